Context: an optimization exercise on an open-source flow, tuned for small area. The choices shown serve that exercise and are no tape-out recipe.
Function was checked by simulation only, so behaviour that the tests miss may differ from the original.
The runs stand in the order in which they began. Some may have run side by side, so a run need not build on the results above it, and the first need not be the original design.
Not every run is shown, and edits may drop behaviour that the tests do not exercise.
Power figures rest on the tool's default switching activity, not on a simulated workload.

**flow/design.v**
```verilog
module bank_serializer #(
    parameter int DATA_WIDTH = 16,
    parameter int NUM_BANKS  = 40,
    parameter int OUT_WIDTH  = 1
) (
    input  logic                            clk,
    input  logic                            reset_n,
    input  logic [NUM_BANKS*DATA_WIDTH-1:0] s_data,
    input  logic                            s_valid,
    output logic                            s_ready,
    output logic [OUT_WIDTH*DATA_WIDTH-1:0] m_data,
    output logic [OUT_WIDTH-1:0]            m_keep,
    output logic                            m_valid,
    input  logic                            m_ready,
    output logic                            m_last,
    output logic [15:0]                     frames_done
);
    localparam int NUM_BEATS = (NUM_BANKS + OUT_WIDTH - 1) / OUT_WIDTH;
    localparam int PAD_BANKS = NUM_BEATS * OUT_WIDTH;
    localparam int BEAT_W    = $clog2(NUM_BEATS + 1);
    localparam logic [BEAT_W-1:0] LAST_BEAT = BEAT_W'(NUM_BEATS - 1);
    logic [NUM_BANKS-1:0][DATA_WIDTH-1:0] drain_reg;
    logic [NUM_BANKS-1:0][DATA_WIDTH-1:0] hold_reg;
    logic [PAD_BANKS-1:0][DATA_WIDTH-1:0] padded;
    logic              drain_full_reg, drain_full_next;
    logic              hold_full_reg,  hold_full_next;
    logic [BEAT_W-1:0] beat_reg,       beat_next;
    logic [15:0]       frames_done_reg, frames_done_next;
    logic in_hs, out_hs, last_hs;
    logic load_drain, load_hold, move_hold;
    assign s_ready     = !hold_full_reg;
    assign m_valid     = drain_full_reg;
    assign m_last      = drain_full_reg && (beat_reg == LAST_BEAT);
    assign frames_done = frames_done_reg;
    assign in_hs   = s_valid && s_ready;
    assign out_hs  = m_valid && m_ready;
    assign last_hs = out_hs && (beat_reg == LAST_BEAT);
    assign load_drain = in_hs && (!drain_full_reg || last_hs);
    assign load_hold  = in_hs && drain_full_reg && !last_hs;
    assign move_hold  = last_hs && hold_full_reg;
    always_comb begin
        drain_full_next  = drain_full_reg;
        hold_full_next   = hold_full_reg;
        beat_next        = beat_reg;
        frames_done_next = frames_done_reg;
        if (load_drain || move_hold) begin
            drain_full_next = 1'b1;
        end else if (last_hs) begin
            drain_full_next = 1'b0;
        end
        if (move_hold) begin
            hold_full_next = 1'b0;
        end else if (load_hold) begin
            hold_full_next = 1'b1;
        end
        if (last_hs) begin
            beat_next        = '0;
            frames_done_next = frames_done_reg + 16'd1;
        end else if (out_hs) begin
            beat_next = beat_reg + 1'b1;
        end
    end
    always_ff @(posedge clk or negedge reset_n) begin
        if (!reset_n) begin
            drain_full_reg  <= 1'b0;
            hold_full_reg   <= 1'b0;
            beat_reg        <= '0;
            frames_done_reg <= '0;
        end else begin
            drain_full_reg  <= drain_full_next;
            hold_full_reg   <= hold_full_next;
            beat_reg        <= beat_next;
            frames_done_reg <= frames_done_next;
        end
    end
    always_ff @(posedge clk) begin
        if (move_hold) begin
            drain_reg <= hold_reg;
        end else if (load_drain) begin
            drain_reg <= s_data;
        end
        if (load_hold) begin
            hold_reg <= s_data;
        end
    end
    generate
        for (genvar gi = 0; gi < PAD_BANKS; gi++) begin : g_pad
            if (gi < NUM_BANKS) begin : g_real
                assign padded[gi] = drain_reg[gi];
            end else begin : g_zero
                assign padded[gi] = '0;
            end
        end
        for (genvar gi = 0; gi < OUT_WIDTH; gi++) begin : g_lane
            logic [DATA_WIDTH-1:0] lane_data;
            logic                  lane_keep;
            always_comb begin
                lane_data = '0;
                lane_keep = 1'b0;
                if (drain_full_reg) begin
                    for (int b = 0; b < NUM_BEATS; b++) begin
                        if (beat_reg == BEAT_W'(b)) begin
                            lane_data = padded[b * OUT_WIDTH + gi];
                            lane_keep = ((b * OUT_WIDTH + gi) < NUM_BANKS);
                        end
                    end
                end
            end
            assign m_data[gi*DATA_WIDTH +: DATA_WIDTH] = lane_data;
            assign m_keep[gi] = lane_keep;
        end
    endgenerate
endmodule
```
**flow/run.sh**
```bash
#!/bin/bash
# synth_recipe.tcl (not shown) runs the flow's synth.tcl, then flattens the netlist and writes it again
# the make line also repeats each setting of config.mk as NAME=value (left out here)
make -C /OpenROAD-flow-scripts/flow DESIGN_CONFIG=/design/flow/config.mk WORK_HOME=/design/flow/orfs CLKGATE_MAP_FILE= SYNTH_SCRIPT=/design/flow/synth_recipe.tcl finish
```
**flow/config.mk**
```make
export PLATFORM = sky130hd
export DESIGN_NAME = bank_serializer
export DESIGN_NICKNAME = bank_serializer
export VERILOG_FILES = /design/flow/design.v
export SDC_FILE = /design/flow/constraint.sdc
export NUM_CORES = 4
export LEC_CHECK = 0
export CAP_MARGIN = 20
export CORE_MARGIN = 2
export CORE_UTILIZATION = 40
export SETUP_SLACK_MARGIN = 0.2
export SLEW_MARGIN = 20
```
**flow/constraint.sdc**
```tcl
create_clock -name core_clock -period 7.0 [get_ports {clk}]
set_input_delay 1.4000 -clock core_clock [delete_from_list [all_inputs] [get_ports {clk}]]
set_output_delay 1.4000 -clock core_clock [all_outputs]
set_load 0.01 [all_outputs]
```
==> results of run 1 <==
[area by class of cell]
class                           count  share of cell area, %
Sequential cell                  1304                   58.0
Multi-Input combinational cell   1688                   20.4
Tap cell                         1768                   3.29
Clock inverter                     74                   1.09
Antenna cell                       21                 0.0781
Timing Repair Buffer              780                   11.5
Inverter                            9                 0.0502
Clock buffer                      178                   5.56
[synthesized netlist by cell type, types with 5 or more instances]
master / count
edfxtp_1: 1280
mux2_2: 642
nor2_1: 132
nand2_1: 125
a21oi_1: 101
buf_2: 90
o21ai_0: 77
o22ai_1: 68
clkbuf_1: 60
nand3_1: 60
a221oi_1: 54
o221ai_1: 50
nor3_1: 39
dfrtp_1: 24
nand4_1: 21
nor4_1: 21
a221o_1: 20
xnor2_1: 16
a211oi_1: 15
a22oi_1: 15
a31oi_1: 12
and3_1: 12
a222oi_1: 11
buf_1: 11
o211ai_1: 11
and2_1: 10
o21a_1: 10
a2111oi_0: 9
inv_1: 8
o21ai_1: 8
or3_1: 8
a22o_1: 7
nand2b_1: 7
o22a_1: 7
o31ai_1: 6
a211o_1: 5
a21o_1: 5
and3b_1: 5
buf_6: 5
ha_1: 5
nand3b_1: 5
[critical path, delay by kind of cell (launching register included)]
kind                       cells  cell delay [ns]
and+or+nand+nor                4             1.66
buffers and inverters          4             1.15
AOI/OAI and AO/OA              2             1.11
DFF                            1             0.41
adders and majority gates      1             0.31
[per-stage QoR]
step	cell area [µm²]	setup slack, ns	std cells	hold slack (ns)
finish	67300	0.175	5822	0.484
global route	67300	0.154	5812	0.487
CTS	67200	0.134	5801	0.483
detailed placement	62700	0.223	5545	0.472
global placement	62700	0.252	5545	0.467
floorplan	53500	0.208	3167	0.504
[layout by cell type (no fill, tap or decap), types with 21 or more instances in the layout]
cell / instances
mux2_2: 642
edfxtp_1: 1280
nor2_1: 128
nand2_1: 125
o22ai_1: 68
nor3_1: 38
clkbuf_16: 143
nand3_1: 59
o21ai_0: 75
buf_4: 85
clkbuf_1: 32
a221oi_1: 54
o221ai_1: 50
diode_2: 21
clkdlybuf4s50_1: 679
nand4_1: 21
clkinv_1: 24
dfrtp_1: 22
a21oi_1: 101
[timing repair]
item | in CTS | in global routing
setup buffers | 4 | 0
pin swaps | 2 | 0
setup endpoints to repair | 10 | 13
hold endpoints to repair | 0 | 0
resized for setup | 12 | 14
[metal layers]
layer,routed length [µm],part of all wire (%),global-route usage [%],vias up
met1,71800,38,34.2,16900
li1,-,-,-,14400
met2,93400,49,45.4,1853
met4,6760,3.6,9.78,38
met5,243,0.13,0,-
met3,16900,8.9,6.29,354
[how the worst min path moves through the flow]
stage | startpoint | to | slack, ns | cells after the start
after floorplan | frames_done_reg[15]$_DFFE_PN0P_ | frames_done_reg[15]$_DFFE_PN0P_ | 0.50 | 1
after detailed placement | frames_done_reg[15]$_DFFE_PN0P_ | frames_done_reg[15]$_DFFE_PN0P_ | 0.47 | 1
final | frames_done_reg[15]$_DFFE_PN0P_ | frames_done_reg[15]$_DFFE_PN0P_ | 0.48 | 1
after CTS | frames_done_reg[15]$_DFFE_PN0P_ | frames_done_reg[15]$_DFFE_PN0P_ | 0.48 | 1
after global routing | frames_done_reg[15]$_DFFE_PN0P_ | frames_done_reg[15]$_DFFE_PN0P_ | 0.49 | 1
after global placement | frames_done_reg[15]$_DFFE_PN0P_ | frames_done_reg[15]$_DFFE_PN0P_ | 0.47 | 1
[logic make-up after synthesis]
| kind of cell | after synthesis | share of synthesized area [%] |
|---|---|---|
| AOI/OAI and AO/OA | 533 | 7.01 |
| xor gates and xnor gates | 20 | 0.327 |
| adders and majority gates | 5 | 0.117 |
| buffers and inverters | 175 | 1.51 |
| DFF | 1304 | 73.0 |
| muxes | 643 | 13.5 |
| and+or+nand+nor | 487 | 4.53 |
[power by group through the flow]
stage	Clock (mW)	Sequential, mW	Combinational (mW)
after detailed placement	0	9.51	5.39
after global routing	7.74	9.38	5.79
after global placement	0	9.50	5.39
final	7.33	9.35	5.64
after floorplan	0	9.47	2.48
after CTS	7.45	9.34	5.45
==> metrics.md, run 1 <==
| Metric | Value |
|---|---|
| Status | finished clean |
| Sequential share of the synthesized area | between 70% and 80% |
| Crit. End Element | output pin |
| Post-CTS Hold Fix Bufs | 0 |
| Peak VDD IR | 180 µV |
| Yosys top cell area share | 71.9% |
| Reg power frac | between 40% and 50% |
| Reg2reg setup slack | approximately 2.2 ns |
| Num CTS Buffers | 142 |
| Largest net degree at the start of global routing | between 150 and 200 |
| Post-DP HPWL | between 100 and 150 mm |
| FF+latch area | around 40000 µm² |
| CTS Root Buffer Type | clkbuf_16 |
| DRC errors left | 0 |
| Max Cap Viol | 0 |
| Via count | between 30000 and 40000 |
| Worst Skew | between 0.02 and 0.025 ns |
| Number of synthesized flops with an enable pin | 1280 |
| Worst hold path class | register to register |
| Type of the worst setup path | register to output pin |
| Critical Path AT | around 5.4 ns |
| Core area | approximately 130000 µm² |
| # IOs | a little under 700 |
| CP max FO | 15 |
| Yosys warning total | 1 |
| Worst Setup EP | m_data[1] |
| Mean Syn Cell Area | approximately 17 µm² |
| Clk buf depth | 3 |
| Tmin final | roughly 7 ns |
| Fraction of power consumed by the clock network | around 33% |
| Total power | around 22 mW |
| IO buf count | 679 |
| Rows | approximately 130 |
| Total congestion overflow | 0 |
| Synth-to-layout area growth | 25.8% |
| Period utilization | approximately 97% |
| Wirelength per Cell | around 32 µm |
| Largest stage delay on the critical path | 0.78 ns |
| Crit-path slowest cell | or4_1 |
| CTS tree | done |
| Library cells used by synthesis | a little over 90 |
| Post-layout util | between 50 and 60% |
| Wire length of the first global-routing pass | 257 mm |
| Fillers | 11200 |
| Reg2Reg Depth | 8 |
| R2r endpoint | drain_reg[422]$_DFFE_PP_ |
| FMAX | 147 MHz |
| TNS Setup | 0 ns |
| Starting Density | about two fifths |
| Die ar. | 137000 µm² |
| Total track usage | a little over a quarter |
| Net switching power | ~7 mW |
| Slew of the pin with the lowest slew margin | 1.13 ns |
| Start of the worst register-to-register path | beat_reg[5]$_DFFE_PN0P_ |
| Via density | about 5.8 |
| Register bit total from synthesis | 1304 |
| Synthesized area | about 53000 µm² |
| Static Leak | between 20 and 25 nW |
| Power Internal | about 15 mW |
| Final Setup Violations | 0 |
| PD cells | 332 nW/µm² |
| Vias in the first global route | approximately 33000 |
| Worst setup path start | beat_reg[0]$_DFFE_PN0P_ |
| Antenna violations before repair | 42 |
| Largest area contributor in the netlist | edfxtp_1 |
| Chip width | 370 µm |
| Hold Vio Cnt, Final | 0 |
| Final Max Tran Viols | 0 |
| Async SR Flop Fraction | 1.84% |
| Crit start category | register |
| Clk Latency, worst-skew pair | about 0.78 ns |
| Switching share of power | about a third |
| Crit-path most repeated cell | buf_4 |
| Iteration-0 DRC Markers | ~4400 |
| Main area contributors after synthesis | edfxtp_1 72%, mux2_2 14%, dfrtp_1 1.1% |
| Post-DRT Antenna Nets | 0 |
| Chip height | 370 µm |
| Multi-input logic area | around 14000 µm² |
| Crit path cell chain | inv_1, ha_2, buf_4, nand3b_1, nor2_1, buf_4, a221oi_1, nand4_1, or4_1, a221o_1, clkdlybuf4s50_1 |
| Share of cells above drive strength 1 | 24.4% |
| Combinational Power Share | between 20% and 30% |
| RSZ-0062 raised after global routing | true |
| CP required | ~5.6 ns |
| CTS sink count | between 1000 and 1500 |
| Wirelength, routed | between 150 and 200 mm |
| Slew headroom | between 20% and 30% |
| NumNets Final | 4574 |
| GPL Wtd Cong | around 1 |
| Detailed Routing Iterations Pass 1 | 8 |
| Primary FF master, synth | edfxtp_1 |
| Clock transition at the registers of the reported paths | around 0.06 ns |
| Cells after Synth | about 3200 |
| Total number of H-tree levels | 4 |
==> inputs of run 2 (changes only) <==
==> flow/design.v (replaced) <==
module bank_serializer #(
    parameter int DATA_WIDTH = 16,
    parameter int NUM_BANKS  = 40,
    parameter int OUT_WIDTH  = 1
) (
    input  logic                            clk,
    input  logic                            reset_n,
    input  logic [NUM_BANKS*DATA_WIDTH-1:0] s_data,
    input  logic                            s_valid,
    output logic                            s_ready,
    output logic [OUT_WIDTH*DATA_WIDTH-1:0] m_data,
    output logic [OUT_WIDTH-1:0]            m_keep,
    output logic                            m_valid,
    input  logic                            m_ready,
    output logic                            m_last,
    output logic [15:0]                     frames_done
);
    localparam int BEAT_W = $clog2(NUM_BANKS);
    localparam logic [BEAT_W-1:0] LAST_BEAT = BEAT_W'(NUM_BANKS - 1);
    logic [NUM_BANKS-1:0][DATA_WIDTH-1:0] x_reg, y_reg;
    logic              x_full;    
    logic              y_full;    
    logic              y_off;     
    logic              x_pol;     
    logic              y_pol;     
    logic [BEAT_W-1:0] beat;
    logic [15:0]       frames_done_reg;
    logic in_hs, out_hs, last_hs, is_last, xfer, y_shift, y_hold;
    assign s_ready     = !(x_full && y_full);
    assign m_valid     = x_full || y_full;
    assign m_keep      = m_valid;
    assign is_last     = (beat == LAST_BEAT);
    assign m_last      = m_valid && is_last;
    assign frames_done = frames_done_reg;
    assign in_hs   = s_valid && s_ready;
    assign out_hs  = m_valid && m_ready;
    assign last_hs = out_hs && is_last;
    assign xfer    = x_full && (!y_full || last_hs);
    assign y_shift = !xfer && out_hs;
    assign y_hold  = !xfer && !out_hs;
    always_ff @(posedge clk or negedge reset_n) begin
        if (!reset_n) begin
            x_full          <= 1'b0;
            y_full          <= 1'b0;
            y_off           <= 1'b0;
            x_pol           <= 1'b0;
            y_pol           <= 1'b0;
            beat            <= '0;
            frames_done_reg <= '0;
        end else begin
            x_full <= in_hs || (x_full && !xfer);
            y_full <= xfer || (y_full && !last_hs);
            x_pol  <= in_hs || !x_pol;
            y_pol  <= xfer ? !x_pol : !y_pol;
            if (xfer) y_off <= !y_full && out_hs;
            if (last_hs) begin
                beat            <= '0;
                frames_done_reg <= frames_done_reg + 16'd1;
            end else if (out_hs) begin
                beat <= beat + 1'b1;
            end
        end
    end
    logic x_ld_n;
    assign x_ld_n = !in_hs;
    generate
        for (genvar b = 0; b < NUM_BANKS; b++) begin : g_bank
            bs_xbank #(.W(DATA_WIDTH)) u_x (
                .clk(clk), .d(s_data[b*DATA_WIDTH +: DATA_WIDTH]),
                .ld(in_hs), .ld_n(x_ld_n), .q(x_reg[b]));
            bs_ybank #(.W(DATA_WIDTH)) u_y (
                .clk(clk), .x(x_reg[b]),
                .nxt(b == NUM_BANKS - 1 ? y_reg[b] : y_reg[(b + 1) % NUM_BANKS]),
                .t(xfer), .s(b == NUM_BANKS - 1 ? 1'b0 : y_shift),
                .h(b == NUM_BANKS - 1 ? !xfer : y_hold), .q(y_reg[b]));
        end
    endgenerate
    always_comb begin
        if (y_full) m_data = (y_off ? y_reg[1] : y_reg[0]) ^ {DATA_WIDTH{y_pol}};
        else if (x_full) m_data = x_reg[0] ^ {DATA_WIDTH{x_pol}};
        else m_data = '0;
    end
endmodule
module bs_xbank #(
    parameter int W = 16
) (
    input  logic         clk,
    input  logic [W-1:0] d,
    input  logic         ld,
    input  logic         ld_n,
    output logic [W-1:0] q
);
    for (genvar i = 0; i < W; i++) begin : g_bit
        bs_xbit u_b (.clk(clk), .d(d[i]), .ld(ld), .ld_n(ld_n), .q(q[i]));
    end
endmodule
module bs_xbit (
    input  logic clk,
    input  logic d,
    input  logic ld,
    input  logic ld_n,
    output logic q
);
    always_ff @(posedge clk) q <= ~((d | ld_n) & (q | ld));
endmodule
module bs_ybank #(
    parameter int W = 16
) (
    input  logic         clk,
    input  logic [W-1:0] x,
    input  logic [W-1:0] nxt,
    input  logic         t,
    input  logic         s,
    input  logic         h,
    output logic [W-1:0] q
);
    for (genvar i = 0; i < W; i++) begin : g_bit
        bs_ybit u_b (.clk(clk), .x(x[i]), .nxt(nxt[i]), .t(t), .s(s), .h(h), .q(q[i]));
    end
endmodule
module bs_ybit (
    input  logic clk,
    input  logic x,
    input  logic nxt,
    input  logic t,
    input  logic s,
    input  logic h,
    output logic q
);
    always_ff @(posedge clk) q <= ~((x & t) | (nxt & s) | (q & h));
endmodule
--- a/flow/config.mk
+++ b/flow/config.mk
@@ -10,3 +10,5 @@
 export CORE_UTILIZATION = 40
 export SETUP_SLACK_MARGIN = 0.2
 export SLEW_MARGIN = 20
+export SYNTH_HIERARCHICAL = 1
+export SYNTH_MINIMUM_KEEP_SIZE = 0
==> metrics.md, run 2 <==
| Metric | Value |
|---|---|
| Status | finished clean |
| CTS Root Buffer Type | clkbuf_16 |
| CTS tree | done |
| Total power | 19.8 mW |
| # IOs | around 700 |
| Worst hold path class | register to register |
| Clk buf depth | 3 |
| PD cells | just under 400 nW/µm² |
| Yosys top cell area share | 67.5% |
| Cells after Synth | 2767 |
| DRC errors left | 0 |
| Clk Latency, worst-skew pair | approximately 0.74 ns |
| TNS Setup | 0 ns |
| Critical Path AT | 3.26 ns |
| Sequential share of the synthesized area | slightly below 70% |
| Number of synthesized flops with an enable pin | 0 |
| Gates resized, CTS repair | 0 |
| Antenna violations before repair | 30 |
| Largest area contributor in the netlist | dfxtp_1 |
| Register bit total from synthesis | approximately 1300 |
| Final Max Tran Viols | 0 |
| Top cells by count, synth | 1280 x dfxtp_1, 640 x a222oi_1, 640 x o22ai_1, 41 x xnor2_1, 30 x nand2_1 |
| Yosys warning total | 9 |
| Total congestion overflow | 0 |
| Period utilization | between 60% and 70% |
| Placed inst area | around 47000 µm² |
| Synthesized area | approximately 38000 µm² |
| Core area | about 94000 µm² |
| Die ar. | just under 100000 µm² |
| Share of cells above drive strength 1 | approximately 6.8% |
| Iteration-0 DRC Markers | around 5000 |
| IO buf count | around 680 |
| Clock transition at the registers of the reported paths | approximately 0.060 ns |
| Chip width | 312 µm |
| Slew of the pin with the lowest slew margin | between 1 and 1.5 ns |
| Wire length of the first global-routing pass | 167 mm |
| Tmin final | about 4.7 ns |
| Library cells used by synthesis | 39 |
| FMAX | 215 MHz |
| Crit start category | register |
| Most frequent cells in the layout | 1280 x dfxtp_1, 679 x clkdlybuf4s50_1, 640 x o22ai_1, 640 x a222oi_1, 135 x clkbuf_16 |
| Crit-path slowest cell | dfrtp_1 |
| Hold Vio Cnt, Final | 0 |
| Final Setup Violations | 0 |
| FF+latch area | approximately 26000 µm² |
| Starting Density | between 40% and 50% |
| Most frequent cell after synthesis | dfxtp_1 |
| Total track usage | roughly 21% |
| Post-layout util | 54.8% |
| RSZ-0062 raised after global routing | false |
| Detailed Routing Iterations Pass 1 | 17 |
| Via density | between 6 and 7 |
| Static Leak | around 19 nW |
| Max Cap Viol | 0 |
| GPL Wtd Cong | just under 0.8 |
| CTS sink count | 1307 |
| Post-DP HPWL | around 68 mm |
| Slew headroom | 22.4% |
| Peak VDD IR | around 190 µV |
| Largest stage delay on the critical path | 1.01 ns |
| Post-CTS Setup Inserts | 0 |
| Crit path cell chain | nand2b_1, o21ai_0, clkdlybuf4s50_1 |
| Commonest non-fill, non-tap cell in the layout | dfxtp_1 |
| Multi-input logic area | about 12000 µm² |
| Worst Skew | roughly 0.025 ns |
| Total number of H-tree levels | 4 |
| Synth-to-layout area growth | 35.2% |
| Type of the worst setup path | register to output pin |
| Vias in the first global route | about 29000 |
| NumNets Final | 4268 |
| Post-CTS Hold Fix Bufs | 0 |
| CP max FO | 24 |
| Pre-CTS setup slack | ~2.2 ns |
| Fillers | between 8000 and 9000 |
| Via count | approximately 30000 |
| Rows | roughly 110 |
| Final worst slack | 2.34 ns |
| Num CTS Buffers | 133 |
| Primary FF master, synth | dfxtp_1 |
| CP required | approximately 5.6 ns |
| Post-DRT Antenna Nets | 0 |
| Largest net degree at the start of global routing | approximately 230 |
| Wirelength per Cell | 22.0 µm |
| Crit. End Element | output pin |
| Chip height | ~310 µm |
| Post-route cell area | 51300 µm² |
| Wirelength, routed | ~110 mm |
| Main area contributors after synthesis | dfxtp_1 68%, a222oi_1 17%, o22ai_1 11% |
| Async SR Flop Fraction | ~2.1% |
| Mean Syn Cell Area | 13.7 µm² |
==> run 2: cells by family after synthesis <==
family / Yosys count / synth area share [%]
AOI/OAI and AO/OA: 1309 / 27.9
adders and majority gates: 2 / 0.0659
xor gates and xnor gates: 49 / 1.13
and+or+nand+nor: 64 / 0.933
muxes: 18 / 0.478
other: 1 / 0.00988
DFF: 1307 / 69.3
buffers and inverters: 17 / 0.214
==> run 2: modules after synthesis (local to each module, per instance), excerpt <==
module / flip-flops and latches / area [µm²] / cells inside / copies in the design
bs_ybit: 1 / 30.0 / 2 / 640
bs_xbit: 1 / 26.3 / 2 / 640
bank_serializer: 27 / 1920 / 207 / 1
==> run 2: cell type report <==
cell class,instances,share of cell area [%]
sequential,1307,51.3
multi-input combinational,1458,22.8
timing repair buffer,717,14.3
clock buffer,201,7.48
tap,1254,3.06
clock inverter,42,0.995
antenna,16,0.0780
inverter,5,0.0585
==> run 2: worst max-delay path, delay by kind of cell, from the launching register on <==
family / cells / cell delay, ns
DFF: 1 / 1.01
and+or+nand+nor: 1 / 0.66
buffers and inverters: 1 / 0.55
AOI/OAI and AO/OA: 1 / 0.30
==> run 2: per-layer routing <==
metal	part of all wire [%]	wire (µm)	global-route usage [%]
met5	0.27	298	0
met4	2.3	2550	7.20
met3	7.3	8090	6.12
met2	48	52900	35.1
met1	42	46200	27.2
==> run 2: through the flow <==
step | std cells | hold WS (ns)
floorplan | 2782 | 0.411
detailed placement | 4739 | 0.426
global placement | 4739 | 0.418
CTS | 4982 | 0.425
global route | 4988 | 0.432
finish | 5000 | 0.421
==> run 2: power by group <==
part	leakage [nW]	total (mW)	switching (mW)	internal, mW
registers	11.2	10.7	1.18	9.54
clock network	2.14	6.96	2.91	4.05
logic	6.07	2.11	0.831	1.27
total	19.4	19.8	4.92	14.9
==> run 2: path summary, 6_finish.rpt <==
| path | start | end | slack, ns | depth (start not counted) |
|---|---|---|---|---|
| setup / recovery | y_full$_DFF_PN0_ | m_data[7] | 2.34 | 3 |
| hold / removal | g_bank[34].u_y.g_bit[2].u_b.q$_DFF_P_ | g_bank[33].u_y.g_bit[2].u_b.q$_DFF_P_ | 0.42 | 1 |
| setup reg to reg | beat[0]$_DFFE_PN0P_ | g_bank[39].u_y.g_bit[12].u_b.q$_DFF_P_ | 2.74 | 9 |
| hold reg to reg | g_bank[34].u_y.g_bit[2].u_b.q$_DFF_P_ | g_bank[33].u_y.g_bit[2].u_b.q$_DFF_P_ | 0.42 | 1 |
| max in group asynchronous | reset_n | beat[2]$_DFFE_PN0P_ | 5.62 | 2 |
| min in group asynchronous | reset_n | frames_done_reg[9]$_DFFE_PN0P_ | 1.08 | 2 |
==> inputs of run 3 (changes only) <==
==> flow/flow/run.sh (new file) <==
#!/bin/bash
# Own layout flow: the standard ORFS flow, with the port buffers that
# buffer_ports inserts on every input and output made the smallest buffer.
set -euo pipefail
export BUFFER_PORTS_ARGS="-buffer_cell sky130_fd_sc_hd__buf_1"
bash standard.sh > standard.log 2>&1
==> flow/standard.sh (new file) <==
#!/bin/bash
# synth_recipe.tcl (not shown) runs the flow's synth.tcl, then flattens the netlist and writes it again
# the make line also repeats each setting of config.mk as NAME=value (left out here)
make -C /OpenROAD-flow-scripts/flow DESIGN_CONFIG=/design/flow/config.mk WORK_HOME=/design/flow/orfs CLKGATE_MAP_FILE= SYNTH_SCRIPT=/design/flow/synth_recipe.tcl "${@:-finish}"
--- a/flow/config.mk
+++ b/flow/config.mk
@@ -8,6 +8,7 @@
 export CAP_MARGIN = 20
 export CORE_MARGIN = 2
 export CORE_UTILIZATION = 40
+export CTS_BUF_LIST = sky130_fd_sc_hd__clkbuf_4 sky130_fd_sc_hd__clkbuf_8
 export SETUP_SLACK_MARGIN = 0.2
 export SLEW_MARGIN = 20
 export SYNTH_HIERARCHICAL = 1
removed: flow/run.sh
==> metrics.md, run 3 <==
| Metric | Value |
|---|---|
| Starting Density | between 40% and 50% |
| Primary FF master, synth | dfxtp_1 |
| Yosys top cell area share | between 60 and 70% |
| Fraction of power consumed by the clock network | ~34% |
| CTS sink count | roughly 1300 |
| Register bit total from synthesis | about 1300 |
| Wirelength, routed | 106 mm |
| Total congestion overflow | 0 |
| Vias in the first global route | around 29000 |
| Cells after Synth | between 2000 and 3000 |
| Commonest non-fill, non-tap cell in the layout | dfxtp_1 |
| CTS Root Buffer Type | clkbuf_8 |
| Type of the worst setup path | register to register |
| Worst hold path class | register to register |
| Tmin final | 5.21 ns |
| RSZ-0062 raised after global routing | false |
| Final Max Tran Viols | 0 |
| Largest area contributor in the netlist | dfxtp_1 |
| Main area contributors after synthesis | dfxtp_1 68%, a222oi_1 17%, o22ai_1 11% |
| Synthesized area | about 38000 µm² |
| Status | finished clean |
| Via count | slightly above 30000 |
| Clock transition at the registers of the reported paths | around 0.060 ns |
| Hold Vio Cnt, Final | 0 |
| Detailed Routing Iterations Pass 1 | 22 |
| IO buf count | between 600 and 700 |
| Chip width | approximately 310 µm |
| Switching share of power | 25.6% |
| Synth-to-layout area growth | 23.2% |
| Most frequent cells in the layout | 1280 x dfxtp_1, 679 x buf_1, 640 x o22ai_1, 640 x a222oi_1, 244 x clkbuf_8 |
| Number of synthesized flops with an enable pin | 0 |
| Total number of H-tree levels | 4 |
| Via density | 5.97 |
| NumNets Final | roughly 4300 |
| Fillers | 8671 |
| Net switching power | ~5 mW |
| CTS tree | done |
| Combinational Power Share | about a tenth |
| Post-DP HPWL | 64.9 mm |
| Antenna violations before repair | 56 |
| Num CTS Buffers | 200 |
| Final Setup Violations | 0 |
| Slew of the pin with the lowest slew margin | approximately 1.3 ns |
| Clk buf depth | 3 |
| Crit. End Element | register |
| Max Cap Viol | 0 |
| Clk Latency, worst-skew pair | approximately 0.87 ns |
| Gates resized, CTS repair | 0 |
| Period utilization | about 74% |
| Hold slack | about 0.4 ns |
| Most frequent cell after synthesis | dfxtp_1 |
| PD cells | around 410 nW/µm² |
| Wire length of the first global-routing pass | about 160 mm |
| CP required | about 7.7 ns |
| Share of cells above drive strength 1 | roughly a tenth |
| Core area | 93600 µm² |
| Chip height | between 300 and 400 µm |
| GPL Wtd Cong | 0.779 |
| TNS Setup | 0 ns |
| Post-CTS Setup Inserts | 0 |
| Total power | around 19 mW |
| Pre-CTS setup slack | roughly 1.6 ns |
| # IOs | ~700 |
| Critical Path AT | 5.86 ns |
| Post-CTS Hold Fix Bufs | 0 |
| CP max FO | 160 |
| Slew headroom | 14.4% |
| Top cells by count, synth | 1280 x dfxtp_1, 640 x a222oi_1, 640 x o22ai_1, 41 x xnor2_1, 30 x nand2_1 |
| Reg2reg setup slack | 1.79 ns |
| Power Internal | around 14 mW |
| Worst Skew | approximately 0.041 ns |
| Die ar. | approximately 97000 µm² |
| Sequential share of the synthesized area | between 60% and 70% |
| Crit start category | register |
| Largest net degree at the start of global routing | between 200 and 250 |
| Post-DRT Antenna Nets | 0 |
| Rows | between 100 and 150 |
| Library cells used by synthesis | 39 |
| Yosys warning total | 9 |
| Mean Syn Cell Area | ~14 µm² |
| Wirelength per Cell | ~21 µm |
| Static Leak | between 15 and 20 nW |
| DRC errors left | 0 |
| Reg power frac | between 50% and 60% |
| Peak VDD IR | 224 µV |
| Final worst slack | approximately 1.8 ns |
| Iteration-0 DRC Markers | roughly 4400 |
| FMAX | about 190 MHz |
| Async SR Flop Fraction | approximately 2.1% |
| Total track usage | approximately 21% |
[run 3: cell counts after synthesis]
No cell type changed its count.
[run 3: through the flow]
step	cells	util, %	instance area [µm²]
after floorplan	2782	-	38000
after detailed placement	4743	45.5	42600
after CTS	5079	49.9	46700
after global placement	4743	45.5	42600
after global routing	5098	49.9	46700
final	5107	50.0	46800
[run 3: power by group through the flow]
stage / combinational, mW / clock (mW) / sequential (mW)
final: 1.80 / 6.40 / 10.7
after detailed placement: 1.80 / 0 / 10.9
after CTS: 1.81 / 6.59 / 10.7
after floorplan: 1.57 / 0 / 10.5
after global placement: 1.71 / 0 / 10.8
after global routing: 2.05 / 6.92 / 11.0
[run 3: layout make-up]
| cell class | count | area, µm² | share of cell area [%] |
|---|---|---|---|
| diodes | 28 | 70.1 | 0.150 |
| well taps | 1254 | 1570 | 3.36 |
| repair buffers | 719 | 3000 | 6.41 |
| clock inverters | 23 | 244 | 0.522 |
| clock buffers | 313 | 3880 | 8.29 |
| multi-input cells | 1458 | 11700 | 25.0 |
| flip-flops and latches | 1307 | 26300 | 56.2 |
| inverters | 5 | 30.0 | 0.0642 |
[run 3: metal layers]
layer  wire length, µm  track usage [%]  vias up
met5               393                0        -
met1             45000             26.2    14800
met2             50500             32.6     1032
met3              8100             6.83      179
met4              2300             7.78       56
li1                  -                -    14400
[run 3: kinds of logic (layout without fill, tap and decap cells)]
logic type	Yosys count	in the layout	share of synthesized area (%)
AO/OA/AOI/OAI	1309	1309	27.9
XOR/XNOR	49	49	1.13
adder cells (fa/ha/maj)	2	2	0.0659
buffers and inverters	17	1060	0.214
flip-flops	1307	1307	69.3
multiplexers	18	18	0.478
other	1	44	0.00988
AND/OR/NAND/NOR	64	64	0.933
[run 3: final timing paths]
| check | start | end | depth (start not counted) |
|---|---|---|---|
| worst max-delay path | y_full$_DFF_PN0_ | g_bank[37].u_y.g_bit[1].u_b.q$_DFF_P_ | 6 |
| worst max register to register | y_full$_DFF_PN0_ | g_bank[37].u_y.g_bit[1].u_b.q$_DFF_P_ | 6 |
| worst min-delay path | g_bank[22].u_y.g_bit[2].u_b.q$_DFF_P_ | g_bank[21].u_y.g_bit[2].u_b.q$_DFF_P_ | 1 |
| worst min register to register | g_bank[22].u_y.g_bit[2].u_b.q$_DFF_P_ | g_bank[21].u_y.g_bit[2].u_b.q$_DFF_P_ | 1 |
| min in group asynchronous | reset_n | frames_done_reg[1]$_DFFE_PN0P_ | 2 |
| max in group asynchronous | reset_n | frames_done_reg[10]$_DFFE_PN0P_ | 2 |
[run 3: Yosys stat by module (local to each module, per instance), excerpt]
module / copies in the design / area, µm² / cells inside
bs_xbit: 640 / 26.3 / 2
bank_serializer: 1 / 1920 / 207
bs_ybit: 640 / 30.0 / 2
[run 3: worst max-delay path: stages, from the launching register on]
cell and delay, ns:
dfrtp_1 1.02, nor2b_1 0.29, a31oi_4 0.92, clkinvlp_4 1.00, nor2_4 0.89, buf_12 0.54
a222oi_1 0.15
==> inputs of run 4 (changes only) <==
--- a/flow/design.v
+++ b/flow/design.v
@@ -17,7 +17,8 @@
 );
     localparam int BEAT_W = $clog2(NUM_BANKS);
     localparam logic [BEAT_W-1:0] LAST_BEAT = BEAT_W'(NUM_BANKS - 1);
-    logic [NUM_BANKS-1:0][DATA_WIDTH-1:0] x_reg, y_reg;
+    localparam int DW = DATA_WIDTH;
+    logic [NUM_BANKS*DW-1:0] x_reg, y_reg;
     logic              x_full;    
     logic              y_full;    
     logic              y_off;     
@@ -42,17 +43,11 @@
         if (!reset_n) begin
             x_full          <= 1'b0;
             y_full          <= 1'b0;
-            y_off           <= 1'b0;
-            x_pol           <= 1'b0;
-            y_pol           <= 1'b0;
             beat            <= '0;
             frames_done_reg <= '0;
         end else begin
             x_full <= in_hs || (x_full && !xfer);
             y_full <= xfer || (y_full && !last_hs);
-            x_pol  <= in_hs || !x_pol;
-            y_pol  <= xfer ? !x_pol : !y_pol;
-            if (xfer) y_off <= !y_full && out_hs;
             if (last_hs) begin
                 beat            <= '0;
                 frames_done_reg <= frames_done_reg + 16'd1;
@@ -61,24 +56,33 @@
             end
         end
     end
+    always_ff @(posedge clk) begin
+        x_pol <= in_hs || !x_pol;
+        y_pol <= xfer ? !x_pol : !y_pol;
+        if (xfer) y_off <= !y_full && out_hs;
+    end
     logic x_ld_n;
     assign x_ld_n = !in_hs;
     generate
         for (genvar b = 0; b < NUM_BANKS; b++) begin : g_bank
-            bs_xbank #(.W(DATA_WIDTH)) u_x (
-                .clk(clk), .d(s_data[b*DATA_WIDTH +: DATA_WIDTH]),
-                .ld(in_hs), .ld_n(x_ld_n), .q(x_reg[b]));
-            bs_ybank #(.W(DATA_WIDTH)) u_y (
-                .clk(clk), .x(x_reg[b]),
-                .nxt(b == NUM_BANKS - 1 ? y_reg[b] : y_reg[(b + 1) % NUM_BANKS]),
-                .t(xfer), .s(b == NUM_BANKS - 1 ? 1'b0 : y_shift),
-                .h(b == NUM_BANKS - 1 ? !xfer : y_hold), .q(y_reg[b]));
+            localparam int NB = (b == NUM_BANKS - 1) ? b : b + 1;
+            bs_xbank #(.W(DW)) u_x (
+                .clk(clk), .d(s_data[b*DW +: DW]),
+                .ld(in_hs), .ld_n(x_ld_n), .q(x_reg[b*DW +: DW]));
+            bs_ybank #(.W(DW)) u_y (
+                .clk(clk), .x(x_reg[b*DW +: DW]), .nxt(y_reg[NB*DW +: DW]),
+                .t(xfer), .s(y_shift), .h(y_hold), .q(y_reg[b*DW +: DW]));
         end
     endgenerate
-    always_comb begin
-        if (y_full) m_data = (y_off ? y_reg[1] : y_reg[0]) ^ {DATA_WIDTH{y_pol}};
-        else if (x_full) m_data = x_reg[0] ^ {DATA_WIDTH{x_pol}};
-        else m_data = '0;
+    logic sel_y0, sel_y1, sel_x0, out_inv;
+    assign sel_y0  = y_full && !y_off;
+    assign sel_y1  = y_full && y_off;
+    assign sel_x0  = !y_full && x_full;
+    assign out_inv = y_full ? !y_pol : (x_full ? !x_pol : 1'b1);
+    for (genvar i = 0; i < DW; i++) begin : g_out
+        bs_obit u_o (
+            .a(y_reg[i]), .b(y_reg[DW + i]), .c(x_reg[i]),
+            .sa(sel_y0), .sb(sel_y1), .sc(sel_x0), .inv(out_inv), .q(m_data[i]));
     end
 endmodule
 module bs_xbank #(
@@ -129,3 +133,15 @@
 );
     always_ff @(posedge clk) q <= ~((x & t) | (nxt & s) | (q & h));
 endmodule
+module bs_obit (
+    input  logic a,
+    input  logic b,
+    input  logic c,
+    input  logic sa,
+    input  logic sb,
+    input  logic sc,
+    input  logic inv,
+    output logic q
+);
+    assign q = !((a & sa) | (b & sb) | (c & sc)) ^ inv;
+endmodule
==> flow/flow/run.sh (replaced) <==
#!/bin/bash
# Own layout flow: the standard ORFS flow (standard.sh) with two changes:
#  - buffer_ports gives every input and output port the smallest buffer
#    (sky130_fd_sc_hd__buf_1) instead of the delay buffer it picks by default;
#  - clock tree synthesis uses clkbuf_8 on sink clusters of at most 16
#    flip-flops within 70 um, and inserts no dummy loads.
# The ORFS tools' own logs stay under orfs/logs; make's output goes to standard.log.
set -euo pipefail
export BUFFER_PORTS_ARGS="-buffer_cell sky130_fd_sc_hd__buf_1"
export CTS_ARGS="-sink_clustering_enable -repair_clock_nets -buf_list sky130_fd_sc_hd__clkbuf_8 -sink_clustering_size 16 -sink_clustering_max_diameter 70 -dont_use_dummy_load"
bash standard.sh > standard.log 2>&1
--- a/flow/config.mk
+++ b/flow/config.mk
@@ -6,9 +6,13 @@
 export NUM_CORES = 4
 export LEC_CHECK = 0
 export CAP_MARGIN = 20
+export CELL_PAD_IN_SITES_DETAIL_PLACEMENT = 1
+export CELL_PAD_IN_SITES_GLOBAL_PLACEMENT = 1
 export CORE_MARGIN = 2
 export CORE_UTILIZATION = 40
-export CTS_BUF_LIST = sky130_fd_sc_hd__clkbuf_4 sky130_fd_sc_hd__clkbuf_8
+export CTS_BUF_LIST = sky130_fd_sc_hd__clkbuf_8
+export CTS_CLUSTER_DIAMETER = 70
+export CTS_CLUSTER_SIZE = 16
 export SETUP_SLACK_MARGIN = 0.2
 export SLEW_MARGIN = 20
 export SYNTH_HIERARCHICAL = 1
==> metrics.md, run 4 <==
| Metric | Value |
|---|---|
| Wirelength, routed | 119 mm |
| Commonest non-fill, non-tap cell in the layout | dfxtp_1 |
| NumNets Final | about 4200 |
| Largest area contributor in the netlist | dfxtp_1 |
| Die ar. | 96500 µm² |
| WHS Path Cells | 1 |
| CTS Root Buffer Type | clkbuf_8 |
| Largest net degree at the start of global routing | about 230 |
| Yosys warning total | 9 |
| Post-DP HPWL | 75.5 mm |
| Total track usage | a little under a quarter |
| Library cells used by synthesis | 37 |
| Via density | roughly 6.3 |
| Mean Syn Cell Area | 13.9 µm² |
| Worst Skew | between 0.05 and 0.06 ns |
| Synth-to-layout area growth | 15.8% |
| Final Setup Violations | 0 |
| Final Max Tran Viols | 0 |
| PD cells | about 370 nW/µm² |
| Post-CTS Hold Fix Bufs | 0 |
| Share of cells above drive strength 1 | 4.02% |
| Max Cap Viol | 0 |
| Core area | 93300 µm² |
| Wire length of the first global-routing pass | between 150 and 200 mm |
| Reg2Reg Depth | 5 |
| Yosys top cell area share | 68.2% |
| CP Buf/Inv Count | 1 |
| Slew headroom | around a fifth |
| Crit path cell chain | and2_1, a222oi_1, xor2_1, buf_1 |
| Primary FF master, synth | dfxtp_1 |
| Cells after Synth | around 2700 |
| Clock transition at the registers of the reported paths | ~0.10 ns |
| Iteration-0 DRC Markers | approximately 4500 |
| Total number of H-tree levels | 3 |
| RSZ-0062 raised after global routing | false |
| CTS sink count | roughly 1300 |
| Number of synthesized flops with an enable pin | 1 |
| Top cells by count, synth | 1282 x dfxtp_1, 656 x a222oi_1, 640 x o22ai_1, 24 x dfrtp_1, 18 x xor2_1 |
| Wirelength per Cell | 24.6 µm |
| CP max FO | 16 |
| Chip height | around 310 µm |
| Gates resized, CTS repair | 0 |
| Top delay family on crit path | simple AND/OR/NAND/NOR gates |
| Slew of the pin with the lowest slew margin | 1.20 ns |
| Post-CTS Setup Inserts | 0 |
| FMAX | between 200 and 250 MHz |
| # IOs | ~700 |
| Largest stage delay on the critical path | roughly 0.73 ns |
| Type of the worst setup path | register to output pin |
| Main area contributors after synthesis | dfxtp_1 68%, a222oi_1 17%, o22ai_1 11% |
| Crit start category | register |
| Num CTS Buffers | 93 |
| Rows | 112 |
| Via count | ~30000 |
| Vias in the first global route | around 30000 |
| Static Leak | 15.9 nW |
| Final worst slack | around 2.9 ns |
| DRC errors left | 0 |
| Antenna violations before repair | a little over 90 |
| Critical Path AT | between 2 and 3 ns |
| Peak VDD IR | between 150 and 200 µV |
| Async SR Flop Fraction | around 1.8% |
| GPL Wtd Cong | between 0.8 and 0.9 |
| Most frequent cells in the layout | 1282 x dfxtp_1, 679 x buf_1, 656 x a222oi_1, 640 x o22ai_1, 93 x clkbuf_8 |
| Hold Vio Cnt, Final | 0 |
| Instance count on the critical path | 4 |
| Most frequent cell after synthesis | dfxtp_1 |
| Clk Latency, worst-skew pair | ~0.76 ns |
| Status | finished clean |
| CTS tree | done |
| Tmin final | roughly 4.1 ns |
| Worst hold path class | register to register |
| IO buf count | slightly below 700 |
| Post-DRT Antenna Nets | 0 |
| Register bit total from synthesis | 1307 |
| Hold slack | roughly 0.4 ns |
| Pre-CTS setup slack | about 2.8 ns |
| Chip width | approximately 310 µm |
| Detailed Routing Iterations Pass 1 | 17 |
| Crit-path slowest cell | and2_1 |
| Starting Density | between 40% and 50% |
| Total congestion overflow | 0 |
| Crit. End Element | output pin |
| Period utilization | between 50% and 60% |
| Synthesized area | between 30000 and 40000 µm² |
| Clk buf depth | 3 |
| Sequential share of the synthesized area | between 60% and 70% |
| CP required | 5.60 ns |
[run 4: cell types whose count changed after synthesis, sizes merged, moves of 2 or more]
cell,delta
mux2i,-16
a222oi,+16
o21ai,-16
nand2,-14
xnor2,-26
inv,-4
clkbuf,-5
dfxtp,+2
buf,-4
xor2,+10
nand4,+5
nor2,-2
dfrtp,-3
nor3,-3
[run 4: kinds of logic after synthesis]
kind of cell / after synthesis / synth area share (%)
xor+xnor: 33 / 0.768
mux: 2 / 0.0565
simple gates: 50 / 0.822
compound gates: 1309 / 28.3
flops: 1307 / 69.9
fa+ha+maj: 2 / 0.0665
buf+inv: 4 / 0.0565
[run 4: Yosys stat by module (local to each module, per instance), excerpt]
| module | copies in the design | cells inside | area (µm²) | flip-flops and latches |
|---|---|---|---|---|
| bs_obit | 16 | 2 | 18.8 | 0 |
| bs_ybit | 640 | 2 | 30.0 | 1 |
| bank_serializer | 1 | 115 | 1280 | 27 |
| bs_xbit | 640 | 2 | 26.3 | 1 |
[run 4: through the flow]
stage               util [%]  setup TNS [ns]  area, µm²  instances  power (mW)
global route            46.7               0      43600       4809        17.0
detailed placement      45.2               0      42200       4670        12.8
global placement        45.2               0      42100       4669        12.5
CTS                     46.5               0      43400       4763        16.2
finish                  46.7               0      43600       4818        16.1
floorplan                  -        -5540.72      37700       2707        12.1
[run 4: power by group]
part	leakage [nW]	total, mW	internal, mW	switching (mW)
combinational	4.06	1.87	1.05	0.820
clock	0.669	3.45	1.19	2.26
sequential	11.1	10.8	9.55	1.21
[run 4: area by class of cell]
| type | instances | area (µm²) |
|---|---|---|
| Sequential cell | 1307 | 26300 |
| Timing Repair Buffer | 712 | 2930 |
| Fill cell | 9978 | 49800 |
| Tap cell | 1254 | 1570 |
| Inverter | 1 | 11.3 |
| Antenna cell | 55 | 138 |
| Clock buffer | 93 | 1280 |
| Multi-Input combinational cell | 1396 | 11400 |
[run 4: metal layers]
| layer | vias up | wire, µm | track usage, % |
|---|---|---|---|
| li1 | 13900 | - | - |
| met1 | 15400 | 48600 | 28.2 |
| met2 | 890 | 57600 | 37.2 |
| met3 | 237 | 8420 | 6.80 |
| met4 | 68 | 3720 | 10.6 |
| met5 | - | 423 | 0 |
[run 4: final timing paths]
check                                                       start                                     end  slack, ns
min                        g_bank[19].u_y.g_bit[13].u_b.q$_DFF_P_  g_bank[18].u_y.g_bit[13].u_b.q$_DFF_P_       0.39
min in group asynchronous                                 reset_n         frames_done_reg[10]$_DFFE_PN0P_       0.65
max in group asynchronous                                 reset_n                     beat[5]$_DFFE_PN0P_       6.08
max reg2reg                                      y_full$_DFF_PN0_    g_bank[5].u_x.g_bit[9].u_b.q$_DFF_P_       3.40
max                                              y_full$_DFF_PN0_                              m_data[15]       2.90
min reg2reg                g_bank[19].u_y.g_bit[13].u_b.q$_DFF_P_  g_bank[18].u_y.g_bit[13].u_b.q$_DFF_P_       0.39
==> inputs of run 5 (changes only) <==
==> flow/flow/run.sh (replaced) <==
#!/bin/bash
# Own layout flow: the standard ORFS flow (standard.sh) with two changes:
#  - buffer_ports gives every input and output port the smallest buffer
#    (sky130_fd_sc_hd__buf_1) instead of the delay buffer it picks by default;
#  - clock tree synthesis uses clkbuf_4 on sink clusters of at most 10
#    flip-flops within 50 um, and inserts no dummy loads.
# The ORFS tools' own logs stay under orfs/logs; make's output goes to standard.log.
set -euo pipefail
export BUFFER_PORTS_ARGS="-buffer_cell sky130_fd_sc_hd__buf_1"
export CTS_ARGS="-sink_clustering_enable -repair_clock_nets -buf_list sky130_fd_sc_hd__clkbuf_4 -sink_clustering_size 10 -sink_clustering_max_diameter 50 -dont_use_dummy_load"
bash standard.sh > standard.log 2>&1
==> flow/config.mk (replaced) <==
export PLATFORM = sky130hd
export DESIGN_NAME = bank_serializer
export DESIGN_NICKNAME = bank_serializer
export VERILOG_FILES = /design/flow/design.v
export SDC_FILE = /design/flow/constraint.sdc
export NUM_CORES = 4
export LEC_CHECK = 0
export CAP_MARGIN = 10
export CELL_PAD_IN_SITES_DETAIL_PLACEMENT = 1
export CELL_PAD_IN_SITES_GLOBAL_PLACEMENT = 1
export CORE_MARGIN = 2
export CORE_UTILIZATION = 40
export CTS_BUF_LIST = sky130_fd_sc_hd__clkbuf_4
export CTS_CLUSTER_DIAMETER = 50
export CTS_CLUSTER_SIZE = 10
export SETUP_SLACK_MARGIN = 0.2
export SLEW_MARGIN = 10
export SYNTH_HIERARCHICAL = 1
export SYNTH_MINIMUM_KEEP_SIZE = 0
==> metrics.md, run 5 <==
| Metric | Value |
|---|---|
| Status | finished clean |
| Chip width | 311 µm |
| Commonest non-fill, non-tap cell in the layout | dfxtp_1 |
| Library cells used by synthesis | 37 |
| Number of synthesized flops with an enable pin | 1 |
| Post-CTS Setup Inserts | 0 |
| Rows | around 110 |
| Most frequent cell after synthesis | dfxtp_1 |
| Crit path cell chain | and2_1, a222oi_1, xor2_1, buf_1 |
| Hold slack | ~0.34 ns |
| Clk Latency, worst-skew pair | approximately 1.1 ns |
| Iteration-0 DRC Markers | around 4600 |
| IO buf count | 679 |
| Synth-to-layout area growth | 15.4% |
| Die ar. | approximately 97000 µm² |
| Crit start category | register |
| # IOs | 680 |
| Register bit total from synthesis | 1307 |
| Vias in the first global route | approximately 31000 |
| Num CTS Buffers | 152 |
| Fillers | around 10000 |
| Peak VDD IR | 156 µV |
| Sequential share of the synthesized area | 69.9% |
| CTS sink count | roughly 1300 |
| Pre-CTS setup slack | around 2.8 ns |
| Starting Density | 40.3% |
| Mean Syn Cell Area | between 10 and 15 µm² |
| CTS tree | done |
| Clk buf depth | 3 |
| RSZ-0062 raised after global routing | false |
| Share of cells above drive strength 1 | approximately 5.6% |
| DRC errors left | 0 |
| Yosys top cell area share | about two thirds |
| Top delay family on crit path | simple AND/OR/NAND/NOR gates |
| Largest stage delay on the critical path | 0.72 ns |
| CP Buf/Inv Count | 1 |
| NumNets Final | roughly 4200 |
| Placed inst area | about 42000 µm² |
| Crit. End Element | output pin |
| Wirelength, routed | between 100 and 150 mm |
| Final Max Tran Viols | 0 |
| FF+latch area | 26300 µm² |
| Gates resized, CTS repair | 0 |
| Post-DP HPWL | between 70 and 80 mm |
| Largest net degree at the start of global routing | 228 |
| Multi-input logic area | approximately 11000 µm² |
| Placed insts | between 4000 and 5000 |
| PD cells | between 300 and 400 nW/µm² |
| CP max FO | 16 |
| Via density | around 6.3 |
| Synthesized area | between 30000 and 40000 µm² |
| Via count | 30900 |
| Post-CTS Hold Fix Bufs | 0 |
| Non-Filler Instances | 4865 |
| Core area | 93300 µm² |
| Worst Skew | 0.0837 ns |
| Total power | 15.9 mW |
| Final worst slack | approximately 2.7 ns |
| CP required | around 5.6 ns |
| GPL Wtd Cong | 0.809 |
| Crit-path slowest cell | and2_1 |
| Detailed Routing Iterations Pass 1 | 15 |
| Max Cap Viol | 0 |
| Total track usage | 23.3% |
| Total number of H-tree levels | 4 |
| Yosys warning total | 9 |
| Most frequent cells in the layout | 1282 x dfxtp_1, 679 x buf_1, 656 x a222oi_1, 640 x o22ai_1, 152 x clkbuf_4 |
| FMAX | around 230 MHz |
| Final Setup Violations | 0 |
| CTS Root Buffer Type | clkbuf_4 |
| Slew of the pin with the lowest slew margin | ~1.3 ns |
| Cells after Synth | ~2700 |
| Main area contributors after synthesis | dfxtp_1 68%, a222oi_1 17%, o22ai_1 11% |
| Post-DRT Antenna Nets | 0 |
| Post-route cell area | about 43000 µm² |
| Period utilization | between 60% and 70% |
| Primary FF master, synth | dfxtp_1 |
| Hold Vio Cnt, Final | 0 |
| Worst hold path class | input pin to asynchronous set/reset pin |
| Async SR Flop Fraction | under 10% |
| Critical Path AT | roughly 2.9 ns |
| Largest area contributor in the netlist | dfxtp_1 |
| Static Leak | 15.9 nW |
| Clock transition at the registers of the reported paths | ~0.11 ns |
| Chip height | 311 µm |
| Wirelength per Cell | 24.5 µm |
| Type of the worst setup path | register to output pin |
| Top cells by count, synth | 1282 x dfxtp_1, 656 x a222oi_1, 640 x o22ai_1, 24 x dfrtp_1, 18 x xor2_1 |
| Total congestion overflow | 0 |
| Antenna violations before repair | 85 |
| Wire length of the first global-routing pass | 180 mm |
| Tmin final | 4.34 ns |
| Slew headroom | between 10 and 15% |
run 5: power breakdown:
part           internal [mW]  switching [mW]
sequential              9.54            1.21
clock                   1.00            2.31
combinational           1.05           0.819
total                   11.6            4.34
run 5: Yosys stat by module, one instance, submodules excluded, a selection:
module,flip-flops and latches,cells inside,copies in the design,cell area [µm²]
bank_serializer,27,115,1,1280
bs_obit,0,2,16,18.8
bs_xbit,1,2,640,26.3
bs_ybit,1,2,640,30.0
run 5: stage by stage:
stage	setup TNS [ns]	utilization, %
final	0	46.5
after global routing	0	46.5
after CTS	0	46.4
after detailed placement	0	45.2
after global placement	0	45.2
after floorplan	-5540.72	-
run 5: cells by family after synthesis:
family                   after synthesis  share of synthesized area, %
AO/OA/AOI/OAI                       1309                          28.3
XOR/XNOR                              33                         0.768
adder cells (fa/ha/maj)                2                        0.0665
buffers and inverters                  4                        0.0565
flip-flops                          1307                          69.9
multiplexers                           2                        0.0565
AND/OR/NAND/NOR                       50                         0.822
run 5: path summary, 6_finish.rpt:
kind / endpoint / cells after the start / start / slack (ns)
setup / recovery: m_data[15] / 4 / y_full$_DFF_PN0_ / 2.66
max in group asynchronous: beat[0]$_DFFE_PN0P_ / 2 / reset_n / 6.36
hold reg to reg: g_bank[7].u_y.g_bit[9].u_b.q$_DFF_P_ / 1 / g_bank[8].u_y.g_bit[9].u_b.q$_DFF_P_ / 0.39
hold / removal: frames_done_reg[12]$_DFFE_PN0P_ / 2 / reset_n / 0.34
min in group core_clock: g_bank[7].u_y.g_bit[9].u_b.q$_DFF_P_ / 1 / g_bank[8].u_y.g_bit[9].u_b.q$_DFF_P_ / 0.39
setup reg to reg: g_bank[5].u_x.g_bit[9].u_b.q$_DFF_P_ / 5 / y_full$_DFF_PN0_ / 3.39
run 5: worst reg2reg max path: cells and delay by family (launching register included):
kind / cells / cell delay, ns
AO/OA/AOI/OAI: 1 / 0.26
flip-flops: 1 / 0.57
AND/OR/NAND/NOR: 2 / 0.80
buffers and inverters: 2 / 1.81
run 5: cell type report:
type / count / area share (%)
Multi-Input combinational cell: 1396 / 26.2
Tap cell: 1254 / 3.61
Inverter: 1 / 0.0259
Sequential cell: 1307 / 60.6
Antenna cell: 43 / 0.248
Clock buffer: 152 / 2.63
Timing Repair Buffer: 712 / 6.75
run 5: per-layer routing:
metal	global-route usage, %	wire length, µm	vias up
met3	7.59	8640	269
met5	0	501	-
met1	28.4	48400	15500
li1	-	-	14100
met2	37.9	58100	940
met4	10.1	3550	80
==> inputs of run 6 (changes only) <==
--- a/flow/config.mk
+++ b/flow/config.mk
@@ -9,7 +9,7 @@
 export CELL_PAD_IN_SITES_DETAIL_PLACEMENT = 1
 export CELL_PAD_IN_SITES_GLOBAL_PLACEMENT = 1
 export CORE_MARGIN = 2
-export CORE_UTILIZATION = 40
+export CORE_UTILIZATION = 55
 export CTS_BUF_LIST = sky130_fd_sc_hd__clkbuf_4
 export CTS_CLUSTER_DIAMETER = 50
 export CTS_CLUSTER_SIZE = 10
==> metrics.md, run 6 <==
| Metric | Value |
|---|---|
| Primary FF master, synth | dfxtp_1 |
| Post-CTS Setup Inserts | 0 |
| Status | finished clean |
| Synthesized area | around 38000 µm² |
| Mean Syn Cell Area | 13.9 µm² |
| IO buf count | 679 |
| CTS tree | done |
| CTS Root Buffer Type | clkbuf_4 |
| CP required | between 5 and 6 ns |
| Placed inst area | 41700 µm² |
| Total number of H-tree levels | 4 |
| Type of the worst setup path | register to output pin |
| Slew headroom | approximately an eighth |
| Critical Path AT | roughly 3.6 ns |
| Post-DP HPWL | 75.8 mm |
| Static Leak | between 15 and 20 nW |
| Wirelength per Cell | ~26 µm |
| Final worst slack | 2.01 ns |
| Worst setup path start | x_full$_DFF_PN0_ |
| Top cells by count, synth | 1282 x dfxtp_1, 656 x a222oi_1, 640 x o22ai_1, 24 x dfrtp_1, 18 x xor2_1 |
| Slew of the pin with the lowest slew margin | around 1.3 ns |
| DRC errors left | 0 |
| Library cells used by synthesis | 37 |
| Total track usage | 31.7% |
| Reg2Reg Depth | 5 |
| Number of synthesized flops with an enable pin | 1 |
| Yosys top cell area share | just under 70% |
| Detailed Routing Iterations Pass 1 | 22 |
| Post-CTS Hold Fix Bufs | 0 |
| Main area contributors after synthesis | dfxtp_1 68%, a222oi_1 17%, o22ai_1 11% |
| Chip height | 266 µm |
| Clk Latency, worst-skew pair | around 1.0 ns |
| Async SR Flop Fraction | between 1.5 and 2% |
| Worst Skew | ~0.072 ns |
| Worst hold path class | input pin to asynchronous set/reset pin |
| Total congestion overflow | 0 |
| Core area | slightly below 70000 µm² |
| Largest net degree at the start of global routing | 220 |
| Post-route cell area | between 40000 and 50000 µm² |
| Crit. End Element | output pin |
| Fillers | about 7000 |
| Die ar. | a little over 70000 µm² |
| # IOs | between 600 and 700 |
| Start of the worst register-to-register path | x_full$_DFF_PN0_ |
| Wirelength, routed | between 100 and 150 mm |
| Largest area contributor in the netlist | dfxtp_1 |
| CTS sink count | around 1300 |
| PD cells | roughly 370 nW/µm² |
| NumNets Final | 4208 |
| Crit start category | register |
| Most frequent cells in the layout | 1282 x dfxtp_1, 679 x buf_1, 656 x a222oi_1, 640 x o22ai_1, 149 x clkbuf_4 |
| Register bit total from synthesis | between 1000 and 1500 |
| Most frequent cell after synthesis | dfxtp_1 |
| Reg2reg setup slack | ~3 ns |
| Final Setup Violations | 0 |
| CP max FO | 16 |
| Vias in the first global route | 31500 |
| GPL Wtd Cong | around 0.84 |
| Max Cap Viol | 0 |
| R2r endpoint | g_bank[13].u_y.g_bit[3].u_b.q$_DFF_P_ |
| Peak VDD IR | approximately 210 µV |
| Clock transition at the registers of the reported paths | roughly 0.11 ns |
| Wire length of the first global-routing pass | between 150 and 200 mm |
| Rows | 95 |
| Synth-to-layout area growth | 14.3% |
| FMAX | roughly 200 MHz |
| Share of cells above drive strength 1 | approximately 5.4% |
| Num CTS Buffers | between 100 and 150 |
| Gates resized, CTS repair | 0 |
| Clk buf depth | 3 |
| Hold Vio Cnt, Final | 0 |
| Tmin final | 4.99 ns |
| Via count | about 32000 |
| RSZ-0062 raised after global routing | false |
| Antenna violations before repair | between 100 and 150 |
| Post-DRT Antenna Nets | 0 |
| Sequential share of the synthesized area | 69.9% |
| Cells after Synth | around 2700 |
| Iteration-0 DRC Markers | 4997 |
| Pre-CTS setup slack | 2.98 ns |
| Commonest non-fill, non-tap cell in the layout | dfxtp_1 |
| Worst Setup EP | m_data[12] |
| Starting Density | 55.8% |
| Yosys warning total | 9 |
| Via density | approximately 7 |
| Chip width | approximately 270 µm |
| Final Max Tran Viols | 0 |
| Period utilization | 71.3% |
==> run 6: cell counts after synthesis <==
Identical to the previous run, type by type.
==> run 6: report_power, final <==
| group | leakage, nW | switching [mW] | internal, mW |
|---|---|---|---|
| registers | 11.1 | 1.25 | 9.55 |
| clock network | 0.686 | 2.26 | 0.983 |
| logic | 4.05 | 0.883 | 1.05 |
==> run 6: layer usage <==
layer	up-vias	share of wire [%]	wire, µm	global-route usage, %
met2	1291	48	57500	49.5
met5	-	0.29	351	0
li1	14100	-	-	-
met4	56	5.0	6030	19.9
met3	333	8.2	9780	9.77
met1	15800	39	46200	38.3
==> run 6: kinds of logic (layout without fill, tap and decap cells) <==
family	count (synthesis)	after routing	share of synthesized area, %
buf+inv	4	857	0.0565
flops	1307	1307	69.9
fa+ha+maj	2	2	0.0665
simple gates	50	50	0.822
mux	2	2	0.0565
other cells	0	91	0
compound gates	1309	1309	28.3
xor+xnor	33	33	0.768
==> run 6: Yosys stat by module (local to each module, per instance), a selection <==
module           area, µm²  flops+latches
bank_serializer       1280             27
bs_obit               18.8              0
bs_xbit               26.3              1
bs_ybit               30.0              1
==> run 6: worst min path at each step <==
stage	start	endpoint	slack [ns]
after floorplan	x_pol$_DFF_P_	x_pol$_DFF_P_	0.37
after global placement	x_pol$_DFF_P_	x_pol$_DFF_P_	0.39
after detailed placement	x_pol$_DFF_P_	x_pol$_DFF_P_	0.40
after CTS	reset_n	beat[3]$_DFFE_PN0P_	0.32
after global routing	reset_n	frames_done_reg[13]$_DFFE_PN0P_	0.36
final	reset_n	frames_done_reg[4]$_DFFE_PN0P_	0.40
==> run 6: worst max-delay path, stage by stage (launching register included) <==
cell and delay [ns]:
dfrtp_1 0.56, nor2b_1 0.73, buf_4 0.38, a22oi_1 0.11
buf_4 0.26, xor2_1 0.35, buf_1 0.19
==> run 6: area by class of cell <==
cell class / instances / area, µm² / area share [%]
inverters: 1 / 11.3 / 0.0262
diodes: 91 / 228 / 0.530
clock buffers: 149 / 1120 / 2.60
repair buffers: 707 / 2910 / 6.76
flip-flops and latches: 1307 / 26300 / 61.1
well taps: 873 / 1090 / 2.54
multi-input cells: 1396 / 11400 / 26.4
==> run 6: metrics by stage <==
stage          instances  hold WS [ns]  TNS [ns]  power, mW  utilization, %
2_1_floorplan       2707         0.370  -5540.72       12.1               -
3_3_place_gp        4284         0.388         0       12.5            61.8
3_5_place_dp        4284         0.401         0       12.8            61.8
4_1_cts             4433         0.325         0       16.0            63.5
5_1_grt             4505         0.359         0       16.8            63.7
6_report            4524         0.400         0       16.0            63.8
==> inputs of run 7 (changes only) <==
--- a/flow/design.v
+++ b/flow/design.v
@@ -61,17 +61,23 @@
         y_pol <= xfer ? !x_pol : !y_pol;
         if (xfer) y_off <= !y_full && out_hs;
     end
-    logic x_ld_n;
+    logic x_ld_n, xfer_n;
     assign x_ld_n = !in_hs;
+    assign xfer_n = !xfer;
     generate
         for (genvar b = 0; b < NUM_BANKS; b++) begin : g_bank
-            localparam int NB = (b == NUM_BANKS - 1) ? b : b + 1;
             bs_xbank #(.W(DW)) u_x (
                 .clk(clk), .d(s_data[b*DW +: DW]),
                 .ld(in_hs), .ld_n(x_ld_n), .q(x_reg[b*DW +: DW]));
-            bs_ybank #(.W(DW)) u_y (
-                .clk(clk), .x(x_reg[b*DW +: DW]), .nxt(y_reg[NB*DW +: DW]),
-                .t(xfer), .s(y_shift), .h(y_hold), .q(y_reg[b*DW +: DW]));
+            if (b == NUM_BANKS - 1) begin : g_last
+                bs_xbank #(.W(DW)) u_y (
+                    .clk(clk), .d(x_reg[b*DW +: DW]),
+                    .ld(xfer), .ld_n(xfer_n), .q(y_reg[b*DW +: DW]));
+            end else begin : g_mid
+                bs_ybank #(.W(DW)) u_y (
+                    .clk(clk), .x(x_reg[b*DW +: DW]), .nxt(y_reg[(b+1)*DW +: DW]),
+                    .t(xfer), .s(y_shift), .h(y_hold), .q(y_reg[b*DW +: DW]));
+            end
         end
     endgenerate
     logic sel_y0, sel_y1, sel_x0, out_inv;
==> metrics.md, run 7 <==
| Metric | Value |
|---|---|
| Status | finished clean |
| Total power | 16.2 mW |
| GPL Wtd Cong | between 0.8 and 0.9 |
| Met3 Track Usage GR | under 10% |
| Top Usage Layer GRT | met2 |
| Yosys top cell area share | 68.3% |
| Main area contributors after synthesis | dfxtp_1 68%, a222oi_1 17%, o22ai_1 11% |
| Antenna violations before repair | between 90 and 100 |
| CTS tree | done |
| Placed inst area | approximately 42000 µm² |
| Detailed Routing Iterations Pass 1 | 17 |
| RSZ-0062 raised after global routing | false |
| Via density | 6.98 |
| Fillers | slightly below 7000 |
| Post-DP HPWL | between 70 and 80 mm |
| CP required | 5.60 ns |
| Post-DRT Antenna Nets | 0 |
| Final worst slack | 2.13 ns |
| Post-CTS Hold Fix Bufs | 0 |
| Total track usage | between 30 and 40% |
| NumNets Final | about 4200 |
| Synthesized area | roughly 38000 µm² |
| CTS Root Buffer Type | clkbuf_4 |
| Pre-CTS setup slack | 2.70 ns |
| Clock transition at the registers of the reported paths | 0.11 ns |
| Wire length of the first global-routing pass | 175 mm |
| Async SR Flop Fraction | approximately 1.8% |
| # IOs | ~700 |
| Wirelength per Cell | ~26 µm |
| IO buf count | 679 |
| Multi-input logic area | 11300 µm² |
| Commonest non-fill, non-tap cell in the layout | dfxtp_1 |
| Wirelength, routed | ~120 mm |
| Clk buf depth | 3 |
| Slew headroom | approximately 6.1% |
| Total congestion overflow | 0 |
| Post-route cell area | approximately 43000 µm² |
| M1 GR Usage | between 30 and 40% |
| Hold Vio Cnt, Final | 0 |
| Peak VDD IR | 228 µV |
| Final Max Tran Viols | 0 |
| Worst Skew | between 0.07 and 0.08 ns |
| Crit. End Element | output pin |
| Yosys warning total | 9 |
| Synth-to-layout area growth | 14.1% |
| Number of synthesized flops with an enable pin | 1 |
| FF+latch area | about 26000 µm² |
| Register with the most flip-flops | g_bank.u_x.g_bit.u_b.q |
| FMAX | between 200 and 250 MHz |
| Max Cap Viol | 0 |
| Post-CTS Setup Inserts | 0 |
| Primary FF master, synth | dfxtp_1 |
| Critical Path AT | around 3.5 ns |
| Non-Filler Instances | 4515 |
| Die ar. | 70500 µm² |
| Chip width | between 200 and 300 µm |
| Crit start category | register |
| Num CTS Buffers | about 150 |
| PD cells | ~380 nW/µm² |
| Post-layout util | between 60% and 70% |
| TNS Setup | 0 ns |
| Library cells used by synthesis | 36 |
| Vias in the first global route | ~31000 |
| Slew of the pin with the lowest slew margin | ~1.4 ns |
| Starting Density | between 50% and 60% |
| Largest area contributor in the netlist | dfxtp_1 |
| Largest net degree at the start of global routing | 260 |
| CP max FO | 16 |
| Core area | just under 70000 µm² |
| Register bit total from synthesis | approximately 1300 |
| Via count | 31500 |
| Tmin final | 4.87 ns |
| Type of the worst setup path | register to output pin |
| Rows | 95 |
| Share of cells above drive strength 1 | 5.37% |
| Final Setup Violations | 0 |
| Most frequent cell after synthesis | dfxtp_1 |
| Most frequent cells in the layout | 1282 x dfxtp_1, 679 x buf_1, 656 x o22ai_1, 640 x a222oi_1, 149 x clkbuf_4 |
| DRC errors left | 0 |
| Chip height | approximately 270 µm |
| Placed insts | ~4300 |
| Worst hold path class | input pin to asynchronous set/reset pin |
| Cells after Synth | 2710 |
| Period utilization | ~70% |
| Sequential share of the synthesized area | roughly 70% |
| Clk Latency, worst-skew pair | slightly above 1 ns |
| Gates resized, CTS repair | 0 |
| Hold slack | around 0.40 ns |
| Static Leak | between 15 and 20 nW |
| Top cells by count, synth | 1282 x dfxtp_1, 656 x o22ai_1, 640 x a222oi_1, 24 x dfrtp_1, 23 x xor2_1 |
| Mean Syn Cell Area | approximately 14 µm² |
| Number of flip-flops in the largest register | 640 |
| CTS sink count | 1307 |
| Iteration-0 DRC Markers | between 5000 and 6000 |
| M2 GR Usage | between 50 and 60% |
| Total number of H-tree levels | 4 |
-- run 7: cell count changes after synthesis, sizes merged, moves of 2 or more --
| cell | delta |
|---|---|
| xnor2 | -5 |
| a222oi | -16 |
| and3 | +4 |
| o22ai | +16 |
| xor2 | +5 |
| o21ai | -3 |
| inv | +2 |
| nor2 | +2 |
-- run 7: cell type report --
class,instances,share of cell area (%)
antenna,83,0.484
multi-input combinational,1398,26.4
clock buffer,149,2.61
inverter,3,0.0437
timing repair buffer,702,6.66
tap,873,2.55
sequential,1307,61.3
-- run 7: worst paths after layout --
kind	startpoint	to	slack, ns	depth (start not counted)
hold reg to reg	g_bank[17].g_mid.u_y.g_bit[0].u_b.q$_DFF_P_	g_bank[16].g_mid.u_y.g_bit[0].u_b.q$_DFF_P_	0.40	1
max in group asynchronous	reset_n	frames_done_reg[6]$_DFFE_PN0P_	6.32	2
min in group core_clock	g_bank[17].g_mid.u_y.g_bit[0].u_b.q$_DFF_P_	g_bank[16].g_mid.u_y.g_bit[0].u_b.q$_DFF_P_	0.40	1
hold / removal	reset_n	x_full$_DFF_PN0_	0.40	2
setup reg to reg	x_full$_DFF_PN0_	g_bank[39].g_last.u_y.g_bit[5].u_b.q$_DFF_P_	2.98	5
setup / recovery	x_full$_DFF_PN0_	m_data[13]	2.13	6
-- run 7: modules after synthesis, one instance, submodules excluded, a selection --
module / cells inside / copies in the design / flip-flops and latches / cell area (µm²)
bs_obit: 2 / 16 / 0 / 18.8
bs_xbit: 2 / 656 / 1 / 26.3
bs_ybit: 2 / 624 / 1 / 30.0
bank_serializer: 118 / 1 / 27 / 1330
-- run 7: metal layers --
metal,up-vias,routed length [µm]
met2,1235,57900
met4,52,5530
met5,-,339
met3,297,9470
li1,14100,-
met1,15900,45600
-- run 7: critical path: stages, from the launching register on --
cell,delay (ns)
dfrtp_1,0.49
nor2b_1,0.76
buf_4,0.37
a22oi_2,0.07
buf_4,0.24
xor2_1,0.33
buf_1,0.21
-- run 7: power breakdown --
group          total (mW)  switching (mW)  leakage [nW]  internal [mW]
sequential           11.0            1.29          11.2           9.66
clock                3.23            2.25         0.686          0.984
combinational        1.99           0.971          3.90           1.02
total                16.2            4.51          15.8           11.7
-- run 7: cells by family (layout without fill, tap and decap cells) --
| family | after synthesis | count (layout) | share of synthesized area, % |
|---|---|---|---|
| flip-flops | 1307 | 1307 | 69.9 |
| AO/OA/AOI/OAI | 1305 | 1305 | 28.1 |
| AND/OR/NAND/NOR | 56 | 56 | 0.945 |
| XOR/XNOR | 33 | 33 | 0.789 |
| buffers and inverters | 5 | 854 | 0.0699 |
| adder cells (fa/ha/maj) | 2 | 2 | 0.0665 |
| multiplexers | 2 | 2 | 0.0566 |
| other | 0 | 83 | 0 |

==> re-timing with driven ports <==
In the flow no input, the clock included, has a driving cell. The finished layouts below were timed again as built, in two steps.
Step 1 assumes that a clkbuf_16 drives the clock port and a buf_2 every other input.
Step 2 moves the port delays by t, midway between the first and last clock arrival at a register: inputs arrive t later, outputs are due t later. That takes back most of the time a late clock gives input paths.
a / b / c = ideal ports / drivers / drivers and shift; a / b = the first two.
| run | t, ns | setup slack, ns | worst hold slack (ns) | worst setup path after step 2 |
|---|---|---|---|---|
| run 1 | 0.849 | 0.175 / 0.093 / 0.942 | 0.484 / 0.484 / 0.484 | register to output |
| run 2 | 0.794 | 2.345 / 2.276 / 1.945 | 0.421 / 0.421 / 0.421 | input to register |
| run 3 | 0.913 | 1.791 / 1.791 / 1.473 | 0.407 / 0.407 / 0.407 | input to register |
| run 4 | 0.793 | 2.899 / 2.834 / 2.756 | 0.393 / 0.393 / 0.393 | input to register |
| run 5 | 1.097 | 2.656 / 2.590 / 2.692 | 0.336 / 0.295 / 0.387 | input to register |
| run 6 | 1.044 | 2.010 / 1.944 / 2.766 | 0.400 / 0.361 / 0.413 | input to register |
| run 7 | 1.041 | 2.130 / 2.063 / 2.559 | 0.398 / 0.369 / 0.398 | input to register |
After both steps every run listed still meets setup and hold. The setup slack of run 2, which loses most, moves by -0.069 ns with the drivers and by -0.400 ns with both steps.
